Context: an optimization exercise on an open-source flow, tuned for small area, a short achievable clock period and few clock cycles per item. The choices shown serve that exercise and are no tape-out recipe.
Where RTL was checked, it was by simulation tests only, not by an equivalence proof against the original.
The runs stand in the order in which they began. Some may have run side by side, so a run need not build on the results above it, and the first need not be the original design.
Some runs may be left out. An edit can pass the tests and still lose a function that they never use.
For run 3, only the layout was checked, not whether the RTL still works.
Power figures rest on the tool's default switching activity, not on a simulated workload.

## design/flow/config.mk

```make
export PLATFORM = sky130hd
export DESIGN_NAME = dcache_top
export DESIGN_NICKNAME = dcache_top
export VERILOG_FILES = /design/flow/design.v
export SDC_FILE = /design/flow/constraint.sdc
export NUM_CORES = 4
export LEC_CHECK = 0
export CAP_MARGIN = 20
export CORE_MARGIN = 2
export CORE_UTILIZATION = 40
export SLEW_MARGIN = 20
```

## design/flow/constraint.sdc

```tcl
create_clock -name core_clock -period 8.0 [get_ports {clk}]
set_input_delay 1.6000 -clock core_clock [delete_from_list [all_inputs] [get_ports {clk}]]
set_output_delay 1.6000 -clock core_clock [all_outputs]
set_load 0.01 [all_outputs]
```

## design/flow/design.v

```verilog
package dcache_pkg;
    typedef union packed {
        logic [32/8-1:0][7:0] bytes;
        logic [32/16-1:0][15:0] halves;
    } line_word_u;
endpackage
`timescale 1ns/1ps
module dcache_ctrl (
    input logic clk,
    input logic rst_b,
    input logic req_valid,
    output logic req_ready,
    input logic req_we,
    input logic hit,
    input logic dirty,
    input logic [(32 - 6 - 2)-1:0] victim_tag,
    input logic [32-1:0] req_addr_q,
    output logic mem_req_valid,
    input logic mem_req_ready,
    output logic mem_we,
    output logic [32-1:0] mem_addr,
    input logic mem_rvalid,
    output logic resp_valid,
    input logic resp_ready,
    output logic resp_hit,
    output logic capture,
    output logic tag_update,
    output logic mark_dirty,
    output logic data_write,
    output logic data_from_mem,
    output logic resp_load
);
    localparam logic [2:0] S_IDLE = 3'd0;
    localparam logic [2:0] S_LOOKUP = 3'd1;
    localparam logic [2:0] S_WRITEBACK = 3'd2;
    localparam logic [2:0] S_REFILL = 3'd3;
    localparam logic [2:0] S_UPDATE = 3'd4;
    localparam logic [2:0] S_RESPOND = 3'd5;
    logic [2:0] state_q;
    logic [2:0] state_d;
    logic rd_pending_q;
    logic hit_q;
    logic [6-1:0] index;
    logic [(32 - 6 - 2)-1:0] req_tag;
    assign index = req_addr_q[2 +: 6];
    assign req_tag = req_addr_q[32-1 -: (32 - 6 - 2)];
    assign req_ready = (state_q == S_IDLE);
    assign capture = req_valid && req_ready;
    assign resp_valid = (state_q == S_RESPOND);
    assign resp_hit = hit_q;
    assign mem_req_valid = (state_q == S_WRITEBACK) || ((state_q == S_REFILL) && !rd_pending_q);
    assign mem_we = (state_q == S_WRITEBACK);
    assign mem_addr = {(mem_we ? victim_tag : req_tag), index, {2{1'b0}}};
    assign data_from_mem = (state_q == S_REFILL) && rd_pending_q && mem_rvalid;
    assign tag_update = data_from_mem;
    assign data_write = (state_q == S_UPDATE) && req_we;
    assign mark_dirty = data_write;
    assign resp_load = (state_q == S_UPDATE);
    always_comb begin
        state_d = state_q;
        case (state_q)
            S_IDLE: begin
                if (capture) begin
                    state_d = S_LOOKUP;
                end
            end
            S_LOOKUP: begin
                if (hit) begin
                    state_d = S_UPDATE;
                end else if (dirty) begin
                    state_d = S_WRITEBACK;
                end else begin
                    state_d = S_REFILL;
                end
            end
            S_WRITEBACK: begin
                if (mem_req_ready) begin
                    state_d = S_REFILL;
                end
            end
            S_REFILL: begin
                if (data_from_mem) begin
                    state_d = S_UPDATE;
                end
            end
            S_UPDATE: state_d = S_RESPOND;
            S_RESPOND: begin
                if (resp_ready) begin
                    state_d = S_IDLE;
                end
            end
            default: state_d = S_IDLE;
        endcase
    end
    always_ff @(posedge clk or negedge rst_b) begin
        if (!rst_b) begin
            state_q <= S_IDLE;
            rd_pending_q <= 1'b0;
            hit_q <= 1'b0;
        end else begin
            state_q <= state_d;
            if (state_q == S_LOOKUP) begin
                hit_q <= hit;
            end
            if ((state_q == S_REFILL) && mem_req_valid && mem_req_ready) begin
                rd_pending_q <= 1'b1;
            end else if (data_from_mem) begin
                rd_pending_q <= 1'b0;
            end
        end
    end
endmodule
`timescale 1ns/1ps
module dcache_tags (
    input logic clk,
    input logic rst_b,
    input logic [32-1:0] req_addr_q,
    input logic tag_update,
    input logic mark_dirty,
    output logic hit,
    output logic dirty,
    output logic [(32 - 6 - 2)-1:0] victim_tag
);
    localparam int LINES = 1 << 6;
    logic [LINES-1:0] valid_q;
    logic [LINES-1:0] dirty_q;
    logic [(32 - 6 - 2)-1:0] tag_q [LINES];
    logic [6-1:0] index;
    logic [(32 - 6 - 2)-1:0] req_tag;
    assign index = req_addr_q[2 +: 6];
    assign req_tag = req_addr_q[32-1 -: (32 - 6 - 2)];
    assign victim_tag = tag_q[index];
    assign hit = valid_q[index] && (tag_q[index] == req_tag);
    assign dirty = valid_q[index] && dirty_q[index];
    always_ff @(posedge clk or negedge rst_b) begin
        if (!rst_b) begin
            valid_q <= '0;
            dirty_q <= '0;
        end else begin
            if (tag_update) begin
                valid_q[index] <= 1'b1;
                dirty_q[index] <= 1'b0;
            end
            if (mark_dirty) begin
                dirty_q[index] <= 1'b1;
            end
        end
    end
    always_ff @(posedge clk) begin
        if (tag_update) begin
            tag_q[index] <= req_tag;
        end
    end
endmodule
`timescale 1ns/1ps
module dcache_data
(
    input logic clk,
    input logic [2:0] req_funct3_q,
    input logic [32-1:0] req_addr_q,
    input dcache_pkg::line_word_u req_wdata_q,
    input dcache_pkg::line_word_u mem_rdata,
    input logic data_write,
    input logic data_from_mem,
    output dcache_pkg::line_word_u line_word
);
    localparam int LINES = 1 << 6;
    logic [32-1:0] data_q [LINES];
    dcache_pkg::line_word_u merged;
    logic [6-1:0] index;
    logic [2-1:0] offset;
    assign index = req_addr_q[2 +: 6];
    assign offset = req_addr_q[2-1:0];
    assign line_word = data_q[index];
    always_comb begin
        merged = line_word;
        case (req_funct3_q)
            3'd0: begin
                merged.bytes[offset] = req_wdata_q.bytes[0];
            end
            3'd1: begin
                merged.halves[offset[1]] = req_wdata_q.halves[0];
            end
            3'd2: begin
                merged = req_wdata_q;
            end
            default: begin
                merged = line_word;
            end
        endcase
    end
    always_ff @(posedge clk) begin
        if (data_from_mem) begin
            data_q[index] <= mem_rdata;
        end else if (data_write) begin
            data_q[index] <= merged;
        end
    end
endmodule
`timescale 1ns/1ps
module load_extend
(
    input dcache_pkg::line_word_u line_word,
    input logic [2:0] req_funct3_q,
    input logic [2-1:0] offset,
    output logic [32-1:0] load_data
);
    logic [7:0] sel_byte;
    logic [15:0] sel_half;
    assign sel_byte = line_word.bytes[offset];
    assign sel_half = line_word.halves[offset[1]];
    always_comb begin
        case (req_funct3_q)
            3'd0: begin
                load_data = {{(32-8){sel_byte[7]}}, sel_byte};
            end
            3'd1: begin
                load_data = {{(32-16){sel_half[15]}}, sel_half};
            end
            3'd2: begin
                load_data = line_word;
            end
            3'd4: begin
                load_data = {{(32-8){1'b0}}, sel_byte};
            end
            3'd5: begin
                load_data = {{(32-16){1'b0}}, sel_half};
            end
            default: begin
                load_data = '0;
            end
        endcase
    end
endmodule
`timescale 1ns/1ps
module dcache_top
(
    input logic clk,
    input logic rst_b,
    input logic req_valid,
    output logic req_ready,
    input logic req_we,
    input logic [2:0] req_funct3,
    input logic [32-1:0] req_addr,
    input logic [32-1:0] req_wdata,
    output logic resp_valid,
    input logic resp_ready,
    output logic [32-1:0] resp_rdata,
    output logic resp_hit,
    output logic mem_req_valid,
    input logic mem_req_ready,
    output logic mem_we,
    output logic [32-1:0] mem_addr,
    output logic [32-1:0] mem_wdata,
    input logic [32-1:0] mem_rdata,
    input logic mem_rvalid
);
    logic capture;
    logic tag_update;
    logic mark_dirty;
    logic data_write;
    logic data_from_mem;
    logic resp_load;
    logic hit;
    logic dirty;
    logic [(32 - 6 - 2)-1:0] victim_tag;
    logic req_we_q;
    logic [2:0] req_funct3_q;
    logic [32-1:0] req_addr_q;
    dcache_pkg::line_word_u req_wdata_q;
    dcache_pkg::line_word_u line_word;
    logic [32-1:0] load_data;
    always_ff @(posedge clk) begin
        if (capture) begin
            req_we_q <= req_we;
            req_funct3_q <= req_funct3;
            req_addr_q <= req_addr;
            req_wdata_q <= req_wdata;
        end
    end
    always_ff @(posedge clk) begin
        if (resp_load) begin
            resp_rdata <= req_we_q ? '0 : load_data;
        end
    end
    assign mem_wdata = line_word;
    dcache_ctrl u_ctrl (
        .clk(clk),
        .rst_b(rst_b),
        .req_valid(req_valid),
        .req_ready(req_ready),
        .req_we(req_we_q),
        .hit(hit),
        .dirty(dirty),
        .victim_tag(victim_tag),
        .req_addr_q(req_addr_q),
        .mem_req_valid(mem_req_valid),
        .mem_req_ready(mem_req_ready),
        .mem_we(mem_we),
        .mem_addr(mem_addr),
        .mem_rvalid(mem_rvalid),
        .resp_valid(resp_valid),
        .resp_ready(resp_ready),
        .resp_hit(resp_hit),
        .capture(capture),
        .tag_update(tag_update),
        .mark_dirty(mark_dirty),
        .data_write(data_write),
        .data_from_mem(data_from_mem),
        .resp_load(resp_load)
    );
    dcache_tags u_tags (
        .clk(clk),
        .rst_b(rst_b),
        .req_addr_q(req_addr_q),
        .tag_update(tag_update),
        .mark_dirty(mark_dirty),
        .hit(hit),
        .dirty(dirty),
        .victim_tag(victim_tag)
    );
    dcache_data u_data (
        .clk(clk),
        .req_funct3_q(req_funct3_q),
        .req_addr_q(req_addr_q),
        .req_wdata_q(req_wdata_q),
        .mem_rdata(mem_rdata),
        .data_write(data_write),
        .data_from_mem(data_from_mem),
        .line_word(line_word)
    );
    load_extend u_load_extend (
        .line_word(line_word),
        .req_funct3_q(req_funct3_q),
        .offset(req_addr_q[2-1:0]),
        .load_data(load_data)
    );
endmodule
```

## design/flow/run.sh

```bash
#!/bin/bash
# synth_recipe.tcl (not shown) runs the flow's synth.tcl, then flattens the netlist and writes it again
# the make line also repeats each setting of config.mk as NAME=value (left out here)
make -C /OpenROAD-flow-scripts/flow DESIGN_CONFIG=/design/flow/config.mk WORK_HOME=/design/flow/orfs CLKGATE_MAP_FILE= SYNTH_SCRIPT=/design/flow/synth_recipe.tcl finish
```

==> out/metrics.csv, run 1 <==
metric;value;unit
Layout Skew;0.0967;ns
clock sink total;3823;
delay-heaviest family, CP;compound AO/OA/AOI/OAI gates;
simple-gate share of the synthesized area;0.0225;
cts hold-fix bufs;0;
Yosys cell types;89;
Setup-failing EPs final;0;
CTS Buf Count;390;
Lkg Pwr;54.1;nW
total power;0.0529;W
layout cell share with drive strength beyond 1;0.262;
maximum fanout along the worst path;57;
Worst Path Arrival;5.82;ns
switching pwr;0.0153;W
DRC Markers;0;
Req. time, crit path;6.40;ns
vias in the first global route;77300;
row count;224;
status;finished clean;
Post-synth EDFFs;3684;
Crit Path Category;reg -> out;
drt first pass iters;6;
final design utilization;0.463;
Starting Density;0.402;
Vias;77900;
CP startpoint kind;register;
Power per Cell Area;306;nW/um^2
final hold violations;0;
CORE AREA;372000;um^2
post-synthesis cell area;150000;um^2
Avg Inst Size Synth;21.4;um^2
sequential element share of the synthesized area;0.762;
XOR/XNOR Fraction of Synth Area;0.00123;
yosys warns;5;
CTS Buffer Depth;4;
largest family of logic cells by synthesized area;multiplexers;
Tightest Pin Transition;1.30;ns
commonest non-fill, non-tap cell in the layout;edfxtp_1;
Post-CTS Setup Inserts;0;
H-tree depth;5;
post-synthesis adder-cell area fraction;0.000752;
clock slew at reported path FFs;0.06;ns
area grow syn2layout;15.2;%
die height;616;um
CTS tree;done;
# Max-Cap Violations;0;
gpl congestion;0.918;
fin crit share;0.927;
P_int;0.0376;W
fmax;135;MHz
number of gates resized after cts;0;
final slew viol count;0;
Gate Count Post-Synth;7004;
clock share of power;0.337;
initial antenna violation count;21;
die area;379000;um^2
clock latency (worst-skew pair);0.98;ns
maximum vdd drop;236;uV
normalized max-slew margin;0.127;
commonest cells after routing, fill and taps aside;edfxtp_1 (3,684), mux4_2 (932), clkbuf_16 (395), buf_4 (281), nand2_1 (235);
DR iter-0 viols;11100;
CP max stage cell;buf_4;
WL final;436;mm
largest net degree at the start of global routing;107;
Die Wd;616;um
Avg WL per Cell;34.0;um
hold path startpoint;u_tags.valid_q[24];
Compound-Gate Fraction of Synth Area;0.0344;
CP Capture Type;output port;
I/O pins;207;
slowest stage delay, CP;0.78;ns
ANT nets after route;0;
CP Cell Sequence;buf_4 -> mux4_2 -> mux2_2 -> o21ai_0 -> o21ai_1 -> o221ai_1 -> o21ai_0 -> clkdlybuf4s50_1;
asr flop ratio synth;0.0348;
most used flip-flop cell after synthesis;edfxtp_1;
Layout Nets;7627;
Place WS;1.68;ns
hold slack;0.471;ns
Switching Fraction;0.289;
# port buffers;204;
Final WS setup;0.582;ns
WP buf/inv;2;
CP most frequent cell;o21ai_0;
gr usage total;0.226;
multiplexer share of the synthesized area;0.163;
combinational share of power;0.227;
RSZ-0062 raised after global routing;no;
setup TNS;0;ns
Min-Delay Path Class;reg -> reg;
DPL Wire Length;257;mm
first-pass GRT wire length;607;mm
via/cell ratio;6.08;
Sequential Power Share;0.437;
GR Overflow Total;0;
#FFs+latches synth;3823;
CTS root buf;clkbuf_16;
final worst path period need;7.42;ns
## worst reg2reg max path, stage by stage, from the launching register on
cell and delay, ns:
dfxtp_4 0.65, buf_12 0.45, buf_4 0.63, mux4_2 0.57, mux2i_1 0.76, o22ai_1 0.24
o21ai_0 0.34, a2111oi_0 0.23, buf_4 0.24, xnor2_1 0.19, o2111ai_1 0.17, or4_1 0.49
or4_1 0.65, a221o_1 0.40
## routing by layer
layer	GRT usage	share of wire
met4	0.0670	0.032
met3	0.0382	0.091
met2	0.351	0.46
met1	0.329	0.41
met5	0	0.000023
## layout make-up
type                       instances  area, um^2
antenna                            9        22.5
clock buffer                     482       10200
clock inverter                   223        2090
fill                           30500      200000
inverter                          24         101
multi-input combinational       2739       34500
sequential                      3823      114000
tap                             4972        6220
timing repair buffer             534        5210
## synthesized netlist by cell type (37+ instances only)
| cell type | number | share of area |
|---|---|---|
| nor2_1 | 237 | 0.0059 |
| mux4_1 | 39 | 0.0068 |
| nand3_1 | 64 | 0.0021 |
| mux2i_1 | 202 | 0.014 |
| o21bai_1 | 70 | 0.0035 |
| buf_2 | 86 | 0.0029 |
| o21ai_0 | 205 | 0.0069 |
| clkbuf_1 | 206 | 0.0052 |
| edfxtp_1 | 3684 | 0.74 |
| mux4_2 | 932 | 0.14 |
| buf_4 | 55 | 0.0028 |
| nor3_1 | 37 | 0.0012 |
| nand2_1 | 239 | 0.0060 |
| a21oi_1 | 88 | 0.0029 |
| mux2_2 | 38 | 0.0029 |
| a22oi_1 | 131 | 0.0066 |
| dfrtp_1 | 133 | 0.022 |
| a221oi_1 | 40 | 0.0023 |
## final timing paths
check	endpoint	slack, ns	depth (start not counted)
max in group asynchronous	u_ctrl.state_q[0]	5.92	2
worst max-delay path	mem_addr[21]	0.58	8
worst max register to register	u_ctrl.state_q[0]	1.80	13
min in group asynchronous	asynchronous set/reset pin	0.64	1
worst min register to register	u_tags.valid_q[24]	0.47	1
worst min-delay path	u_tags.valid_q[24]	0.47	1
## stage by stage
step,std cells,cell area (um^2)
4_1_cts,12800,172000
3_3_place_gp,12100,159000
5_1_grt,12800,172000
2_1_floorplan,7005,150000
3_5_place_dp,12100,160000
6_report,12800,173000
## power by group through the flow
stage / logic, W / clock network, W / registers, W
floorplan: 0.00712 / 0 / 0.0235
global placement: 0.0118 / 0 / 0.0235
detailed placement: 0.0119 / 0 / 0.0235
CTS: 0.0120 / 0.0180 / 0.0231
global route: 0.0124 / 0.0188 / 0.0231
finish: 0.0120 / 0.0178 / 0.0231
## cells by family (layout without fill, tap and decap cells)
logic type | count (synthesis) | in the layout
flip-flops | 3823 | 3823
multiplexers | 1211 | 1211
AO/OA/AOI/OAI | 762 | 762
AND/OR/NAND/NOR | 734 | 734
buffers and inverters | 443 | 1263
XOR/XNOR | 21 | 21
adder cells (fa/ha/maj) | 9 | 9
other | 1 | 11
## state kept, by name, indices dropped and copies added (netlist names), named ones only
signal / cells
u_ctrl.rd_pending_q: 1
req_funct3_q: 3
u_tags.valid_q: 64
u_ctrl.hit_q: 1
u_ctrl.state_q: 3
u_data.data_q: 2048
resp_rdata: 32
req_wdata_q: 32
req_addr_q: 32
req_we_q: 1
u_tags.dirty_q: 1
u_tags.tag_q: 1536
Testbench counts, summed over its fixed seeds: cycles 61,419, items 12,000.
==> inputs of run 2 (changes only) <==
==> design/flow/design.v (replaced) <==
package dcache_pkg;
    typedef union packed {
        logic [32/8-1:0][7:0] bytes;
        logic [32/16-1:0][15:0] halves;
    } line_word_u;
endpackage
`timescale 1ns/1ps
module dcache_merge
(
    input logic [32-1:0] base,
    input logic [32-1:0] wdata,
    input logic [2:0] funct3,
    input logic [2-1:0] offset,
    output logic [32-1:0] merged
);
    always_comb begin
        merged = base;
        case (funct3)
            3'd0: merged[8*offset +: 8] = wdata[7:0];
            3'd1: merged[16*offset[1] +: 16] = wdata[15:0];
            3'd2: merged = wdata;
            default: merged = base;
        endcase
    end
endmodule
`timescale 1ns/1ps
module load_extend
(
    input dcache_pkg::line_word_u line_word,
    input logic [2:0] req_funct3_q,
    input logic [2-1:0] offset,
    output logic [32-1:0] load_data
);
    logic [7:0] sel_byte;
    logic [15:0] sel_half;
    assign sel_byte = line_word.bytes[offset];
    assign sel_half = line_word.halves[offset[1]];
    always_comb begin
        case (req_funct3_q)
            3'd0: begin
                load_data = {{(32-8){sel_byte[7]}}, sel_byte};
            end
            3'd1: begin
                load_data = {{(32-16){sel_half[15]}}, sel_half};
            end
            3'd2: begin
                load_data = line_word;
            end
            3'd4: begin
                load_data = {{(32-8){1'b0}}, sel_byte};
            end
            3'd5: begin
                load_data = {{(32-16){1'b0}}, sel_half};
            end
            default: begin
                load_data = '0;
            end
        endcase
    end
endmodule
`timescale 1ns/1ps
module dcache_top
(
    input logic clk,
    input logic rst_b,
    input logic req_valid,
    output logic req_ready,
    input logic req_we,
    input logic [2:0] req_funct3,
    input logic [32-1:0] req_addr,
    input logic [32-1:0] req_wdata,
    output logic resp_valid,
    input logic resp_ready,
    output logic [32-1:0] resp_rdata,
    output logic resp_hit,
    output logic mem_req_valid,
    input logic mem_req_ready,
    output logic mem_we,
    output logic [32-1:0] mem_addr,
    output logic [32-1:0] mem_wdata,
    input logic [32-1:0] mem_rdata,
    input logic mem_rvalid
);
    localparam int LINES = 1 << 6;
    localparam int IW = 6;
    localparam int TW = (32 - 6 - 2);
    localparam int OW = 2;
    localparam int WW = 32;
    localparam int RQ = 8;    
    localparam int RQW = 3;
    localparam int MQ = 4;    
    localparam int MQW = 2;
    logic [LINES-1:0] valid_q;
    logic [LINES-1:0] dirty_q;
    logic [TW-1:0] tag_q [LINES];
    logic [WW-1:0] data_q [LINES];
    logic hv_q, sv_q;
    logic h_we_q, s_we_q;
    logic [2:0] h_f3_q, s_f3_q;
    logic [32-1:0] h_addr_q, s_addr_q;
    logic [WW-1:0] h_wdata_q, s_wdata_q;
    logic acc;
    logic go;
    logic h_free;
    assign req_ready = !sv_q;
    assign acc = req_valid && !sv_q;
    assign h_free = !hv_q || go;
    always_ff @(posedge clk or negedge rst_b) begin
        if (!rst_b) begin
            hv_q <= 1'b0;
            sv_q <= 1'b0;
        end else begin
            if (h_free) begin
                hv_q <= sv_q || acc;
                sv_q <= 1'b0;
            end else if (acc) begin
                sv_q <= 1'b1;
            end
        end
    end
    always_ff @(posedge clk) begin
        if (h_free) begin
            if (sv_q) begin
                h_we_q <= s_we_q;
                h_f3_q <= s_f3_q;
                h_addr_q <= s_addr_q;
                h_wdata_q <= s_wdata_q;
            end else begin
                h_we_q <= req_we;
                h_f3_q <= req_funct3;
                h_addr_q <= req_addr;
                h_wdata_q <= req_wdata;
            end
        end
        if (!h_free && acc) begin
            s_we_q <= req_we;
            s_f3_q <= req_funct3;
            s_addr_q <= req_addr;
            s_wdata_q <= req_wdata;
        end
    end
    logic [MQ-1:0] mq_v_q;       
    logic [MQ-1:0] mq_iq_q;      
    logic [IW-1:0] mq_idx_q [MQ];
    logic [MQ-1:0] mq_wb_q;
    logic [TW-1:0] mq_vtag_q [MQ];
    logic [WW-1:0] mq_wbdata_q [MQ];
    logic [TW-1:0] mq_ntag_q [MQ];
    logic [MQ-1:0] mq_we_q;
    logic [2:0] mq_f3_q [MQ];
    logic [OW-1:0] mq_off_q [MQ];
    logic [WW-1:0] mq_sdata_q [MQ];
    logic [RQW-1:0] mq_slot_q [MQ];
    logic [MQW-1:0] mq_tail_q, mq_iss_q, mq_fh_q;
    logic wbd_q;
    logic [RQ-1:0] rq_occ_q;
    logic [RQ-1:0] rq_done_q;
    logic [RQ-1:0] rq_hit_q;
    logic [WW-1:0] rq_data_q [RQ];
    logic [RQW-1:0] rq_head_q, rq_tail_q;
    logic [IW-1:0] idx;
    logic [TW-1:0] ptag;
    logic [OW-1:0] off;
    logic line_v, line_d;
    logic [TW-1:0] line_tag;
    logic [WW-1:0] line_w;
    logic hit;
    logic pend;
    logic fill;
    logic mq_full, rq_full;
    logic [WW-1:0] hit_merged;
    logic [WW-1:0] hit_load;
    assign idx = h_addr_q[OW +: IW];
    assign ptag = h_addr_q[32-1 -: TW];
    assign off = h_addr_q[OW-1:0];
    assign line_v = valid_q[idx];
    assign line_d = dirty_q[idx];
    assign line_tag = tag_q[idx];
    assign line_w = data_q[idx];
    assign hit = line_v && (line_tag == ptag);
    always_comb begin
        pend = 1'b0;
        for (int k = 0; k < MQ; k++) begin
            if (mq_v_q[k] && (mq_idx_q[k] == idx)) pend = 1'b1;
        end
    end
    assign fill = mem_rvalid && mq_v_q[mq_fh_q];
    assign mq_full = mq_v_q[mq_tail_q];
    assign rq_full = rq_occ_q[rq_tail_q];
    assign go = hv_q && !pend && !rq_full && (hit ? !(h_we_q && fill) : !mq_full);
    dcache_merge u_hit_merge (
        .base(line_w),
        .wdata(h_wdata_q),
        .funct3(h_f3_q),
        .offset(off),
        .merged(hit_merged)
    );
    load_extend u_hit_load (
        .line_word(line_w),
        .req_funct3_q(h_f3_q),
        .offset(off),
        .load_data(hit_load)
    );
    logic [IW-1:0] f_idx;
    logic f_we;
    logic [2:0] f_f3;
    logic [OW-1:0] f_off;
    logic [WW-1:0] f_sdata;
    logic [RQW-1:0] f_slot;
    logic [WW-1:0] fill_merged;
    logic [WW-1:0] fill_load;
    assign f_idx = mq_idx_q[mq_fh_q];
    assign f_we = mq_we_q[mq_fh_q];
    assign f_f3 = mq_f3_q[mq_fh_q];
    assign f_off = mq_off_q[mq_fh_q];
    assign f_sdata = mq_sdata_q[mq_fh_q];
    assign f_slot = mq_slot_q[mq_fh_q];
    dcache_merge u_fill_merge (
        .base(mem_rdata),
        .wdata(f_sdata),
        .funct3(f_we ? f_f3 : 3'd7),
        .offset(f_off),
        .merged(fill_merged)
    );
    load_extend u_fill_load (
        .line_word(mem_rdata),
        .req_funct3_q(f_f3),
        .offset(f_off),
        .load_data(fill_load)
    );
    logic wr_en;
    logic [IW-1:0] wr_idx;
    logic [WW-1:0] wr_data;
    assign wr_en = fill || (go && hit && h_we_q);
    assign wr_idx = fill ? f_idx : idx;
    assign wr_data = fill ? fill_merged : hit_merged;
    always_ff @(posedge clk) begin
        if (wr_en) begin
            data_q[wr_idx] <= wr_data;
        end
        if (go && !hit) begin
            tag_q[idx] <= ptag;
        end
    end
    always_ff @(posedge clk or negedge rst_b) begin
        if (!rst_b) begin
            valid_q <= '0;
            dirty_q <= '0;
        end else if (go) begin
            valid_q[idx] <= 1'b1;
            if (h_we_q) begin
                dirty_q[idx] <= 1'b1;
            end else if (!hit) begin
                dirty_q[idx] <= 1'b0;
            end
        end
    end
    always_ff @(posedge clk) begin
        if (go && !hit) begin
            mq_idx_q[mq_tail_q] <= idx;
            mq_wb_q[mq_tail_q] <= line_v && line_d;
            mq_vtag_q[mq_tail_q] <= line_tag;
            mq_wbdata_q[mq_tail_q] <= line_w;
            mq_ntag_q[mq_tail_q] <= ptag;
            mq_we_q[mq_tail_q] <= h_we_q;
            mq_f3_q[mq_tail_q] <= h_f3_q;
            mq_off_q[mq_tail_q] <= off;
            mq_sdata_q[mq_tail_q] <= h_wdata_q;
            mq_slot_q[mq_tail_q] <= rq_tail_q;
        end
    end
    assign mem_req_valid = mq_iq_q[mq_iss_q];
    assign mem_we = mq_wb_q[mq_iss_q] && !wbd_q;
    assign mem_addr = {(mem_we ? mq_vtag_q[mq_iss_q] : mq_ntag_q[mq_iss_q]), mq_idx_q[mq_iss_q], {OW{1'b0}}};
    assign mem_wdata = mq_wbdata_q[mq_iss_q];
    always_ff @(posedge clk or negedge rst_b) begin
        if (!rst_b) begin
            mq_v_q <= '0;
            mq_iq_q <= '0;
            mq_tail_q <= '0;
            mq_iss_q <= '0;
            mq_fh_q <= '0;
            wbd_q <= 1'b0;
        end else begin
            if (go && !hit) begin
                mq_v_q[mq_tail_q] <= 1'b1;
                mq_iq_q[mq_tail_q] <= 1'b1;
                mq_tail_q <= mq_tail_q + 1'b1;
            end
            if (mem_req_valid && mem_req_ready) begin
                if (mem_we) begin
                    wbd_q <= 1'b1;
                end else begin
                    wbd_q <= 1'b0;
                    mq_iq_q[mq_iss_q] <= 1'b0;
                    mq_iss_q <= mq_iss_q + 1'b1;
                end
            end
            if (fill) begin
                mq_v_q[mq_fh_q] <= 1'b0;
                mq_fh_q <= mq_fh_q + 1'b1;
            end
        end
    end
    assign resp_valid = rq_occ_q[rq_head_q] && rq_done_q[rq_head_q];
    assign resp_rdata = rq_data_q[rq_head_q];
    assign resp_hit = rq_hit_q[rq_head_q];
    always_ff @(posedge clk) begin
        if (go) begin
            rq_hit_q[rq_tail_q] <= hit;
            if (hit) begin
                rq_data_q[rq_tail_q] <= h_we_q ? '0 : hit_load;
            end
        end
        if (fill) begin
            rq_data_q[f_slot] <= f_we ? '0 : fill_load;
        end
    end
    always_ff @(posedge clk or negedge rst_b) begin
        if (!rst_b) begin
            rq_occ_q <= '0;
            rq_done_q <= '0;
            rq_head_q <= '0;
            rq_tail_q <= '0;
        end else begin
            if (go) begin
                rq_occ_q[rq_tail_q] <= 1'b1;
                rq_done_q[rq_tail_q] <= hit;
                rq_tail_q <= rq_tail_q + 1'b1;
            end
            if (fill) begin
                rq_done_q[f_slot] <= 1'b1;
            end
            if (resp_valid && resp_ready) begin
                rq_occ_q[rq_head_q] <= 1'b0;
                rq_head_q <= rq_head_q + 1'b1;
            end
        end
    end
endmodule
==> run 2 against run 1 <==
Power rose by 93%. Largest cell class unchanged. Largest power group is now combinational cells. Sequential cell count is 846 higher. Critical path depth rose by 6. Die area grew 25%. Via count increased by 29%. Global-route usage is 0.16 points lower. Clock-buffer cell count increased by 68. Still clean on timing, DRC and antenna.
==> out/metrics.csv, run 2 <==
metric;value;unit;change
gr usage total;0.224;;-0.00158
FILL cells;38500;;+26%
top-count cell post-synth;edfxtp_1;;
H-tree depth;5;;unchanged
Biggest register;data_q;;
Vias;100000;;+29%
maximum vdd drop;669;uV;+180%
fmax;141;MHz;+4.8%
Gate Count Post-Synth;9302;;+33%
Req. time, crit path;8.57;ns;+2.17 ns
final worst path period need;7.08;ns;-0.340 ns
I/O pins;207;;unchanged
final slew viol count;0;;unchanged
# port buffers;204;;unchanged
die area;474000;um^2;+25%
DR iter-0 viols;14900;;+34%
DRC Markers;0;;unchanged
layout cell share with drive strength beyond 1;0.260;;-0.00164
CORE AREA;467000;um^2;+25%
CTS Buffer Depth;4;;unchanged
Layout Nets;9951;;+30%
Layout Skew;0.156;ns;+0.0591 ns
initial antenna violation count;38;;+81%
post-synthesis cell area;187000;um^2;+25%
most frequent cells after synthesis;edfxtp_1 (4,496), mux4_2 (1,089), mux2i_1 (419), nand2_1 (404), clkbuf_1 (269);;
asr flop ratio synth;0.0358;;+0.000978
first-pass GRT wire length;761;mm;+25%
commonest non-fill, non-tap cell in the layout;edfxtp_1;;
DPL Wire Length;334;mm;+30%
fin cells;16400;;+28%
CP Capture Type;register;;
clock slew at reported path FFs;0.06;ns;about the same
WHS Path Cells;1;;unchanged
Tightest Pin Transition;1.21;ns;-0.0875 ns
number of gates resized after cts;0;;unchanged
Lkg Pwr;68.0;nW;+26%
commonest cells after routing, fill and taps aside;edfxtp_1 (4,496), mux4_2 (1,089), clkbuf_16 (469), mux2i_1 (418), nand2_1 (402);;
Die Wd;688;um;+12%
Worst Path Arrival;7.65;ns;+1.83 ns
Starting Density;0.401;;-0.000750
largest net degree at the start of global routing;108;;+0.93%
Setup-failing EPs final;0;;unchanged
GR Overflow Total;0;;unchanged
setup TNS;0;ns;unchanged
Final WS setup;0.922;ns;+0.340 ns
status;finished clean;;
#FFs+latches synth;4669;;+22%
RSZ-0062 raised after global routing;no;;
gpl congestion;0.894;;-2.6%
Synth top area share;0.720;;-0.0183
register area;139000;um^2;+22%
Post-synth EDFFs;4496;;+22%
R2R depth;14;;+1
final hold violations;0;;unchanged
largest cells by area after synthesis;edfxtp_1 (72%), mux4_2 (13%), mux2i_1 (2.2%);;
ANT nets after route;0;;unchanged
clock sink total;4669;;+22%
row count;251;;+12%
multi-input logic area;46200;um^2;+34%
vias in the first global route;97200;;+26%
WL final;543;mm;+25%
max FFs per register;2048;;unchanged
Yosys cell types;89;;unchanged
post-synth top area cell;edfxtp_1;;
CTS root buf;clkbuf_16;;
clock latency (worst-skew pair);1.07;ns;+0.09 ns
die height;688;um;+12%
area grow syn2layout;14.7;%;
CP startpoint kind;register;;
fin crit share;0.885;;-0.0424
final instance area;215000;um^2;+25%
hold slack;0.467;ns;-0.00369 ns
# Max-Cap Violations;0;;unchanged
CTS tree;done;;
Post-CTS Setup Inserts;0;;unchanged
sequential element share of the synthesized area;0.743;;-0.0184
cts hold-fix bufs;0;;unchanged
R2R Setup Slk;0.92;ns;-0.88 ns
Min-Delay Path Class;reg -> reg;;
yosys warns;3;;-2
normalized max-slew margin;0.189;;+0.0620
Avg WL per Cell;33.1;um;-2.8%
via/cell ratio;6.11;;+0.46%
Cells after DPL;15500;;+29%
CTS Buf Count;464;;+19%
maximum fanout along the worst path;36;;-37%
drt first pass iters;9;;+3
Crit Path Category;reg -> reg;;
Place WS;1.03;ns;-0.657 ns
area post-placement;199000;um^2;+25%
Avg Inst Size Synth;20.1;um^2;-5.8%
most used flip-flop cell after synthesis;edfxtp_1;;
Largest regs;data_q: 2048 flops, tag_q: 1536 flops, rq_data_q: 256 flops;;
Power per Cell Area;474;nW/um^2;+55%
==> run 2: metal layers <==
layer	vias up	routed length, um	track usage
met3	873	55100	0.0442
met4	14	16800	0.0637
li1	40000	-	-
met5	-	172	0.00122
met1	53700	221000	0.326
met2	5676	250000	0.345
==> run 2: worst paths after layout <==
kind                              from             end
min in group asynchronous        rst_b     valid_q[44]
max                           register  data_q[59][25]
min reg2reg                valid_q[24]     valid_q[24]
min                        valid_q[24]     valid_q[24]
max in group asynchronous        rst_b     mq_iss_q[1]
max reg2reg                   register  data_q[59][25]
==> run 2: final cells by class <==
class | instances | area share
clock inverters | 318 | 0.0158
well taps | 6198 | 0.0361
clock buffers | 550 | 0.0560
multi-input cells | 3967 | 0.215
flip-flops and latches | 4669 | 0.649
inverters | 80 | 0.00148
repair buffers | 624 | 0.0270
diodes | 10 | 0.000116
==> run 2: where the power goes <==
| part | total, W | internal (W) | switching, W |
|---|---|---|---|
| clock network | 0.0221 | 0.0126 | 0.00948 |
| logic | 0.0411 | 0.0124 | 0.0287 |
| registers | 0.0386 | 0.0371 | 0.00158 |
==> run 2: metrics by stage <==
step	total power (W)	util
after floorplan	0.0611	-
after global placement	0.0787	0.427
after detailed placement	0.0799	0.427
after CTS	0.102	0.460
after global routing	0.105	0.460
final	0.102	0.460
==> run 2: cell families after synthesis <==
logic type,Yosys count,share of synthesized area
and+or+nand+nor,1007,0.0252
DFF,4669,0.743
buffers and inverters,667,0.0174
xor gates and xnor gates,64,0.00299
adders and majority gates,39,0.00260
AOI/OAI and AO/OA,1184,0.0452
other,1,0.0000200
muxes,1671,0.163
==> run 2: critical path, stage by stage (launching register included) <==
cell and delay [ns]:
dfxtp_4 0.96, buf_4 0.38, mux4_2 0.54, nand2_1 0.08
nand2_1 0.13, a221oi_1 0.88, a32oi_1 0.53, xnor2_1 0.35
nand3_1 0.11, and4b_1 0.67, and4_1 0.57, o21ai_4 0.31
buf_4 0.37, nor3_2 0.16, buf_4 0.45
Testbench counts for the RTL of run 2, summed over its fixed seeds: cycles 13,825, items 12,000.
==> inputs of run 3 (changes only) <==
==> design/flow/design.v (replaced) <==
package dcache_pkg;
    typedef union packed {
        logic [32/8-1:0][7:0] bytes;
        logic [32/16-1:0][15:0] halves;
    } line_word_u;
endpackage
`timescale 1ns/1ps
module dcache_merge
(
    input logic [32-1:0] base,
    input logic [32-1:0] wdata,
    input logic [2:0] funct3,
    input logic [2-1:0] offset,
    output logic [32-1:0] merged
);
    always_comb begin
        merged = base;
        case (funct3)
            3'd0: merged[8*offset +: 8] = wdata[7:0];
            3'd1: merged[16*offset[1] +: 16] = wdata[15:0];
            3'd2: merged = wdata;
            default: merged = base;
        endcase
    end
endmodule
`timescale 1ns/1ps
module load_extend
(
    input dcache_pkg::line_word_u line_word,
    input logic [2:0] req_funct3_q,
    input logic [2-1:0] offset,
    output logic [32-1:0] load_data
);
    logic [7:0] sel_byte;
    logic [15:0] sel_half;
    assign sel_byte = line_word.bytes[offset];
    assign sel_half = line_word.halves[offset[1]];
    always_comb begin
        case (req_funct3_q)
            3'd0: begin
                load_data = {{(32-8){sel_byte[7]}}, sel_byte};
            end
            3'd1: begin
                load_data = {{(32-16){sel_half[15]}}, sel_half};
            end
            3'd2: begin
                load_data = line_word;
            end
            3'd4: begin
                load_data = {{(32-8){1'b0}}, sel_byte};
            end
            3'd5: begin
                load_data = {{(32-16){1'b0}}, sel_half};
            end
            default: begin
                load_data = '0;
            end
        endcase
    end
endmodule
`timescale 1ns/1ps
module dcache_top
(
    input logic clk,
    input logic rst_b,
    input logic req_valid,
    output logic req_ready,
    input logic req_we,
    input logic [2:0] req_funct3,
    input logic [32-1:0] req_addr,
    input logic [32-1:0] req_wdata,
    output logic resp_valid,
    input logic resp_ready,
    output logic [32-1:0] resp_rdata,
    output logic resp_hit,
    output logic mem_req_valid,
    input logic mem_req_ready,
    output logic mem_we,
    output logic [32-1:0] mem_addr,
    output logic [32-1:0] mem_wdata,
    input logic [32-1:0] mem_rdata,
    input logic mem_rvalid
);
    localparam int LINES = 1 << 6;
    localparam int IW = 6;
    localparam int TW = (32 - 6 - 2);
    localparam int OW = 2;
    localparam int AW = 32;
    localparam int WW = 32;
    localparam int RQ = 8;    
    localparam int RQW = 3;
    localparam int FQ = 4;    
    localparam int FQW = 2;
    logic [LINES-1:0] valid_q;
    logic [LINES-1:0] dirty_q;
    logic [TW-1:0] tag_q [LINES];
    logic [WW-1:0] data_q [LINES];
    logic sv_q, av_q, bv_q;
    logic s_we_q, a_we_q, b_we_q;
    logic [2:0] s_f3_q, a_f3_q, b_f3_q;
    logic [AW-1:0] s_addr_q, a_addr_q, b_addr_q;
    logic [WW-1:0] s_wdata_q, a_wdata_q, b_wdata_q;
    logic l_v_q, l_d_q;
    logic [TW-1:0] l_tag_q;
    logic [WW-1:0] l_data_q;
    logic acc;
    logic go;
    logic a_free, b_free, a2b;
    logic a_in_we;
    logic [2:0] a_in_f3;
    logic [AW-1:0] a_in_addr;
    logic [WW-1:0] a_in_wdata;
    assign req_ready = !sv_q;
    assign acc = req_valid && !sv_q;
    assign b_free = !bv_q || go;
    assign a2b = av_q && b_free;
    assign a_free = !av_q || b_free;
    assign a_in_we = sv_q ? s_we_q : req_we;
    assign a_in_f3 = sv_q ? s_f3_q : req_funct3;
    assign a_in_addr = sv_q ? s_addr_q : req_addr;
    assign a_in_wdata = sv_q ? s_wdata_q : req_wdata;
    always_ff @(posedge clk or negedge rst_b) begin
        if (!rst_b) begin
            sv_q <= 1'b0;
            av_q <= 1'b0;
            bv_q <= 1'b0;
        end else begin
            if (b_free) begin
                bv_q <= av_q;
            end
            if (a_free) begin
                av_q <= sv_q || acc;
                sv_q <= 1'b0;
            end else if (acc) begin
                sv_q <= 1'b1;
            end
        end
    end
    always_ff @(posedge clk) begin
        if (!a_free && acc) begin
            s_we_q <= req_we;
            s_f3_q <= req_funct3;
            s_addr_q <= req_addr;
            s_wdata_q <= req_wdata;
        end
        if (a_free) begin
            a_we_q <= a_in_we;
            a_f3_q <= a_in_f3;
            a_addr_q <= a_in_addr;
            a_wdata_q <= a_in_wdata;
        end
        if (b_free) begin
            b_we_q <= a_we_q;
            b_f3_q <= a_f3_q;
            b_addr_q <= a_addr_q;
            b_wdata_q <= a_wdata_q;
        end
    end
    logic [IW-1:0] a_idx;
    logic rd_v, rd_d;
    logic [TW-1:0] rd_tag;
    logic [WW-1:0] rd_data;
    assign a_idx = a_addr_q[OW +: IW];
    assign rd_v = valid_q[a_idx];
    assign rd_d = dirty_q[a_idx];
    assign rd_tag = tag_q[a_idx];
    assign rd_data = data_q[a_idx];
    logic mv_q;
    logic mwe_q;
    logic [AW-OW-1:0] maddr_q;
    logic [WW-1:0] mwdata_q;
    logic prv_q;
    logic [AW-OW-1:0] praddr_q;
    logic [FQ-1:0] fq_v_q;
    logic [IW-1:0] fq_idx_q [FQ];
    logic [FQ-1:0] fq_we_q;
    logic [2:0] fq_f3_q [FQ];
    logic [OW-1:0] fq_off_q [FQ];
    logic [RQW-1:0] fq_slot_q [FQ];
    logic [FQW-1:0] fq_tail_q, fq_head_q;
    logic fbv_q;
    logic [IW-1:0] fb_idx_q;
    logic [WW-1:0] fb_data_q;
    logic [RQ-1:0] rq_occ_q;
    logic [RQ-1:0] rq_done_q;
    logic [RQ-1:0] rq_hit_q;
    logic [WW-1:0] rq_data_q [RQ];
    logic [RQW-1:0] rq_head_q, rq_tail_q;
    logic [IW-1:0] idx;
    logic [TW-1:0] ptag;
    logic [OW-1:0] off;
    logic hit;
    logic pend;
    logic fill;
    logic fq_full, rq_full;
    logic port_free;
    logic st_go, miss_go;
    logic [WW-1:0] hit_merged;
    logic [WW-1:0] hit_load;
    assign idx = b_addr_q[OW +: IW];
    assign ptag = b_addr_q[AW-1 -: TW];
    assign off = b_addr_q[OW-1:0];
    assign hit = l_v_q && (l_tag_q == ptag);
    always_comb begin
        pend = fbv_q && (fb_idx_q == idx);
        for (int k = 0; k < FQ; k++) begin
            if (fq_v_q[k] && (fq_idx_q[k] == idx)) pend = 1'b1;
        end
    end
    assign fill = mem_rvalid && fq_v_q[fq_head_q];
    assign fq_full = fq_v_q[fq_tail_q];
    assign rq_full = rq_occ_q[rq_tail_q];
    assign port_free = !mv_q || (mem_req_ready && !prv_q);
    assign go = bv_q && !pend && !rq_full &&
                (hit ? !(b_we_q && fbv_q && fill) : (!fq_full && port_free));
    assign st_go = go && hit && b_we_q;
    assign miss_go = go && !hit;
    dcache_merge u_hit_merge (
        .base(l_data_q),
        .wdata(b_wdata_q),
        .funct3(b_f3_q),
        .offset(off),
        .merged(hit_merged)
    );
    load_extend u_hit_load (
        .line_word(l_data_q),
        .req_funct3_q(b_f3_q),
        .offset(off),
        .load_data(hit_load)
    );
    logic [IW-1:0] f_idx;
    logic f_we;
    logic [2:0] f_f3;
    logic [OW-1:0] f_off;
    logic [RQW-1:0] f_slot;
    logic [WW-1:0] f_sdata;
    logic [WW-1:0] fill_word;
    logic [WW-1:0] fill_load;
    assign f_idx = fq_idx_q[fq_head_q];
    assign f_we = fq_we_q[fq_head_q];
    assign f_f3 = fq_f3_q[fq_head_q];
    assign f_off = fq_off_q[fq_head_q];
    assign f_slot = fq_slot_q[fq_head_q];
    assign f_sdata = rq_data_q[f_slot];
    dcache_merge u_fill_merge (
        .base(mem_rdata),
        .wdata(f_sdata),
        .funct3(f_we ? f_f3 : 3'd7),
        .offset(f_off),
        .merged(fill_word)
    );
    load_extend u_fill_load (
        .line_word(mem_rdata),
        .req_funct3_q(f_we ? 3'd7 : f_f3),
        .offset(f_off),
        .load_data(fill_load)
    );
    logic fw_en;                
    logic [IW-1:0] fw_idx;
    logic [WW-1:0] fw_data;
    logic fb_load;
    logic [WW-1:0] wr_data;
    assign fw_en = !st_go && (fbv_q || fill);
    assign fw_idx = fbv_q ? fb_idx_q : f_idx;
    assign fw_data = fbv_q ? fb_data_q : fill_word;
    assign fb_load = fill && (st_go || fbv_q);
    assign wr_data = st_go ? hit_merged : fw_data;
    always_ff @(posedge clk) begin
        for (int i = 0; i < LINES; i++) begin
            if ((st_go && (idx == i[IW-1:0])) || (fw_en && (fw_idx == i[IW-1:0]))) begin
                data_q[i] <= wr_data;
            end
            if (miss_go && (idx == i[IW-1:0])) begin
                tag_q[i] <= ptag;
            end
        end
        if (fb_load) begin
            fb_idx_q <= f_idx;
            fb_data_q <= fill_word;
        end
    end
    always_ff @(posedge clk or negedge rst_b) begin
        if (!rst_b) begin
            valid_q <= '0;
            dirty_q <= '0;
            fbv_q <= 1'b0;
        end else begin
            if (go) begin
                valid_q[idx] <= 1'b1;
                if (b_we_q) begin
                    dirty_q[idx] <= 1'b1;
                end else if (!hit) begin
                    dirty_q[idx] <= 1'b0;
                end
            end
            if (fb_load) begin
                fbv_q <= 1'b1;
            end else if (!st_go) begin
                fbv_q <= 1'b0;
            end
        end
    end
    always_ff @(posedge clk) begin
        if (a2b) begin
            if (go && (idx == a_idx)) begin
                l_v_q <= 1'b1;
                l_d_q <= b_we_q || (hit && l_d_q);
                l_tag_q <= ptag;
            end else begin
                l_v_q <= rd_v;
                l_d_q <= rd_d;
                l_tag_q <= rd_tag;
            end
            if (st_go && (idx == a_idx)) begin
                l_data_q <= hit_merged;
            end else if (fw_en && (fw_idx == a_idx)) begin
                l_data_q <= fw_data;
            end else begin
                l_data_q <= rd_data;
            end
        end else if (fw_en && (fw_idx == idx)) begin
            l_data_q <= fw_data;
        end
    end
    assign mem_req_valid = mv_q;
    assign mem_we = mwe_q;
    assign mem_addr = {maddr_q, {OW{1'b0}}};
    assign mem_wdata = mwdata_q;
    always_ff @(posedge clk) begin
        if (miss_go) begin
            mwe_q <= l_v_q && l_d_q;
            maddr_q <= (l_v_q && l_d_q) ? {l_tag_q, idx} : {ptag, idx};
            mwdata_q <= l_data_q;
            praddr_q <= {ptag, idx};
        end else if (mv_q && mem_req_ready && prv_q) begin
            mwe_q <= 1'b0;
            maddr_q <= praddr_q;
        end
    end
    always_ff @(posedge clk or negedge rst_b) begin
        if (!rst_b) begin
            mv_q <= 1'b0;
            prv_q <= 1'b0;
        end else begin
            if (miss_go) begin
                mv_q <= 1'b1;
                prv_q <= l_v_q && l_d_q;
            end else if (mv_q && mem_req_ready) begin
                mv_q <= prv_q;
                prv_q <= 1'b0;
            end
        end
    end
    always_ff @(posedge clk) begin
        if (miss_go) begin
            fq_idx_q[fq_tail_q] <= idx;
            fq_we_q[fq_tail_q] <= b_we_q;
            fq_f3_q[fq_tail_q] <= b_f3_q;
            fq_off_q[fq_tail_q] <= off;
            fq_slot_q[fq_tail_q] <= rq_tail_q;
        end
    end
    always_ff @(posedge clk or negedge rst_b) begin
        if (!rst_b) begin
            fq_v_q <= '0;
            fq_tail_q <= '0;
            fq_head_q <= '0;
        end else begin
            if (miss_go) begin
                fq_v_q[fq_tail_q] <= 1'b1;
                fq_tail_q <= fq_tail_q + 1'b1;
            end
            if (fill) begin
                fq_v_q[fq_head_q] <= 1'b0;
                fq_head_q <= fq_head_q + 1'b1;
            end
        end
    end
    assign resp_valid = rq_occ_q[rq_head_q] && rq_done_q[rq_head_q];
    assign resp_rdata = rq_data_q[rq_head_q];
    assign resp_hit = rq_hit_q[rq_head_q];
    always_ff @(posedge clk) begin
        if (go) begin
            rq_hit_q[rq_tail_q] <= hit;
            rq_data_q[rq_tail_q] <= !hit ? b_wdata_q : (b_we_q ? '0 : hit_load);
        end
        if (fill) begin
            rq_data_q[f_slot] <= fill_load;
        end
    end
    always_ff @(posedge clk or negedge rst_b) begin
        if (!rst_b) begin
            rq_occ_q <= '0;
            rq_done_q <= '0;
            rq_head_q <= '0;
            rq_tail_q <= '0;
        end else begin
            if (go) begin
                rq_occ_q[rq_tail_q] <= 1'b1;
                rq_done_q[rq_tail_q] <= hit;
                rq_tail_q <= rq_tail_q + 1'b1;
            end
            if (fill) begin
                rq_done_q[f_slot] <= 1'b1;
            end
            if (resp_valid && resp_ready) begin
                rq_occ_q[rq_head_q] <= 1'b0;
                rq_head_q <= rq_head_q + 1'b1;
            end
        end
    end
endmodule
--- a/design/flow/config.mk
+++ b/design/flow/config.mk
@@ -10,2 +10,3 @@
 export CORE_UTILIZATION = 40
+export SETUP_SLACK_MARGIN = 4.5
 export SLEW_MARGIN = 20
==> run 3 against run 2 <==
The flow now stops in 5_1_grt. Synthesized area fell by 7.6%. Synthesized cell count is 11% higher.
==> out/metrics.csv, run 3 <==
metric;value;unit;change
most used flip-flop cell after synthesis;edfxtp_1;;
Halt Stage;5_1_grt;;
Gate Count Post-Synth;10300;;+11%
most frequent cells after synthesis;edfxtp_1 (4,301), a22oi_1 (1,768), nor2_1 (418), nand4_1 (406), a21oi_1 (360);;
Yosys cell types;107;;+20%
yosys warns;5;;+2
largest net degree at the start of global routing;94;;
CTS Buffer Depth;4;;unchanged
largest cells by area after synthesis;edfxtp_1 (75%), a22oi_1 (7.7%), dfrtp_1 (2.4%);;
CTS Buf Count;432;;-6.9%
sequential element share of the synthesized area;0.770;;+0.0265
status;stopped before the end;;
I/O pins;207;;unchanged
Starting Density;0.402;;+0.000421
#FFs+latches synth;4465;;-4.4%
Post-synth EDFFs;4301;;-4.3%
row count;241;;-4.0%
Die Wd;662;um;-3.9%
Avg Inst Size Synth;16.8;um^2;-17%
CTS root buf;clkbuf_16;;
asr flop ratio synth;0.0367;;+0.000962
post-synth top area cell;edfxtp_1;;
area post-placement;186000;um^2;-6.8%
# port buffers;204;;unchanged
gpl congestion;0.934;;+4.5%
Synth top area share;0.746;;+0.0257
top-count cell post-synth;edfxtp_1;;
die height;662;um;-3.9%
post-synthesis cell area;173000;um^2;-7.6%
stop err;[ERROR RSZ-0074] Failed to build tree from global routes for pin 'clone6200/X' and net 'net6199' at grid (231150, 451950): found route to 7 pins, expected 8;;
DPL Wire Length;426;mm;+27%
clock sink total;4465;;-4.4%
H-tree depth;5;;unchanged
[run 3: changes by cell type after synthesis, sizes merged, moves of 53 or more]
cell	previous run	this run
a31o	66	13
edfxtp	4496	4301
o21bai	7	76
o31ai	81	14
mux2i	420	201
a221o	67	5
a21oi	156	361
a22oi	180	1768
mux4	1089	133
buf	318	408
a221oi	75	22
o21ai	184	259
nand4	12	408
nor2	159	419
[run 3: how the worst max path moves through the flow]
stage / from / endpoint / cells after the start
after floorplan: b_addr_q[28] / s_addr_q[0] / 8
after global placement: b_addr_q[11] / tag_q[38][21] / 10
after detailed placement: b_addr_q[9] / tag_q[32][20] / 11
after CTS: rq_head_q[0] / resp_rdata[2] / 7
[run 3: per-stage QoR]
step	hold WS (ns)	cells	setup slack [ns]	util
after floorplan	0.400	10300	2.67	-
after global placement	0.404	16000	1.56	0.430
after detailed placement	0.406	16000	1.88	0.431
after CTS	0.414	18500	3.46	0.546
[run 3: repair_timing]
action,CTS
setup endpoints to repair,6976
gates cloned,521
setup buffers,1224
endpoints found under the hold margin,0
pin swaps,423
resized for setup,2648
hold buffers,0
[run 3: cell families after synthesis]
kind of cell	Yosys count	share of synthesized area
buffers and inverters	699	0.0181
xor gates and xnor gates	87	0.00440
AOI/OAI and AO/OA	2844	0.115
and+or+nand+nor	1652	0.0489
other	1	0.0000217
adders and majority gates	34	0.00244
DFF	4465	0.770
muxes	514	0.0410
[run 3: power by group through the flow]
stage,registers (W),logic (W),clock network (W)
after floorplan,0.0342,0.0121,0
after global placement,0.0343,0.0237,0
after detailed placement,0.0344,0.0240,0
after CTS,0.0337,0.0380,0.0205
==> inputs of run 4 (changes only) <==
--- a/design/flow/design.v
+++ b/design/flow/design.v
@@ -103,2 +103,4 @@
     logic l_v_q, l_d_q;
+    logic l_hit_q;                        
+    logic [LINES-1:0] a_sel_q;            
     logic [TW-1:0] l_tag_q;
@@ -150,2 +152,5 @@
             a_wdata_q <= a_in_wdata;
+            for (int i = 0; i < LINES; i++) begin
+                a_sel_q[i] <= (a_in_addr[OW +: IW] == i[IW-1:0]);
+            end
         end
@@ -163,6 +168,14 @@
     assign a_idx = a_addr_q[OW +: IW];
-    assign rd_v = valid_q[a_idx];
-    assign rd_d = dirty_q[a_idx];
-    assign rd_tag = tag_q[a_idx];
-    assign rd_data = data_q[a_idx];
+    always_comb begin
+        rd_v = 1'b0;
+        rd_d = 1'b0;
+        rd_tag = '0;
+        rd_data = '0;
+        for (int i = 0; i < LINES; i++) begin
+            rd_v = rd_v | (a_sel_q[i] & valid_q[i]);
+            rd_d = rd_d | (a_sel_q[i] & dirty_q[i]);
+            rd_tag = rd_tag | ({TW{a_sel_q[i]}} & tag_q[i]);
+            rd_data = rd_data | ({WW{a_sel_q[i]}} & data_q[i]);
+        end
+    end
     logic mv_q;
@@ -193,2 +206,5 @@
     logic pend;
+    logic pend_head, pend_rest;
+    logic fwd;
+    logic [WW-1:0] b_line;
     logic fill;
@@ -202,7 +218,14 @@
     assign off = b_addr_q[OW-1:0];
-    assign hit = l_v_q && (l_tag_q == ptag);
+    assign hit = l_hit_q;
     always_comb begin
-        pend = fbv_q && (fb_idx_q == idx);
+        pend_head = 1'b0;
+        pend_rest = fbv_q && (fb_idx_q == idx);
         for (int k = 0; k < FQ; k++) begin
-            if (fq_v_q[k] && (fq_idx_q[k] == idx)) pend = 1'b1;
+            if (fq_v_q[k] && (fq_idx_q[k] == idx)) begin
+                if (k[FQW-1:0] == fq_head_q) begin
+                    pend_head = 1'b1;
+                end else begin
+                    pend_rest = 1'b1;
+                end
+            end
         end
@@ -210,2 +233,4 @@
     assign fill = mem_rvalid && fq_v_q[fq_head_q];
+    assign fwd = pend_head && fill && !fbv_q;
+    assign pend = pend_rest || (pend_head && !fwd);
     assign fq_full = fq_v_q[fq_tail_q];
@@ -218,3 +243,3 @@
     dcache_merge u_hit_merge (
-        .base(l_data_q),
+        .base(b_line),
         .wdata(b_wdata_q),
@@ -225,3 +250,3 @@
     load_extend u_hit_load (
-        .line_word(l_data_q),
+        .line_word(b_line),
         .req_funct3_q(b_f3_q),
@@ -251,2 +276,3 @@
     );
+    assign b_line = fwd ? fill_word : l_data_q;
     load_extend u_fill_load (
@@ -265,3 +291,3 @@
     assign fw_data = fbv_q ? fb_data_q : fill_word;
-    assign fb_load = fill && (st_go || fbv_q);
+    assign fb_load = fill && !fwd && (st_go || fbv_q);
     assign wr_data = st_go ? hit_merged : fw_data;
@@ -308,2 +334,3 @@
                 l_tag_q <= ptag;
+                l_hit_q <= (ptag == a_addr_q[AW-1 -: TW]);
             end else begin
@@ -312,2 +339,3 @@
                 l_tag_q <= rd_tag;
+                l_hit_q <= rd_v && (rd_tag == a_addr_q[AW-1 -: TW]);
             end
@@ -332,3 +360,3 @@
             maddr_q <= (l_v_q && l_d_q) ? {l_tag_q, idx} : {ptag, idx};
-            mwdata_q <= l_data_q;
+            mwdata_q <= b_line;
             praddr_q <= {ptag, idx};
@@ -378,5 +406,18 @@
     end
-    assign resp_valid = rq_occ_q[rq_head_q] && rq_done_q[rq_head_q];
-    assign resp_rdata = rq_data_q[rq_head_q];
-    assign resp_hit = rq_hit_q[rq_head_q];
+    logic ov_q;
+    logic o_hit_q;
+    logic [WW-1:0] o_data_q;
+    logic o_free;
+    logic rq_pop;
+    assign resp_valid = ov_q;
+    assign resp_rdata = o_data_q;
+    assign resp_hit = o_hit_q;
+    assign o_free = !ov_q || resp_ready;
+    assign rq_pop = o_free && rq_occ_q[rq_head_q] && rq_done_q[rq_head_q];
+    always_ff @(posedge clk) begin
+        if (rq_pop) begin
+            o_hit_q <= rq_hit_q[rq_head_q];
+            o_data_q <= rq_data_q[rq_head_q];
+        end
+    end
     always_ff @(posedge clk) begin
@@ -392,2 +433,3 @@
         if (!rst_b) begin
+            ov_q <= 1'b0;
             rq_occ_q <= '0;
@@ -405,3 +447,6 @@
             end
-            if (resp_valid && resp_ready) begin
+            if (o_free) begin
+                ov_q <= rq_pop;
+            end
+            if (rq_pop) begin
                 rq_occ_q[rq_head_q] <= 1'b0;
--- a/design/flow/config.mk
+++ b/design/flow/config.mk
@@ -10,3 +10,3 @@
 export CORE_UTILIZATION = 40
-export SETUP_SLACK_MARGIN = 4.5
+export SETUP_SLACK_MARGIN = 3.6
 export SLEW_MARGIN = 20
==> run 4 against run 3 <==
Now clean on timing, DRC and antenna. Synthesized area increased by 2.3%. Synthesized cell count grew 0.23%.
==> out/metrics.csv, run 4 <==
metric;value;unit;change
yosys warns;5;;unchanged
DRC Markers;0;;
maximum fanout along the worst path;24;;
Vias;125000;;
fin crit share;0.577;;
Die Wd;669;um;+1.1%
clock sink total;4564;;+2.2%
layout cell share with drive strength beyond 1;0.212;;
commonest non-fill, non-tap cell in the layout;edfxtp_1;;
hold slack;0.418;ns;
Power per Cell Area;477;nW/um^2;
Largest regs;data_q: 2048 flops, tag_q: 1536 flops, rq_data_q: 256 flops;;
H-tree depth;5;;unchanged
post-synth top area cell;edfxtp_1;;
Post-synth EDFFs;4399;;+2.3%
gpl congestion;0.944;;+1.0%
final instance area;214000;um^2;
# port buffers;204;;unchanged
max FFs per register;2048;;
maximum vdd drop;541;uV;
Cells after DPL;16300;;+1.6%
asr flop ratio synth;0.0362;;-0.000578
sequential element share of the synthesized area;0.769;;about the same
largest net degree at the start of global routing;79;;
RSZ-0062 raised after global routing;yes;;
area post-placement;191000;um^2;+2.8%
die height;669;um;+1.1%
Crit Path Category;reg -> reg;;
area grow syn2layout;20.8;%;
CP startpoint kind;register;;
Layout Nets;11400;;
#FFs+latches synth;4564;;+2.2%
largest cells by area after synthesis;edfxtp_1 (75%), a221oi_1 (4.6%), a22o_1 (4.5%);;
drt first pass iters;8;;
CTS Buf Count;456;;+5.6%
via/cell ratio;7.10;;
DPL Wire Length;447;mm;+5.0%
CORE AREA;441000;um^2;
Setup-failing EPs final;0;;
ANT nets after route;0;;
CTS root buf;clkbuf_16;;
clock latency (worst-skew pair);1.06;ns;
GR Overflow Total;0;;
post-synthesis cell area;177000;um^2;+2.3%
most frequent cells after synthesis;edfxtp_1 (4,399), a221oi_1 (920), a22o_1 (918), clkbuf_1 (494), nand2_1 (387);;
Yosys cell types;96;;-10%
Lkg Pwr;68.4;nW;
most used flip-flop cell after synthesis;edfxtp_1;;
final slew viol count;0;;
initial antenna violation count;50;;
normalized max-slew margin;0.128;;
vias in the first global route;115000;;
CTS tree;done;;
total power;0.102;W;
Synth top area share;0.746;;about the same
cts hold-fix bufs;0;;unchanged
setup TNS;0;ns;
Tightest Pin Transition;1.28;ns;
top-count cell post-synth;edfxtp_1;;
Avg WL per Cell;45.8;um;
Avg Inst Size Synth;17.2;um^2;+2.1%
commonest cells after routing, fill and taps aside;edfxtp_1 (4,399), a22o_1 (916), a221oi_1 (912), buf_4 (605), clkbuf_16 (471);;
Gate Count Post-Synth;10300;;+0.23%
CP Capture Type;register;;
status;finished clean;;
# Max-Cap Violations;0;;
final worst path period need;4.62;ns;
Layout Skew;0.127;ns;
clock slew at reported path FFs;0.06;ns;
die area;448000;um^2;
WL final;803;mm;
first-pass GRT wire length;1050;mm;
Worst Path Arrival;5.42;ns;
I/O pins;207;;unchanged
row count;244;;+1.2%
fmax;216;MHz;
CTS Buffer Depth;4;;unchanged
Starting Density;0.401;;about the same
Min-Delay Path Class;reg -> reg;;
gr usage total;0.344;;
DR iter-0 viols;25800;;
Req. time, crit path;8.80;ns;
Biggest register;data_q;;
fin cells;17500;;
final hold violations;0;;
## run 4: final timing paths
kind / slack (ns) / end / cells past startpoint / startpoint
hold / removal: 0.42 / b_wdata_q[25] / 0 / a_wdata_q[25]
min in group asynchronous: 0.63 / ov_q / 1 / rst_b
setup / recovery: 3.38 / l_hit_q / 9 / a_sel_q[51]
hold reg to reg: 0.42 / b_wdata_q[25] / 0 / a_wdata_q[25]
setup reg to reg: 3.38 / l_hit_q / 9 / a_sel_q[51]
max in group asynchronous: 5.42 / asynchronous set/reset pin / 3 / rst_b
## run 4: layout make-up
cell class,count,area (um^2)
Antenna cell,28,70.1
Clock buffer,549,12000
Inverter,79,359
Timing Repair inverter,1,11.3
Sequential cell,4564,136000
Tap cell,5904,7390
Timing Repair Buffer,1135,12600
Fill cell,36300,227000
Clock inverter,303,3040
Multi-Input combinational cell,4985,42200
## run 4: worst max-delay path: stages, from the launching register on
cell and delay, ns:
edfxtp_1 0.40, buf_4 0.33, buf_6 0.41, a221oi_1 0.51, nand4_1 0.29, or4_1 0.94, xor2_1 0.33, nor4_1 0.31
nand4_1 0.13, o21ai_1 0.33
## run 4: power by group
part | internal (W) | switching (W)
logic | 0.0122 | 0.0312
clock network | 0.0124 | 0.00954
registers | 0.0349 | 0.00193
## run 4: per-layer routing
| layer | vias to the layer above | track usage | wire length [um] |
|---|---|---|---|
| met3 | 3208 | 0.115 | 127000 |
| met4 | 35 | 0.248 | 74600 |
| met5 | - | 0.00149 | 350 |
| li1 | 45200 | - | - |
| met2 | 13000 | 0.501 | 339000 |
| met1 | 63100 | 0.430 | 263000 |
## run 4: timing repair
item / 4_1_cts / 5_1_grt
gates cloned: 42 / 16
setup buffers: 193 / 159
setup endpoints to repair: 6779 / 3072
pin swaps: 119 / 91
gates resized for setup: 506 / 274
## run 4: logic make-up (layout without fill, tap and decap cells)
family,after synthesis,count (layout),synth area share
flip-flops,4564,4564,0.769
AO/OA/AOI/OAI,2949,2957,0.133
AND/OR/NAND/NOR,1399,1402,0.0389
buffers and inverters,787,2067,0.0173
multiplexers,469,473,0.0337
XOR/XNOR,113,113,0.00559
adder cells (fa/ha/maj),38,38,0.00268
other,1,30,0.0000212
## run 4: metrics by stage
| stage | setup slack, ns | util |
|---|---|---|
| floorplan | 2.89 | - |
| CTS | 3.36 | 0.478 |
| detailed placement | 0.864 | 0.433 |
| global route | 3.42 | 0.485 |
| finish | 3.38 | 0.485 |
| global placement | 0.977 | 0.433 |
Testbench counts for the RTL of run 4, summed over its fixed seeds: cycles 13,078, items 12,000.
==> inputs of run 5 (changes only) <==
--- a/design/flow/design.v
+++ b/design/flow/design.v
@@ -193,2 +193,10 @@
     logic [FQW-1:0] fq_tail_q, fq_head_q;
+    logic [FQW-1:0] fq_nxt;
+    logic hd_v_q;
+    logic [IW-1:0] hd_idx_q;
+    logic hd_we_q;
+    logic [2:0] hd_f3_q;
+    logic [OW-1:0] hd_off_q;
+    logic [RQW-1:0] hd_slot_q;
+    logic [WW-1:0] hd_sdata_q;
     logic fbv_q;
@@ -220,11 +228,7 @@
     always_comb begin
-        pend_head = 1'b0;
+        pend_head = hd_v_q && (hd_idx_q == idx);
         pend_rest = fbv_q && (fb_idx_q == idx);
         for (int k = 0; k < FQ; k++) begin
-            if (fq_v_q[k] && (fq_idx_q[k] == idx)) begin
-                if (k[FQW-1:0] == fq_head_q) begin
-                    pend_head = 1'b1;
-                end else begin
-                    pend_rest = 1'b1;
-                end
+            if (fq_v_q[k] && (k[FQW-1:0] != fq_head_q) && (fq_idx_q[k] == idx)) begin
+                pend_rest = 1'b1;
             end
@@ -232,3 +236,3 @@
     end
-    assign fill = mem_rvalid && fq_v_q[fq_head_q];
+    assign fill = mem_rvalid && hd_v_q;
     assign fwd = pend_head && fill && !fbv_q;
@@ -263,8 +267,8 @@
     logic [WW-1:0] fill_load;
-    assign f_idx = fq_idx_q[fq_head_q];
-    assign f_we = fq_we_q[fq_head_q];
-    assign f_f3 = fq_f3_q[fq_head_q];
-    assign f_off = fq_off_q[fq_head_q];
-    assign f_slot = fq_slot_q[fq_head_q];
-    assign f_sdata = rq_data_q[f_slot];
+    assign f_idx = hd_idx_q;
+    assign f_we = hd_we_q;
+    assign f_f3 = hd_f3_q;
+    assign f_off = hd_off_q;
+    assign f_slot = hd_slot_q;
+    assign f_sdata = hd_sdata_q;
     dcache_merge u_fill_merge (
@@ -389,3 +393,19 @@
         end
+        if (fill && fq_v_q[fq_nxt]) begin
+            hd_idx_q <= fq_idx_q[fq_nxt];
+            hd_we_q <= fq_we_q[fq_nxt];
+            hd_f3_q <= fq_f3_q[fq_nxt];
+            hd_off_q <= fq_off_q[fq_nxt];
+            hd_slot_q <= fq_slot_q[fq_nxt];
+            hd_sdata_q <= rq_data_q[fq_slot_q[fq_nxt]];
+        end else if ((fill || !hd_v_q) && miss_go) begin
+            hd_idx_q <= idx;
+            hd_we_q <= b_we_q;
+            hd_f3_q <= b_f3_q;
+            hd_off_q <= off;
+            hd_slot_q <= rq_tail_q;
+            hd_sdata_q <= b_wdata_q;
+        end
     end
+    assign fq_nxt = fq_head_q + 1'b1;
     always_ff @(posedge clk or negedge rst_b) begin
@@ -395,2 +415,3 @@
             fq_head_q <= '0;
+            hd_v_q <= 1'b0;
         end else begin
@@ -402,3 +423,6 @@
                 fq_v_q[fq_head_q] <= 1'b0;
-                fq_head_q <= fq_head_q + 1'b1;
+                fq_head_q <= fq_nxt;
+                hd_v_q <= fq_v_q[fq_nxt] || miss_go;
+            end else if (miss_go) begin
+                hd_v_q <= 1'b1;
             end
--- a/design/flow/config.mk
+++ b/design/flow/config.mk
@@ -10,3 +10,3 @@
 export CORE_UTILIZATION = 40
-export SETUP_SLACK_MARGIN = 3.6
+export SETUP_SLACK_MARGIN = 3.8
 export SLEW_MARGIN = 20
==> run 5 against run 4 <==
Largest power group is now sequential cells. Global-route usage decreased by 1.7 points. Critical path type unchanged. Clock-buffer cell count increased by 12. Die area increased by 0.23%. Sequential power increased by 1%. Fmax increased by 3.3%. Core utilization decreased by 0.96 points. Via count decreased by 3.1%.
==> out/metrics.csv, run 5 <==
metric;value;unit;change
status;finished clean;;
CTS Buffer Depth;4;;unchanged
I/O pins;207;;unchanged
GR peak layer;met2;;
top-count cell post-synth;edfxtp_1;;
Vias;121000;;-3.1%
Die Wd;670;um;+0.11%
sequential element share of the synthesized area;0.776;;+0.00635
setup TNS;0;ns;unchanged
most used flip-flop cell after synthesis;edfxtp_1;;
final worst path period need;4.47;ns;-0.149 ns
simple-gate share of the synthesized area;0.0353;;-0.00354
post-synthesis adder-cell area fraction;0.00254;;-0.000147
Lkg Pwr;68.1;nW;-0.49%
Power per Cell Area;453;nW/um^2;-5.0%
R2R Path End;l_hit_q;;
die height;670;um;+0.11%
row count;244;;unchanged
R2R depth;10;;+1
GR Overflow Total;0;;unchanged
cts hold-fix bufs;0;;unchanged
Synth top area share;0.752;;+0.00626
commonest cells after routing, fill and taps aside;edfxtp_1 (4,446), a22o_1 (939), a221oi_1 (924), buf_4 (502), clkbuf_16 (458);;
final hold violations;0;;unchanged
fin crit share;0.559;;-0.0186
CP startpoint kind;register;;
CTS Buf Count;449;;-1.5%
#FFs+latches synth;4612;;+1.1%
Starting Density;0.402;;about the same
Tightest Pin Transition;1.37;ns;+0.0912 ns
Compound-Gate Fraction of Synth Area;0.121;;-0.0119
Worst Path Arrival;5.28;ns;-0.14 ns
largest family of logic cells by synthesized area;compound AO/OA/AOI/OAI gates;;
asr flop ratio synth;0.0360;;-0.000159
maximum fanout along the worst path;48;;+100%
most frequent cells after synthesis;edfxtp_1 (4,446), a221oi_1 (940), a22o_1 (939), nand2_1 (454), clkbuf_1 (399);;
CTS root buf;clkbuf_16;;
DRC Markers;0;;unchanged
total power;0.0952;W;-6.8%
Layout Nets;10900;;-4.2%
gr usage total;0.327;;-0.0165
Place WS;1.11;ns;+0.247 ns
# port buffers;204;;unchanged
RSZ-0062 raised after global routing;yes;;
CORE AREA;442000;um^2;+0.14%
Biggest register;data_q;;
M2 GR Usage;0.477;;-0.0241
Post-synth EDFFs;4446;;+1.1%
area grow syn2layout;18.3;%;
XOR/XNOR Fraction of Synth Area;0.00577;;+0.000185
Gate Count Post-Synth;9956;;-3.5%
yosys warns;5;;unchanged
Avg WL per Cell;44.5;um;-2.8%
commonest non-fill, non-tap cell in the layout;edfxtp_1;;
Yosys cell types;83;;-14%
DR iter-0 viols;25700;;-0.24%
met3 usage;0.105;;-0.00983
R2R Setup Slk;3.53;ns;+0.15 ns
Largest regs;data_q: 2048 flops, tag_q: 1536 flops, rq_data_q: 256 flops;;
hold path startpoint;a_wdata_q[31];;
clock slew at reported path FFs;0.06;ns;about the same
final slew viol count;0;;unchanged
FILL cells;36400;;+0.24%
die area;449000;um^2;+0.23%
Req. time, crit path;8.81;ns;about the same
# Max-Cap Violations;0;;unchanged
post-synthesis cell area;177000;um^2;+0.23%
largest net degree at the start of global routing;95;;+20%
ANT nets after route;0;;unchanged
drt first pass iters;10;;+2
CTS tree;done;;
largest cells by area after synthesis;edfxtp_1 (75%), a221oi_1 (4.6%), a22o_1 (4.6%);;
Crit Path Category;reg -> reg;;
WHS Path Cells;0;;unchanged
R2R Path Start;a_sel_q[27];;
Min-Delay Path Class;reg -> reg;;
clock sink total;4612;;+1.1%
via/cell ratio;7.04;;-0.82%
Hold Crit Endpoint;b_wdata_q[31];;
post-synth top area cell;edfxtp_1;;
normalized max-slew margin;0.0841;;-0.0438
CP Capture Type;register;;
vias in the first global route;112000;;-2.9%
first-pass GRT wire length;1000;mm;-4.3%
H-tree depth;5;;unchanged
Avg Inst Size Synth;17.8;um^2;+3.9%
fmax;224;MHz;+3.3%
Layout Skew;0.0804;ns;-0.0470 ns
Final WS setup;3.53;ns;+0.149 ns
clock latency (worst-skew pair);1.04;ns;-0.02 ns
DPL Wire Length;426;mm;-4.8%
initial antenna violation count;52;;+4.0%
max FFs per register;2048;;unchanged
WL final;762;mm;-5.1%
Setup-failing EPs final;0;;unchanged
gpl congestion;0.982;;+4.0%
met1 global-route usage;0.420;;-0.0102
layout cell share with drive strength beyond 1;0.181;;-0.0305
maximum vdd drop;514;uV;-5.0%
multiplexer share of the synthesized area;0.0450;;+0.0113
## run 5: power by group
| group | internal [W] | switching (W) |
|---|---|---|
| Clock | 0.0118 | 0.00947 |
| Combinational | 0.00997 | 0.0267 |
| Sequential | 0.0350 | 0.00228 |
| Total | 0.0567 | 0.0384 |
## run 5: worst max-delay path by stage
| stage | start | endpoint | slack (ns) | cells past startpoint |
|---|---|---|---|---|
| 3_5_place_dp | mem_rvalid | data_q[2][13] | 1.11 | 10 |
| 6_report | a_sel_q[27] | l_hit_q | 3.53 | 10 |
| 3_3_place_gp | mem_rvalid | data_q[16][8] | 1.13 | 10 |
| 5_1_grt | a_sel_q[61] | l_hit_q | 3.67 | 9 |
| 2_1_floorplan | mem_rvalid | s_addr_q[0] | 2.08 | 7 |
| 4_1_cts | mem_req_ready | hd_sdata_q[26] | 3.68 | 13 |
## run 5: through the flow
stage	hold slack [ns]	area (um^2)	utilization	std cells
6_report	0.417	210000	0.475	17100
5_1_grt	0.426	210000	0.475	17100
4_1_cts	0.421	209000	0.473	17000
3_5_place_dp	0.405	191000	0.433	16000
3_3_place_gp	0.406	191000	0.432	15900
2_1_floorplan	0.400	178000	-	9957
## run 5: critical path, cell delays in order (launching register included)
cell	delay [ns]
edfxtp_1	0.38
buf_4	0.26
buf_12	0.30
a22o_1	0.34
a221oi_1	0.31
nand4_1	0.56
or4_4	0.79
xnor2_1	0.16
nand4_1	0.14
or4_4	0.51
o31ai_4	0.29
## run 5: routing by layer
layer | routed length (um) | vias to the layer above
li1 | - | 43700
met1 | 252000 | 61500
met2 | 324000 | 12600
met3 | 123000 | 2875
met4 | 63900 | 30
met5 | 277 | -
## run 5: logic make-up (layout without fill, tap and decap cells)
group	Yosys count	after routing
buffers and inverters	693	1857
other	1	107
AOI/OAI and AO/OA	2650	2654
DFF	4612	4612
xor gates and xnor gates	117	117
muxes	589	590
adders and majority gates	36	36
and+or+nand+nor	1258	1261
## run 5: final cells by class
type,count,area [um^2],area share
clock buffer,561,11900,0.0565
inverter,77,295,0.00141
clock inverter,271,2580,0.0123
timing repair buffer,947,10100,0.0481
timing repair inverter,1,7.51,0.0000358
multi-input combinational,4660,39800,0.190
tap,5904,7390,0.0352
sequential,4612,138000,0.656
antenna,105,263,0.00125
## run 5: repair_timing
action | 4_1_cts | 5_1_grt
setup buffers | 189 | 36
setup endpoints to repair | 6455 | 3638
resized for setup | 223 | 88
cloned | 8 | 7
pin swaps | 86 | 19
Testbench counts for the RTL of run 5, summed over its fixed seeds: cycles 13,078, items 12,000.
==> inputs of run 6 (changes only) <==
--- a/design/flow/design.v
+++ b/design/flow/design.v
@@ -362,8 +362,8 @@
         if (miss_go) begin
-            mwe_q <= l_v_q && l_d_q;
-            maddr_q <= (l_v_q && l_d_q) ? {l_tag_q, idx} : {ptag, idx};
+            mwe_q <= 1'b0;
+            maddr_q <= {ptag, idx};
             mwdata_q <= b_line;
-            praddr_q <= {ptag, idx};
+            praddr_q <= {l_tag_q, idx};
         end else if (mv_q && mem_req_ready && prv_q) begin
-            mwe_q <= 1'b0;
+            mwe_q <= 1'b1;
             maddr_q <= praddr_q;
--- a/design/flow/config.mk
+++ b/design/flow/config.mk
@@ -9,3 +9,3 @@
 export CORE_MARGIN = 2
-export CORE_UTILIZATION = 40
+export CORE_UTILIZATION = 60
 export SETUP_SLACK_MARGIN = 3.8
==> run 6 against run 5 <==
Register-to-register slack improved by 0.21 ns. Power rose by 1.2%. Non-clock buffer count rose by 57. Critical endpoint unchanged. Final area fell by 1.2%. Still clean. Largest cell class unchanged. Hold slack got worse by 0.0092 ns. First-iteration DRC count rose by 9.8%.
==> out/metrics.csv, run 6 <==
metric;value;unit;change
WL final;771;mm;+1.2%
FILL cells;18500;;-49%
hold path startpoint;a_wdata_q[7];;
CP startpoint kind;register;;
R2R Setup Slk;3.74;ns;+0.21 ns
Power per Cell Area;464;nW/um^2;+2.4%
normalized max-slew margin;0.0878;;+0.00372
post-synthesis cell area;178000;um^2;about the same
most used flip-flop cell after synthesis;edfxtp_1;;
cts hold-fix bufs;0;;unchanged
fmax;235;MHz;+5.0%
CORE AREA;294000;um^2;-33%
final worst path period need;4.26;ns;-0.213 ns
WHS Path Cells;0;;unchanged
CTS Buf Count;450;;+0.22%
Compound-Gate Fraction of Synth Area;0.128;;+0.00684
Starting Density;0.603;;+0.202
clock sink total;4612;;unchanged
gpl congestion;0.976;;-0.54%
area grow syn2layout;16.8;%;
Lkg Pwr;66.8;nW;-1.8%
final slew viol count;0;;unchanged
clock latency (worst-skew pair);1.03;ns;about the same
final design utilization;0.705;;+0.230
post-synth top area cell;edfxtp_1;;
CTS Buffer Depth;4;;unchanged
layout cell share with drive strength beyond 1;0.186;;+0.00460
commonest cells after routing, fill and taps aside;edfxtp_1 (4,445), a22o_1 (935), a221oi_1 (913), buf_4 (556), clkbuf_16 (458);;
R2R Path Start;a_sel_q[44];;
Tightest Pin Transition;1.37;ns;-0.00557 ns
R2R depth;8;;-2
Min-Delay Path Class;reg -> reg;;
# Max-Cap Violations;0;;unchanged
DRC Markers;0;;unchanged
CTS root buf;clkbuf_16;;
multiplexer share of the synthesized area;0.0393;;-0.00578
largest net degree at the start of global routing;135;;+42%
Setup-failing EPs final;0;;unchanged
maximum vdd drop;576;uV;+12%
Hold Crit Endpoint;b_wdata_q[7];;
die area;300000;um^2;-33%
final hold violations;0;;unchanged
top-count cell post-synth;edfxtp_1;;
max FFs per register;2048;;unchanged
Gate Count Post-Synth;10000;;+0.83%
Die Wd;548;um;-18%
Yosys cell types;81;;-2.4%
vias in the first global route;113000;;+1.3%
DPL Wire Length;424;mm;-0.49%
clock slew at reported path FFs;0.07;ns;about the same
Layout Skew;0.0651;ns;-0.0153 ns
Avg Inst Size Synth;17.7;um^2;-0.77%
XOR/XNOR Fraction of Synth Area;0.00572;;-0.0000529
GR Overflow Total;0;;unchanged
sequential element share of the synthesized area;0.775;;about the same
Synth top area share;0.752;;about the same
Crit Path Category;reg -> reg;;
simple-gate share of the synthesized area;0.0340;;-0.00137
commonest non-fill, non-tap cell in the layout;edfxtp_1;;
gr usage total;0.507;;+0.180
area post-placement;188000;um^2;-1.6%
largest family of logic cells by synthesized area;compound AO/OA/AOI/OAI gates;;
I/O pins;207;;unchanged
drt first pass iters;8;;-2
most frequent cells after synthesis;edfxtp_1 (4,445), a221oi_1 (937), a22o_1 (935), clkbuf_1 (470), nor2_1 (335);;
#FFs+latches synth;4612;;unchanged
Post-synth EDFFs;4445;;-0.022%
CP Capture Type;register;;
asr flop ratio synth;0.0360;;unchanged
H-tree depth;5;;unchanged
maximum fanout along the worst path;51;;+6.3%
final instance area;207000;um^2;-1.2%
via/cell ratio;8.17;;+16%
fin crit share;0.532;;-0.0267
CTS tree;done;;
ANT nets after route;0;;unchanged
Req. time, crit path;8.82;ns;about the same
first-pass GRT wire length;1010;mm;+0.75%
yosys warns;5;;unchanged
# port buffers;204;;unchanged
post-synthesis adder-cell area fraction;0.00254;;about the same
initial antenna violation count;68;;+31%
RSZ-0062 raised after global routing;no;;
status;finished clean;;
row count;199;;-18%
Biggest register;data_q;;
largest cells by area after synthesis;edfxtp_1 (75%), a221oi_1 (4.6%), a22o_1 (4.6%);;
Largest regs;data_q: 2048 flops, tag_q: 1536 flops, rq_data_q: 256 flops;;
Layout Nets;11000;;+0.82%
Worst Path Arrival;5.07;ns;-0.21 ns
DR iter-0 viols;28200;;+9.8%
Vias;124000;;+2.8%
die height;548;um;-18%
Avg WL per Cell;50.8;um;+14%
R2R Path End;l_hit_q;;
[run 6: cell count changes after synthesis, sizes merged, moves of 71 or more]
cell | previous run | this run
nor2 | 231 | 335
o22ai | 199 | 69
nand2 | 454 | 280
mux2i | 279 | 196
a21oi | 75 | 276
clkbuf | 399 | 470
[run 6: layout make-up]
type | count | area, um^2 | area share
flip-flops and latches | 4612 | 138000 | 0.664
diodes | 54 | 135 | 0.000651
clock buffers | 558 | 11900 | 0.0571
well taps | 3919 | 4900 | 0.0236
multi-input cells | 4704 | 40100 | 0.193
inverters | 65 | 250 | 0.00121
repair buffers | 1004 | 10400 | 0.0504
clock inverters | 260 | 2150 | 0.0104
[run 6: per-layer routing]
| layer | GRT usage | vias up | share of wire |
|---|---|---|---|
| li1 | - | 44100 | - |
| met1 | 0.656 | 61700 | 0.32 |
| met2 | 0.702 | 14500 | 0.41 |
| met3 | 0.194 | 3690 | 0.17 |
| met4 | 0.371 | 40 | 0.098 |
| met5 | 0.00127 | - | 0.00047 |
[run 6: report_power, final]
group / internal (W) / switching (W) / total, W / leakage (nW)
clock network: 0.0113 / 0.00931 / 0.0206 / 6.83
logic: 0.0101 / 0.0282 / 0.0382 / 17.6
registers: 0.0354 / 0.00207 / 0.0374 / 42.3
[run 6: kinds of logic (layout without fill, tap and decap cells)]
family,count (synthesis),count (layout)
buffers and inverters,737,1887
flip-flops,4612,4612
AND/OR/NAND/NOR,1214,1217
other,1,56
XOR/XNOR,116,116
AO/OA/AOI/OAI,2832,2832
adder cells (fa/ha/maj),36,36
multiplexers,491,501
[run 6: worst max-delay path, cell delays in order (launching register included)]
cell	delay (ns)
edfxtp_1	0.74
buf_12	0.36
a221oi_1	0.52
nand4_1	0.48
or4_4	0.69
xnor2_1	0.18
nand4_1	0.13
or4_1	0.48
o31ai_1	0.24
[run 6: what timing repair did]
action                     4_1_cts  5_1_grt
pin swaps                       92       21
gates resized for setup        190      119
setup endpoints to repair     6506     5753
gates cloned                    15        4
setup buffers                  260       51
[run 6: through the flow]
| step | hold slack [ns] | instances | total power (W) | setup slack (ns) | TNS (ns) |
|---|---|---|---|---|---|
| after detailed placement | 0.405 | 14000 | 0.0719 | 1.31 | 0 |
| after floorplan | 0.400 | 10000 | 0.0542 | -4.32 | -294.04 |
| final | 0.408 | 15200 | 0.0963 | 3.74 | 0 |
| after CTS | 0.419 | 15100 | 0.0933 | 3.64 | 0 |
| after global routing | 0.422 | 15100 | 0.0970 | 3.77 | 0 |
| after global placement | 0.403 | 14000 | 0.0713 | 1.11 | 0 |
[run 6: worst max-delay path by stage]
stage                             start        endpoint  slack [ns]  cells after the start
after CTS                  fq_head_q[0]  data_q[28][13]        3.64                     12
after floorplan              mem_rvalid     s_addr_q[0]       -4.32                      8
after global routing      mem_req_ready    tag_q[29][8]        3.77                     14
after global placement       mem_rvalid   tag_q[54][14]        1.11                     13
final                       a_sel_q[44]         l_hit_q        3.74                      8
after detailed placement     mem_rvalid   tag_q[55][20]        1.31                     12
Testbench counts for the RTL of run 6, summed over its fixed seeds: cycles 12,960, items 12,000.
==> inputs of run 7 (changes only) <==
--- a/design/flow/design.v
+++ b/design/flow/design.v
@@ -7,2 +7,34 @@
 `timescale 1ns/1ps
+module dcache_store_lanes
+(
+    input logic [32-1:0] wdata,
+    input logic we,
+    input logic [2:0] funct3,
+    input logic [2-1:0] offset,
+    output logic [32/8-1:0] mask,
+    output logic [32-1:0] lanes
+);
+    always_comb begin
+        mask = '0;
+        lanes = wdata;
+        if (we) begin
+            case (funct3)
+                3'd0: begin
+                    lanes = {4{wdata[7:0]}};
+                    mask[offset] = 1'b1;
+                end
+                3'd1: begin
+                    lanes = {2{wdata[15:0]}};
+                    mask = offset[1] ? 4'b1100 : 4'b0011;
+                end
+                3'd2: begin
+                    mask = 4'b1111;
+                end
+                default: begin
+                    mask = '0;
+                end
+            endcase
+        end
+    end
+endmodule
 module dcache_merge
@@ -15,10 +47,16 @@
 );
+    logic [32/8-1:0] mask;
+    logic [32-1:0] lanes;
+    dcache_store_lanes u_lanes (
+        .wdata(wdata),
+        .we(1'b1),
+        .funct3(funct3),
+        .offset(offset),
+        .mask(mask),
+        .lanes(lanes)
+    );
     always_comb begin
-        merged = base;
-        case (funct3)
-            3'd0: merged[8*offset +: 8] = wdata[7:0];
-            3'd1: merged[16*offset[1] +: 16] = wdata[15:0];
-            3'd2: merged = wdata;
-            default: merged = base;
-        endcase
+        for (int b = 0; b < 32/8; b++) begin
+            merged[8*b +: 8] = mask[b] ? lanes[8*b +: 8] : base[8*b +: 8];
+        end
     end
@@ -35,4 +73,11 @@
     logic [15:0] sel_half;
-    assign sel_byte = line_word.bytes[offset];
-    assign sel_half = line_word.halves[offset[1]];
+    always_comb begin
+        case (offset)
+            2'd0: sel_byte = line_word.bytes[0];
+            2'd1: sel_byte = line_word.bytes[1];
+            2'd2: sel_byte = line_word.bytes[2];
+            default: sel_byte = line_word.bytes[3];
+        endcase
+    end
+    assign sel_half = offset[1] ? line_word.halves[1] : line_word.halves[0];
     always_comb begin
@@ -166,2 +211,7 @@
     logic [TW-1:0] rd_tag;
+    localparam int GRPS = 4;
+    logic [GRPS-1:0] g_v;
+    logic [TW-1:0] g_tag [GRPS];
+    logic [GRPS-1:0] g_hit;
+    logic rd_hit;
     logic [WW-1:0] rd_data;
@@ -169,10 +219,6 @@
     always_comb begin
-        rd_v = 1'b0;
         rd_d = 1'b0;
-        rd_tag = '0;
         rd_data = '0;
         for (int i = 0; i < LINES; i++) begin
-            rd_v = rd_v | (a_sel_q[i] & valid_q[i]);
             rd_d = rd_d | (a_sel_q[i] & dirty_q[i]);
-            rd_tag = rd_tag | ({TW{a_sel_q[i]}} & tag_q[i]);
             rd_data = rd_data | ({WW{a_sel_q[i]}} & data_q[i]);
@@ -180,2 +226,18 @@
     end
+    always_comb begin
+        rd_v = 1'b0;
+        rd_tag = '0;
+        for (int g = 0; g < GRPS; g++) begin
+            g_v[g] = 1'b0;
+            g_tag[g] = '0;
+            for (int j = 0; j < LINES / GRPS; j++) begin
+                g_v[g] = g_v[g] | (a_sel_q[g * LINES / GRPS + j] & valid_q[g * LINES / GRPS + j]);
+                g_tag[g] = g_tag[g] | ({TW{a_sel_q[g * LINES / GRPS + j]}} & tag_q[g * LINES / GRPS + j]);
+            end
+            g_hit[g] = g_v[g] && (g_tag[g] == a_addr_q[AW-1 -: TW]);
+            rd_v = rd_v | g_v[g];
+            rd_tag = rd_tag | g_tag[g];
+        end
+    end
+    assign rd_hit = |g_hit;
     logic mv_q;
@@ -196,7 +258,13 @@
     logic [IW-1:0] hd_idx_q;
-    logic hd_we_q;
-    logic [2:0] hd_f3_q;
+    logic [2:0] hd_lf3_q;                 
     logic [OW-1:0] hd_off_q;
     logic [RQW-1:0] hd_slot_q;
-    logic [WW-1:0] hd_sdata_q;
+    logic [WW/8-1:0] hd_mask_q;           
+    logic [WW-1:0] hd_lanes_q;            
+    logic nx_we;
+    logic [2:0] nx_f3;
+    logic [OW-1:0] nx_off;
+    logic [WW-1:0] nx_wdata;
+    logic [WW/8-1:0] nx_mask;
+    logic [WW-1:0] nx_lanes;
     logic fbv_q;
@@ -260,7 +328,4 @@
     logic [IW-1:0] f_idx;
-    logic f_we;
-    logic [2:0] f_f3;
     logic [OW-1:0] f_off;
     logic [RQW-1:0] f_slot;
-    logic [WW-1:0] f_sdata;
     logic [WW-1:0] fill_word;
@@ -268,14 +333,9 @@
     assign f_idx = hd_idx_q;
-    assign f_we = hd_we_q;
-    assign f_f3 = hd_f3_q;
     assign f_off = hd_off_q;
     assign f_slot = hd_slot_q;
-    assign f_sdata = hd_sdata_q;
-    dcache_merge u_fill_merge (
-        .base(mem_rdata),
-        .wdata(f_sdata),
-        .funct3(f_we ? f_f3 : 3'd7),
-        .offset(f_off),
-        .merged(fill_word)
-    );
+    always_comb begin
+        for (int b = 0; b < WW / 8; b++) begin
+            fill_word[8*b +: 8] = hd_mask_q[b] ? hd_lanes_q[8*b +: 8] : mem_rdata[8*b +: 8];
+        end
+    end
     assign b_line = fwd ? fill_word : l_data_q;
@@ -283,3 +343,3 @@
         .line_word(mem_rdata),
-        .req_funct3_q(f_we ? 3'd7 : f_f3),
+        .req_funct3_q(hd_lf3_q),
         .offset(f_off),
@@ -343,3 +403,3 @@
                 l_tag_q <= rd_tag;
-                l_hit_q <= rd_v && (rd_tag == a_addr_q[AW-1 -: TW]);
+                l_hit_q <= rd_hit;
             end
@@ -395,16 +455,26 @@
             hd_idx_q <= fq_idx_q[fq_nxt];
-            hd_we_q <= fq_we_q[fq_nxt];
-            hd_f3_q <= fq_f3_q[fq_nxt];
-            hd_off_q <= fq_off_q[fq_nxt];
             hd_slot_q <= fq_slot_q[fq_nxt];
-            hd_sdata_q <= rq_data_q[fq_slot_q[fq_nxt]];
         end else if ((fill || !hd_v_q) && miss_go) begin
             hd_idx_q <= idx;
-            hd_we_q <= b_we_q;
-            hd_f3_q <= b_f3_q;
-            hd_off_q <= off;
             hd_slot_q <= rq_tail_q;
-            hd_sdata_q <= b_wdata_q;
         end
-    end
+        if ((fill && fq_v_q[fq_nxt]) || ((fill || !hd_v_q) && miss_go)) begin
+            hd_lf3_q <= nx_we ? 3'd7 : nx_f3;
+            hd_off_q <= nx_off;
+            hd_mask_q <= nx_mask;
+            hd_lanes_q <= nx_lanes;
+        end
+    end
+    assign nx_we = fill && fq_v_q[fq_nxt] ? fq_we_q[fq_nxt] : b_we_q;
+    assign nx_f3 = fill && fq_v_q[fq_nxt] ? fq_f3_q[fq_nxt] : b_f3_q;
+    assign nx_off = fill && fq_v_q[fq_nxt] ? fq_off_q[fq_nxt] : off;
+    assign nx_wdata = fill && fq_v_q[fq_nxt] ? rq_data_q[fq_slot_q[fq_nxt]] : b_wdata_q;
+    dcache_store_lanes u_nx_lanes (
+        .wdata(nx_wdata),
+        .we(nx_we),
+        .funct3(nx_f3),
+        .offset(nx_off),
+        .mask(nx_mask),
+        .lanes(nx_lanes)
+    );
     assign fq_nxt = fq_head_q + 1'b1;
--- a/design/flow/config.mk
+++ b/design/flow/config.mk
@@ -10,2 +10,4 @@
 export CORE_UTILIZATION = 60
+export CTS_CLUSTER_DIAMETER = 60
+export CTS_CLUSTER_SIZE = 22
 export SETUP_SLACK_MARGIN = 3.8
==> run 7 against run 6 <==
Sequential power about the same. Via count down 5.5%. Largest cell class unchanged. Highest routed layer unchanged. Wire length down 8.8%. Final area down 1.3%.
==> out/metrics.csv, run 7 <==
metric;value;unit;change
status;finished clean;;
commonest cells after routing, fill and taps aside;edfxtp_1 (4,448), a22o_1 (851), a221oi_1 (842), buf_4 (569), nor2_1 (377);;
Final WS setup;3.71;ns;-0.0319 ns
RSZ-0062 raised after global routing;no;;
Vias;117000;;-5.5%
drt first pass iters;9;;+1
WHS Path Cells;0;;unchanged
final worst path period need;4.29;ns;+0.0319 ns
I/O pins;207;;unchanged
Avg WL per Cell;46.7;um;-8.2%
WP buf/inv;2;;+1
Largest regs;data_q: 2048 flops, tag_q: 1536 flops, rq_data_q: 256 flops;;
largest net degree at the start of global routing;85;;-37%
gr usage total;0.463;;-0.0442
Lkg Pwr;66.1;nW;-1.1%
Min-Delay Path Class;reg -> reg;;
H-tree depth;5;;unchanged
final instance area;205000;um^2;-1.3%
first-pass GRT wire length;936;mm;-7.4%
Yosys cell types;71;;-12%
DPL Wire Length;401;mm;-5.4%
CTS root buf;clkbuf_16;;
Post-synth EDFFs;4448;;+0.067%
Place WS;1.36;ns;+0.0532 ns
area grow syn2layout;14.9;%;
normalized max-slew margin;0.155;;+0.0676
ANT nets after route;0;;unchanged
die height;549;um;+0.14%
post-synth top area cell;edfxtp_1;;
CTS tree;done;;
#FFs+latches synth;4615;;+0.065%
CTS Buffer Depth;4;;unchanged
Synth top area share;0.750;;-0.00165
vias in the first global route;108000;;-4.5%
Crit Path Category;reg -> reg;;
Biggest register;data_q;;
Hold Crit Endpoint;praddr_q[8];;
slowest stage delay, CP;0.96;ns;+0.22 ns
final hold violations;0;;unchanged
setup TNS;0;ns;unchanged
CP Cell Sequence;buf_4 -> buf_4 -> a22oi_1 -> nand2_1 -> nor3_2 -> xnor2_1 -> nor4_1 -> nand4_1 -> o22a_1 -> a31oi_1;;
WL final;703;mm;-8.8%
hold path startpoint;l_tag_q[2];;
total power;0.0911;W;-5.4%
fmax;233;MHz;-0.74%
area post-placement;188000;um^2;about the same
delay-heaviest family, CP;simple AND/OR/NAND/NOR gates;;
row count;200;;+0.50%
Worst Path Arrival;5.09;ns;+0.02 ns
via/cell ratio;7.77;;-4.9%
Layout Nets;11000;;+0.46%
CP most frequent cell;buf_4;;
max FFs per register;2048;;unchanged
R2R depth;10;;+2
Power per Cell Area;445;nW/um^2;-4.1%
layout cell share with drive strength beyond 1;0.186;;+0.000526
largest cells by area after synthesis;edfxtp_1 (75%), a22o_1 (4.2%), a221oi_1 (4.2%);;
gpl congestion;0.971;;-0.59%
CP startpoint kind;register;;
Setup-failing EPs final;0;;unchanged
most used flip-flop cell after synthesis;edfxtp_1;;
most frequent cells after synthesis;edfxtp_1 (4,448), a22o_1 (851), a221oi_1 (844), clkbuf_1 (462), nor2_1 (443);;
DR iter-0 viols;24200;;-14%
sequential element share of the synthesized area;0.773;;-0.00172
clock sink total;4615;;+0.065%
clock slew at reported path FFs;0.09;ns;+0.02 ns
Tightest Pin Transition;1.26;ns;-0.106 ns
die area;301000;um^2;+0.29%
CTS Buf Count;309;;-31%
R2R Path Start;a_sel_q[9];;
Gate Count Post-Synth;10200;;+1.4%
# Max-Cap Violations;0;;unchanged
initial antenna violation count;57;;-16%
asr flop ratio synth;0.0360;;about the same
# port buffers;204;;unchanged
maximum vdd drop;438;uV;-24%
maximum fanout along the worst path;34;;-33%
R2R Path End;l_hit_q;;
Req. time, crit path;8.80;ns;-0.02 ns
clock latency (worst-skew pair);0.99;ns;-0.04 ns
GR Overflow Total;0;;unchanged
Starting Density;0.602;;-0.00180
top-count cell post-synth;edfxtp_1;;
commonest non-fill, non-tap cell in the layout;edfxtp_1;;
Layout Skew;0.0645;ns;-0.000613 ns
cts hold-fix bufs;0;;unchanged
Avg Inst Size Synth;17.5;um^2;-1.1%
fin crit share;0.536;;+0.00398
CP max stage cell;nor3_2;;
post-synthesis cell area;178000;um^2;+0.29%
Die Wd;549;um;+0.14%
R2R Setup Slk;3.71;ns;-0.03 ns
CORE AREA;296000;um^2;+0.59%
yosys warns;7;;+2
final slew viol count;0;;unchanged
DRC Markers;0;;unchanged
CP Capture Type;register;;
run 7: through the flow:
stage,hold WS (ns),utilization,std cells
floorplan,0.400,-,10200
global placement,0.402,0.636,14100
detailed placement,0.405,0.637,14100
CTS,0.416,0.689,15000
global route,0.429,0.691,15000
finish,0.415,0.692,15100
run 7: repair_timing:
action	4_1_cts	5_1_grt
setup buffers	337	30
gates cloned	75	0
pin swaps	155	5
gates resized for setup	203	31
setup endpoints to repair	6159	4545
run 7: final cells by class:
class	count	area [um^2]
Antenna cell	31	77.6
Clock buffer	342	7970
Clock inverter	180	2100
Fill cell	19000	91300
Inverter	72	280
Multi-Input combinational cell	4907	41200
Sequential cell	4615	138000
Tap cell	3939	4930
Timing Repair Buffer	991	10400
run 7: routing by layer:
metal / part of all wire / wire [um] / global-route usage / vias up
met4: 0.084 / 59300 / 0.302 / 32
met5: 0.00031 / 215 / 0.00269 / -
li1: - / - / - / 43800
met1: 0.33 / 233000 / 0.621 / 59200
met2: 0.42 / 294000 / 0.649 / 11800
met3: 0.16 / 116000 / 0.157 / 2375
run 7: power by group:
part | switching (W) | internal, W
clock network | 0.00886 | 0.00787
logic | 0.0267 | 0.0100
registers | 0.00244 | 0.0351
run 7: worst max-delay path by stage:
stage | depth (start not counted) | slack [ns] | endpoint | from
2_1_floorplan | 7 | 2.11 | s_addr_q[0] | mem_rvalid
3_3_place_gp | 11 | 1.38 | tag_q[59][20] | mem_req_ready
3_5_place_dp | 11 | 1.36 | tag_q[60][2] | mem_req_ready
6_report | 10 | 3.71 | l_hit_q | a_sel_q[9]
4_1_cts | 8 | 3.53 | tag_q[41][8] | mem_rvalid
5_1_grt | 8 | 3.81 | hd_lanes_q[13] | fq_head_q[0]
run 7: kinds of logic after synthesis:
group,synth area share
flops,0.773
compound gates,0.117
simple gates,0.0397
buf+inv,0.0159
mux,0.0425
xor+xnor,0.00924
fa+ha+maj,0.00197
other cells,0.0000211
Testbench counts for the RTL of run 7, summed over its fixed seeds: cycles 12,960, items 12,000.
==> inputs of run 8 (changes only) <==
--- a/design/flow/design.v
+++ b/design/flow/design.v
@@ -283,2 +283,7 @@
     logic pend_head, pend_rest;
+    logic ph_q, pr_q;
+    logic ph_n, pr_n;
+    logic nh_v, nfb_v;
+    logic [IW-1:0] nh_idx, nfb_idx, px_idx;
+    logic [FQW-1:0] nh_ptr;
     logic fwd;
@@ -296,9 +301,4 @@
     always_comb begin
-        pend_head = hd_v_q && (hd_idx_q == idx);
-        pend_rest = fbv_q && (fb_idx_q == idx);
-        for (int k = 0; k < FQ; k++) begin
-            if (fq_v_q[k] && (k[FQW-1:0] != fq_head_q) && (fq_idx_q[k] == idx)) begin
-                pend_rest = 1'b1;
-            end
-        end
+        pend_head = ph_q;
+        pend_rest = pr_q;
     end
@@ -415,2 +415,31 @@
         end
+    end
+    always_comb begin
+        nh_v = fill ? (fq_v_q[fq_nxt] || miss_go) : (hd_v_q || miss_go);
+        nh_idx = (fill ? fq_v_q[fq_nxt] : hd_v_q) ? (fill ? fq_idx_q[fq_nxt] : hd_idx_q) : idx;
+        nh_ptr = fill ? fq_nxt : fq_head_q;
+        nfb_v = fb_load || (fbv_q && st_go);
+        nfb_idx = fb_load ? f_idx : fb_idx_q;
+        px_idx = a2b ? a_idx : idx;
+        ph_n = nh_v && (nh_idx == px_idx);
+        pr_n = nfb_v && (nfb_idx == px_idx);
+        for (int k = 0; k < FQ; k++) begin
+            if (k[FQW-1:0] != nh_ptr) begin
+                if (fq_v_q[k] && !(fill && (k[FQW-1:0] == fq_head_q)) && (fq_idx_q[k] == px_idx)) begin
+                    pr_n = 1'b1;
+                end
+                if (miss_go && (k[FQW-1:0] == fq_tail_q) && (idx == px_idx)) begin
+                    pr_n = 1'b1;
+                end
+            end
+        end
+    end
+    always_ff @(posedge clk or negedge rst_b) begin
+        if (!rst_b) begin
+            ph_q <= 1'b0;
+            pr_q <= 1'b0;
+        end else begin
+            ph_q <= ph_n;
+            pr_q <= pr_n;
+        end
     end
--- a/design/flow/config.mk
+++ b/design/flow/config.mk
@@ -10,4 +10,2 @@
 export CORE_UTILIZATION = 60
-export CTS_CLUSTER_DIAMETER = 60
-export CTS_CLUSTER_SIZE = 22
 export SETUP_SLACK_MARGIN = 3.8
==> run 8 against run 7 <==
Power is 3.8% higher. Critical path type unchanged. Die area up 0.28%. Clock-buffer cell count is 203 higher. Setup slack got worse by 0.020 ns. Clock skew is 0.0050 ns higher. Sequential cell count is 2 higher. Register-to-register slack got worse by 0.02 ns. Wire length shrank 3.0%.
==> out/metrics.csv, run 8 <==
metric;value;unit;change
status;finished clean;;
most used flip-flop cell after synthesis;edfxtp_1;;
register area;138000;um^2;about the same
max FFs per register;2048;;unchanged
Largest regs;data_q: 2048 flops, tag_q: 1536 flops, rq_data_q: 256 flops;;
Avg Inst Size Synth;17.6;um^2;+0.75%
gr usage total;0.444;;-0.0184
final hold violations;0;;unchanged
clock share of power;0.227;;+0.043
largest net degree at the start of global routing;77;;-9.4%
final worst path period need;4.31;ns;+0.0196 ns
fin crit share;0.539;;+0.00245
clock slew at reported path FFs;0.06;ns;-0.03 ns
post-synthesis cell area;179000;um^2;+0.29%
clock latency (worst-skew pair);1.04;ns;+0.05 ns
Final WS setup;3.69;ns;-0.0196 ns
drt first pass iters;9;;unchanged
CTS tree;done;;
commonest cells after routing, fill and taps aside;edfxtp_1 (4,442), a221oi_1 (805), a22o_1 (801), clkbuf_16 (455), buf_4 (442);;
normalized max-slew margin;0.147;;-0.00884
multi-input logic area;40700;um^2;-1.1%
# Max-Cap Violations;0;;unchanged
Worst Path Arrival;4.89;ns;-0.20 ns
Layout Nets;10900;;-1.3%
Crit Path Category;reg -> reg;;
Sequential Power Share;0.399;;-0.014
largest family of logic cells by synthesized area;compound AO/OA/AOI/OAI gates;;
commonest non-fill, non-tap cell in the layout;edfxtp_1;;
Tightest Pin Transition;1.27;ns;+0.00796 ns
layout cell share with drive strength beyond 1;0.169;;-0.0174
I/O pins;207;;unchanged
Power per Cell Area;459;nW/um^2;+3.1%
maximum fanout along the worst path;24;;-29%
clock sink total;4617;;+0.043%
DRC Markers;0;;unchanged
vias in the first global route;108000;;-0.031%
Layout Skew;0.0695;ns;+0.00500 ns
GR Overflow Total;0;;unchanged
asr flop ratio synth;0.0364;;+0.000418
ANT nets after route;0;;unchanged
simple-gate share of the synthesized area;0.0371;;-0.00259
first-pass GRT wire length;907;mm;-3.1%
CP Capture Type;register;;
yosys warns;7;;unchanged
H-tree depth;5;;unchanged
XOR/XNOR Fraction of Synth Area;0.00927;;+0.0000227
DPL Wire Length;390;mm;-2.6%
CORE AREA;297000;um^2;+0.17%
most frequent cells after synthesis;edfxtp_1 (4,442), a221oi_1 (805), a22o_1 (801), clkbuf_1 (461), nand2_1 (425);;
Synth top area share;0.747;;-0.00315
CP startpoint kind;register;;
Place WS;1.70;ns;+0.333 ns
Avg WL per Cell;45.2;um;-3.2%
Starting Density;0.602;;+0.000702
WL final;682;mm;-3.0%
cts hold-fix bufs;0;;unchanged
multiplexer share of the synthesized area;0.0510;;+0.00851
Switching Fraction;0.397;;-0.0205
CTS Buf Count;450;;+46%
row count;200;;unchanged
DR iter-0 viols;21000;;-13%
largest cells by area after synthesis;edfxtp_1 (75%), a221oi_1 (3.9%), a22o_1 (3.9%);;
CTS root buf;clkbuf_16;;
switching pwr;0.0376;W;-1.2%
via/cell ratio;7.62;;-1.9%
combinational share of power;0.374;;-0.030
Post-synth EDFFs;4442;;-0.13%
setup TNS;0;ns;unchanged
Setup-failing EPs final;0;;unchanged
area grow syn2layout;15.4;%;
# port buffers;204;;unchanged
fmax;232;MHz;-0.45%
Min-Delay Path Class;reg -> reg;;
gpl congestion;0.970;;about the same
Lkg Pwr;67.2;nW;+1.7%
Biggest register;data_q;;
die area;302000;um^2;+0.28%
Req. time, crit path;8.58;ns;-0.22 ns
Die Wd;550;um;+0.14%
post-synthesis adder-cell area fraction;0.00231;;+0.000345
CTS Buffer Depth;4;;unchanged
Gate Count Post-Synth;10100;;-0.46%
Compound-Gate Fraction of Synth Area;0.114;;-0.00376
FILL cells;19000;;-0.026%
sequential element share of the synthesized area;0.771;;-0.00226
final slew viol count;0;;unchanged
maximum vdd drop;541;uV;+23%
RSZ-0062 raised after global routing;yes;;
initial antenna violation count;39;;-32%
die height;550;um;+0.14%
#FFs+latches synth;4617;;+0.043%
Vias;115000;;-1.7%
P_int;0.0570;W;+7.5%
top-count cell post-synth;edfxtp_1;;
Yosys cell types;78;;+9.9%
post-synth top area cell;edfxtp_1;;
-- run 8: changes by cell type after synthesis, sizes merged, moves of 46 or more --
cell,before,now
a21oi,315,102
mux2i,152,360
a22oi,190,328
nor2,443,311
nand3,60,136
nand2,372,425
a22o,851,801
xor2,28,74
-- run 8: layout make-up --
class / instances / area share
inverter: 76 / 0.00140
timing repair buffer: 768 / 0.0366
multi-input combinational: 4836 / 0.198
tap: 3939 / 0.0239
clock inverter: 299 / 0.0147
antenna: 31 / 0.000376
clock buffer: 545 / 0.0573
sequential: 4617 / 0.668
-- run 8: path summary, 6_finish.rpt --
check | from | cells past startpoint | slack [ns] | endpoint
min | a_wdata_q[8] | 0 | 0.40 | b_wdata_q[8]
max in group asynchronous | rst_b | 2 | 5.92 | valid_q[50]
max | b_addr_q[3] | 4 | 3.69 | tag_q[40][13]
max reg2reg | b_addr_q[3] | 4 | 3.69 | tag_q[40][13]
min in group asynchronous | rst_b | 1 | 0.59 | ov_q
min reg2reg | a_wdata_q[8] | 0 | 0.40 | b_wdata_q[8]
-- run 8: cells by family after synthesis --
family,Yosys count
flops,4617
compound gates,2537
simple gates,1342
buf+inv,724
mux,693
xor+xnor,189
fa+ha+maj,33
other cells,1
-- run 8: routing by layer --
metal | part of all wire | track usage | up-vias
li1 | - | - | 43600
met1 | 0.33 | 0.579 | 58600
met2 | 0.44 | 0.653 | 10600
met3 | 0.15 | 0.135 | 2365
met4 | 0.083 | 0.290 | 38
met5 | 0.00042 | 0 | -
-- run 8: power by group through the flow --
stage	Sequential, W	Combinational, W	Clock [W]
final	0.0377	0.0354	0.0215
after global routing	0.0379	0.0358	0.0224
after CTS	0.0376	0.0337	0.0215
after detailed placement	0.0381	0.0331	0
after global placement	0.0380	0.0326	0
after floorplan	0.0380	0.0171	0
-- run 8: per-stage QoR --
stage | cell area, um^2 | power (W) | util | cells | hold slack (ns)
finish | 206000 | 0.0946 | 0.695 | 15100 | 0.402
global route | 206000 | 0.0961 | 0.695 | 15100 | 0.419
CTS | 205000 | 0.0928 | 0.692 | 15000 | 0.420
detailed placement | 189000 | 0.0712 | 0.636 | 14100 | 0.405
global placement | 188000 | 0.0706 | 0.636 | 14000 | 0.404
floorplan | 179000 | 0.0551 | - | 10100 | 0.400
-- run 8: worst max-delay path: stages (launching register included) --
cell and delay [ns]:
edfxtp_1 0.72, inv_1 0.39, ha_1 0.67, nand2_2 0.89, nor2_4 1.20
-- run 8: what timing repair did --
| action | in CTS | in global routing |
|---|---|---|
| setup buffers | 113 | 27 |
| gates cloned | 20 | 21 |
| pin swaps | 75 | 33 |
| setup endpoints to repair | 4362 | 2196 |
| resized for setup | 119 | 55 |
Testbench counts for the RTL of run 8, summed over its fixed seeds: cycles 12,960, items 12,000.
==> inputs of run 9 (changes only) <==
--- a/design/flow/design.v
+++ b/design/flow/design.v
@@ -292,2 +292,6 @@
     logic fq_full, rq_full;
+    logic [FQW:0] fq_cnt_q, fq_cnt_n;
+    logic [RQW:0] rq_cnt_q, rq_cnt_n;
+    logic fq_full_q, rq_full_q;
+    logic rq_pop;
     logic port_free;
@@ -307,4 +311,4 @@
     assign pend = pend_rest || (pend_head && !fwd);
-    assign fq_full = fq_v_q[fq_tail_q];
-    assign rq_full = rq_occ_q[rq_tail_q];
+    assign fq_full = fq_full_q;
+    assign rq_full = rq_full_q;
     assign port_free = !mv_q || (mem_req_ready && !prv_q);
@@ -436,2 +440,4 @@
     end
+    assign fq_cnt_n = fq_cnt_q + {{FQW{1'b0}}, miss_go} - {{FQW{1'b0}}, fill};
+    assign rq_cnt_n = rq_cnt_q + {{RQW{1'b0}}, go} - {{RQW{1'b0}}, rq_pop};
     always_ff @(posedge clk or negedge rst_b) begin
@@ -440,2 +446,6 @@
             pr_q <= 1'b0;
+            fq_cnt_q <= '0;
+            rq_cnt_q <= '0;
+            fq_full_q <= 1'b0;
+            rq_full_q <= 1'b0;
         end else begin
@@ -443,2 +453,6 @@
             pr_q <= pr_n;
+            fq_cnt_q <= fq_cnt_n;
+            rq_cnt_q <= rq_cnt_n;
+            fq_full_q <= (fq_cnt_n == FQ[FQW:0]);
+            rq_full_q <= (rq_cnt_n == RQ[RQW:0]);
         end
@@ -533,3 +547,2 @@
     logic o_free;
-    logic rq_pop;
     assign resp_valid = ov_q;
==> run 9 against run 8 <==
Synthesized cell count increased by 0.73%. Synthesized area grew 0.28%. Non-clock buffer count shrank 17. Hold slack improved by 0.016 ns. Clock skew grew 0.0066 ns. Cell count increased by 0.16%. Critical endpoint is now tag_q[28][4].
==> out/metrics.csv, run 9 <==
metric;value;unit;change
status;finished clean;;
Post-synth EDFFs;4442;;unchanged
drt first pass iters;7;;-2
via/cell ratio;7.59;;-0.47%
DRC Markers;0;;unchanged
gpl congestion;0.956;;-1.5%
top-count cell post-synth;edfxtp_1;;
CP max stage cell;nor2_4;;
CORE AREA;297000;um^2;+0.17%
H-tree depth;5;;unchanged
Layout Nets;10900;;+0.31%
area grow syn2layout;15.0;%;
clock slew at reported path FFs;0.06;ns;about the same
sequential element share of the synthesized area;0.770;;-0.000902
largest family of logic cells by synthesized area;compound AO/OA/AOI/OAI gates;;
Yosys cell types;81;;+3.8%
first-pass GRT wire length;908;mm;+0.13%
post-synth top area cell;edfxtp_1;;
yosys warns;7;;unchanged
DR iter-0 viols;21700;;+3.3%
post-synthesis adder-cell area fraction;0.00295;;+0.000636
met1 global-route usage;0.593;;+0.0136
Avg WL per Cell;44.7;um;-1.1%
#FFs+latches synth;4626;;+0.19%
Starting Density;0.603;;+0.000674
hold slack;0.417;ns;+0.0155 ns
ANT nets after route;0;;unchanged
die area;303000;um^2;+0.28%
Largest regs;data_q: 2048 flops, tag_q: 1536 flops, rq_data_q: 256 flops;;
slowest stage delay, CP;1.09;ns;-0.11 ns
CTS tree;done;;
GR Overflow Total;0;;unchanged
row count;200;;unchanged
XOR/XNOR Fraction of Synth Area;0.00934;;+0.0000718
Layout Skew;0.0761;ns;+0.00658 ns
M2 GR Usage;0.644;;-0.00978
WP buf/inv;3;;+2
Place WS;1.42;ns;-0.272 ns
final instance area;206000;um^2;about the same
R2R Path Start;bv_q;;
largest cells by area after synthesis;edfxtp_1 (74%), a221oi_1 (3.8%), a22o_1 (3.8%);;
max FFs per register;2048;;unchanged
Gate Count Post-Synth;10200;;+0.73%
maximum vdd drop;400;uV;-26%
vias in the first global route;108000;;-0.14%
# port buffers;204;;unchanged
area post-placement;189000;um^2;+0.38%
Final WS setup;3.43;ns;-0.261 ns
Min-Delay Path Class;reg -> reg;;
hold path startpoint;a_we_q;;
met3 usage;0.126;;-0.00905
clock latency (worst-skew pair);1.04;ns;about the same
simple-gate share of the synthesized area;0.0385;;+0.00146
Vias;115000;;-0.31%
most frequent cells after synthesis;edfxtp_1 (4,442), a221oi_1 (778), a22o_1 (767), nand2_1 (475), clkbuf_1 (462);;
CP startpoint kind;primary input;;
Avg Inst Size Synth;17.5;um^2;-0.45%
multiplexer share of the synthesized area;0.0521;;+0.00111
WL final;676;mm;-0.92%
commonest non-fill, non-tap cell in the layout;edfxtp_1;;
R2R Setup Slk;3.56;ns;-0.13 ns
Crit Path Category;in -> reg;;
CP Capture Type;register;;
clock sink total;4626;;+0.19%
Power per Cell Area;455;nW/um^2;-0.78%
asr flop ratio synth;0.0383;;+0.00187
DPL Wire Length;396;mm;+1.5%
GR peak layer;met2;;
largest net degree at the start of global routing;73;;-5.2%
die height;550;um;+0.14%
CTS root buf;clkbuf_16;;
CP startpoint;mem_req_ready;;
delay-heaviest family, CP;simple AND/OR/NAND/NOR gates;;
setup TNS;0;ns;unchanged
CTS Buffer Depth;4;;unchanged
final slew viol count;0;;unchanged
Synth top area share;0.745;;-0.00209
Lkg Pwr;67.1;nW;-0.15%
initial antenna violation count;43;;+10%
maximum fanout along the worst path;24;;unchanged
I/O pins;207;;unchanged
layout cell share with drive strength beyond 1;0.180;;+0.0114
Compound-Gate Fraction of Synth Area;0.112;;-0.00197
Biggest register;data_q;;
gr usage total;0.443;;-0.00107
# Max-Cap Violations;0;;unchanged
fmax;219;MHz;-5.7%
CTS Buf Count;455;;+1.1%
Worst Path Arrival;5.16;ns;+0.27 ns
RSZ-0062 raised after global routing;yes;;
final worst path period need;4.57;ns;+0.261 ns
most used flip-flop cell after synthesis;edfxtp_1;;
normalized max-slew margin;0.146;;-0.000251
post-synthesis cell area;179000;um^2;+0.28%
Die Wd;550;um;+0.14%
Tightest Pin Transition;1.28;ns;+0.00544 ns
Req. time, crit path;8.59;ns;about the same
Setup-failing EPs final;0;;unchanged
commonest cells after routing, fill and taps aside;edfxtp_1 (4,442), a221oi_1 (776), a22o_1 (767), clkbuf_16 (463), nand2_1 (460);;
final hold violations;0;;unchanged
fin crit share;0.571;;+0.0327
CP Cell Sequence;clkdlybuf4s50_1 -> nor3b_4 -> nor2_4 -> or2_4 -> inv_1 -> nand2_2 -> inv_4 -> nand2_2 -> nor2_4;;
run 9: where the power goes:
| part | total, W | switching (W) | internal [W] |
|---|---|---|---|
| sequential | 0.0379 | 0.00233 | 0.0356 |
| combinational | 0.0344 | 0.0250 | 0.00945 |
| clock | 0.0215 | 0.00931 | 0.0121 |
| total | 0.0938 | 0.0366 | 0.0572 |
run 9: final timing paths:
kind | endpoint | depth (start not counted)
max | tag_q[28][4] | 9
min | b_we_q | 0
max reg2reg | tag_q[28][4] | 8
min reg2reg | b_we_q | 0
max in group asynchronous | rq_head_q[1] | 2
min in group asynchronous | valid_q[4] | 1
run 9: layout make-up:
cell class                 instances  area, um^2
clock inverter                   267        2720
tap                             3939        4930
timing repair buffer             751        7280
antenna                           33        82.6
inverter                          56         220
multi-input combinational       4884       40700
sequential                      4626      138000
fill                           19100       91000
timing repair inverter             1        7.51
clock buffer                     578       12100
run 9: metrics by stage:
stage	total power [W]	utilization	instances
final	0.0938	0.694	15100
after global routing	0.0954	0.693	15100
after CTS	0.0923	0.692	15100
after detailed placement	0.0709	0.637	14100
after global placement	0.0703	0.637	14100
after floorplan	0.0549	-	10200
run 9: timing repair:
item                                    in CTS  in global routing
gates cloned                                12                  1
setup buffers                              104                 23
hold buffers                                 0                  0
endpoints found under the setup margin    4674               1899
pin swaps                                   58                  4
gates resized for setup                     45                 20
run 9: kinds of logic after synthesis:
family | Yosys count
AOI/OAI and AO/OA | 2487
xor gates and xnor gates | 191
adders and majority gates | 41
buffers and inverters | 713
DFF | 4626
muxes | 695
other | 1
and+or+nand+nor | 1456
run 9: per-layer routing:
metal,share of wire,vias up
met4,0.081,20
met1,0.34,58400
met5,0.00019,-
met3,0.15,2219
met2,0.43,10500
li1,-,43600
Testbench counts for the RTL of run 9, summed over its fixed seeds: cycles 12,960, items 12,000.
==> inputs of run 10 (changes only) <==
--- a/design/flow/config.mk
+++ b/design/flow/config.mk
@@ -10,2 +10,4 @@
 export CORE_UTILIZATION = 60
+export CTS_CLUSTER_DIAMETER = 60
+export CTS_CLUSTER_SIZE = 22
 export SETUP_SLACK_MARGIN = 3.8
==> run 10 against run 9 <==
Still clean. Via count decreased by 0.95%. Largest cell class unchanged. Sequential cell count stayed put. Clock power decreased by 22%. First-iteration DRC count is 3.5% higher. Fmax rose by 0.24%. Critical path type unchanged. Power fell by 5.2%. Clock-buffer cell count fell by 246. Hold slack better by 0.0059 ns. Synthesized area stayed put.
==> out/metrics.csv, run 10 <==
metric;value;unit;change
CP startpoint kind;primary input;;
CTS root buf;clkbuf_16;;
XOR/XNOR Fraction of Synth Area;0.00934;;unchanged
critical path endpoint;tag_q[28][12];;
yosys warns;7;;unchanged
clock latency (worst-skew pair);0.97;ns;-0.07 ns
Post-synth EDFFs;4442;;unchanged
register area;138000;um^2;unchanged
vias in the first global route;106000;;-1.6%
gpl congestion;0.956;;unchanged
CP Capture Type;register;;
Crit Path Category;in -> reg;;
RSZ-0062 raised after global routing;yes;;
die height;550;um;unchanged
ANT nets after route;0;;unchanged
Tightest Pin Transition;1.29;ns;+0.0102 ns
Lkg Pwr;64.6;nW;-3.7%
DPL Wire Length;396;mm;unchanged
via/cell ratio;7.69;;+1.4%
die area;303000;um^2;unchanged
multiplexer share of the synthesized area;0.0521;;unchanged
Power per Cell Area;442;nW/um^2;-2.9%
R2R depth;7;;-1
Avg WL per Cell;45.5;um;+1.7%
slowest stage delay, CP;1.08;ns;about the same
drt first pass iters;9;;+2
post-synthesis cell area;179000;um^2;unchanged
clock sink total;4626;;unchanged
first-pass GRT wire length;900;mm;-0.93%
Min-Delay Path Class;reg -> reg;;
I/O pins;207;;unchanged
FILL cells;19600;;+2.7%
commonest cells after routing, fill and taps aside;edfxtp_1 (4,442), a221oi_1 (776), a22o_1 (767), nand2_1 (460), buf_4 (442);;
final hold violations;0;;unchanged
initial antenna violation count;48;;+12%
Yosys cell types;81;;unchanged
final worst path period need;4.56;ns;-0.0110 ns
Compound-Gate Fraction of Synth Area;0.112;;unchanged
largest cells by area after synthesis;edfxtp_1 (74%), a221oi_1 (3.8%), a22o_1 (3.8%);;
CP Cell Sequence;clkdlybuf4s50_1 -> nor3b_4 -> nor2_4 -> or2_4 -> inv_1 -> nand2_2 -> inv_4 -> nand2_2 -> nor2_4;;
final design utilization;0.677;;-0.0168
#FFs+latches synth;4626;;unchanged
WP buf/inv;3;;unchanged
gr usage total;0.440;;-0.00312
most used flip-flop cell after synthesis;edfxtp_1;;
post-synthesis adder-cell area fraction;0.00295;;unchanged
normalized max-slew margin;0.143;;-0.00366
clock slew at reported path FFs;0.08;ns;+0.02 ns
CTS Buffer Depth;4;;unchanged
DRC Markers;0;;unchanged
Avg Inst Size Synth;17.5;um^2;unchanged
CTS Buf Count;304;;-33%
CTS tree;done;;
Layout Skew;0.0552;ns;-0.0209 ns
post-synth top area cell;edfxtp_1;;
R2R Path End;rq_data_q[5][7];;
final slew viol count;0;;unchanged
setup TNS;0;ns;unchanged
Req. time, crit path;8.57;ns;-0.02 ns
R2R Path Start;b_we_q;;
max FFs per register;2048;;unchanged
Vias;114000;;-0.95%
WHS Path Cells;0;;unchanged
commonest non-fill, non-tap cell in the layout;edfxtp_1;;
maximum fanout along the worst path;24;;unchanged
R2R Setup Slk;3.54;ns;-0.02 ns
asr flop ratio synth;0.0383;;unchanged
Gate Count Post-Synth;10200;;unchanged
largest family of logic cells by synthesized area;compound AO/OA/AOI/OAI gates;;
sequential element share of the synthesized area;0.770;;unchanged
Synth top area share;0.745;;unchanged
CP startpoint;mem_req_ready;;
status;finished clean;;
most frequent cells after synthesis;edfxtp_1 (4,442), a221oi_1 (778), a22o_1 (767), nand2_1 (475), clkbuf_1 (462);;
layout cell share with drive strength beyond 1;0.170;;-0.0107
top-count cell post-synth;edfxtp_1;;
row count;200;;unchanged
Worst Path Arrival;5.13;ns;-0.03 ns
Biggest register;data_q;;
CORE AREA;297000;um^2;unchanged
H-tree depth;5;;unchanged
largest net degree at the start of global routing;73;;unchanged
multi-input logic area;40700;um^2;about the same
Die Wd;550;um;unchanged
GR Overflow Total;0;;unchanged
Starting Density;0.603;;unchanged
Layout Nets;10800;;-1.4%
cts hold-fix bufs;0;;unchanged
fin crit share;0.570;;-0.00138
Largest regs;data_q: 2048 flops, tag_q: 1536 flops, rq_data_q: 256 flops;;
delay-heaviest family, CP;simple AND/OR/NAND/NOR gates;;
# port buffers;204;;unchanged
CP max stage cell;nor2_4;;
Setup-failing EPs final;0;;unchanged
simple-gate share of the synthesized area;0.0385;;unchanged
WL final;672;mm;-0.59%
area grow syn2layout;12.2;%;
DR iter-0 viols;22400;;+3.5%
maximum vdd drop;445;uV;+11%
# Max-Cap Violations;0;;unchanged
fmax;219;MHz;+0.24%
Levels on crit path;9;;unchanged
-- run 10: per-layer routing --
| metal | track usage | vias up | wire length [um] |
|---|---|---|---|
| met5 | 0 | - | 232 |
| met4 | 0.276 | 32 | 54200 |
| met3 | 0.124 | 2142 | 101000 |
| met2 | 0.639 | 10500 | 290000 |
| met1 | 0.594 | 57900 | 227000 |
| li1 | - | 43200 | - |
-- run 10: timing repair --
action                                  in CTS  in global routing
endpoints found under the hold margin        0                  0
resized for setup                           49                 17
endpoints found under the setup margin    5091               2058
cloned                                      12                  1
setup buffers                              104                 21
pin swaps                                   58                  5
-- run 10: where the power goes --
| part | switching, W | total (W) | internal, W |
|---|---|---|---|
| combinational | 0.0249 | 0.0344 | 0.00944 |
| clock | 0.00863 | 0.0167 | 0.00803 |
| sequential | 0.00234 | 0.0379 | 0.0355 |
-- run 10: logic make-up after synthesis --
logic type,count (synthesis)
compound gates,2487
flops,4626
mux,695
buf+inv,713
fa+ha+maj,41
other cells,1
xor+xnor,191
simple gates,1456
-- run 10: layout make-up --
cell class | instances | area share
timing repair buffer | 747 | 0.0358
sequential | 4626 | 0.686
clock buffer | 332 | 0.0396
antenna | 33 | 0.000411
clock inverter | 169 | 0.00991
tap | 3939 | 0.0245
multi-input combinational | 4884 | 0.202
inverter | 56 | 0.00110
timing repair inverter | 1 | 0.0000373
-- run 10: metrics by stage --
step	hold slack (ns)	area [um^2]	setup WS [ns]	instances	total power, W
global placement	0.406	189000	1.43	14100	0.0703
floorplan	0.400	179000	2.02	10200	0.0549
global route	0.431	201000	3.41	14800	0.0904
detailed placement	0.405	189000	1.42	14100	0.0709
finish	0.423	201000	3.44	14800	0.0889
CTS	0.425	201000	3.43	14700	0.0874
-- run 10: worst min path at each step --
stage	end	slack (ns)	from
floorplan	b_addr_q[0]	0.40	a_addr_q[0]
global placement	b_wdata_q[6]	0.41	a_wdata_q[6]
detailed placement	b_we_q	0.40	a_we_q
CTS	b_we_q	0.43	a_we_q
global route	b_wdata_q[2]	0.43	a_wdata_q[2]
finish	b_we_q	0.42	a_we_q
-- run 10: worst reg2reg max path, delay by kind of cell (launching register included) --
kind / cells / cell delay [ns]
buffers and inverters: 3 / 1.80
AOI/OAI and AO/OA: 2 / 1.08
and+or+nand+nor: 1 / 0.60
DFF: 1 / 0.46
muxes: 1 / 0.21

-- separate check: timing with driven ports --
No port has a modelled driver above. Below, the same layouts with a new extraction and two added sets of constraints.
Step 1, drivers: a clkbuf_16 drives clk and a buf_2 each remaining input, both assumed.
Step 2 times the ports against the registers' clock, not the clock port: input delays grow and output delays shrink by t, the midpoint of the rising clock arrivals with the driver on.
Slacks: ideal / step 1 / step 2; pairs: ideal / step 1.
run	t (ns)	setup WS [ns]	worst register clock-pin slew, ns	worst data-port slew with drivers (ns)	cell pins on the clock port's net
run 1	1.035	0.582 / 0.476 / 1.511	0.07 / 0.07	0.18	1
run 2	1.106	0.922 / 0.922 / 0.922	0.07 / 0.07	0.15	1
run 4	1.114	3.381 / 3.381 / 2.742	0.08 / 0.08	0.14	1
run 5	1.130	3.529 / 3.529 / 2.708	0.07 / 0.07	0.15	1
run 6	1.122	3.743 / 3.743 / 2.754	0.07 / 0.07	0.19	1
run 7	1.062	3.711 / 3.711 / 2.873	0.09 / 0.09	0.07	1
run 8	1.101	3.691 / 3.691 / 2.706	0.07 / 0.07	0.09	1
run 9	1.109	3.430 / 3.453 / 2.345	0.07 / 0.07	0.19	1
run 10	1.062	3.441 / 3.454 / 2.392	0.09 / 0.09	0.19	1
After both steps setup and hold are still met in every run listed. The setup slack of run 9, which loses most, moves by +0.023 ns with the drivers and by -1.085 ns with both steps.
